This is an optimization exercise on Yosys and OpenROAD, whose aim is small area and few clock cycles per item, not a production implementation. At most, simulation tests tie the RTL to the original design; equivalence was not proved. Runs are listed by start time; runs that overlapped did not see each other's results, and the first one shown may already differ from the original design. Not every run is shown, and edits may drop behaviour that the tests do not exercise. No functional check of the RTL was part of run 16.

==> flow/design.v <==
`timescale 1ns/1ps
module lb_lane #(
    parameter int depth = 2
) (
    input  logic                  clk,
    input  logic                  rstn,
    input  logic                  active,
    input  logic                  s_arvalid,
    output logic                  s_arready,
    output logic                  s_rvalid,
    output logic [64-1:0] s_rdata,
    input  logic                  s_rready,
    output logic                  m_arvalid,
    input  logic                  m_arready,
    input  logic                  m_rvalid,
    input  logic [64-1:0] m_rdata
);
    localparam int cnt_w = $clog2(depth + 1);
    localparam int ptr_w = (depth > 1) ? $clog2(depth) : 1;
    logic [cnt_w-1:0]      inflight;
    logic [cnt_w-1:0]      held;
    logic [64-1:0] buf_q [depth];
    logic [ptr_w-1:0]      wr_ptr;
    logic [ptr_w-1:0]      rd_ptr;
    logic                  buf_empty;
    logic                  room;
    logic                  accept;
    logic                  ret;
    logic                  push;
    logic                  pop;
    assign buf_empty = (held == '0);
    assign s_rvalid  = ~buf_empty | m_rvalid;
    assign s_rdata   = buf_empty ? m_rdata : buf_q[rd_ptr];
    assign ret       = s_rvalid & s_rready;
    assign room      = (inflight != cnt_w'(depth)) | ret;
    assign m_arvalid = s_arvalid & active & room;
    assign s_arready = m_arready & active & room;
    assign accept    = s_arvalid & s_arready;
    assign push = m_rvalid & ~(buf_empty & s_rready);
    assign pop  = ~buf_empty & s_rready;
    function automatic logic [ptr_w-1:0] ptr_next(input logic [ptr_w-1:0] ptr);
        if (ptr == ptr_w'(depth - 1)) begin
            ptr_next = '0;
        end else begin
            ptr_next = ptr + 1'b1;
        end
    endfunction
    always_ff @(posedge clk) begin
        if (!rstn) begin
            inflight <= '0;
            held     <= '0;
            wr_ptr   <= '0;
            rd_ptr   <= '0;
        end else begin
            inflight <= inflight + cnt_w'(accept) - cnt_w'(ret);
            held     <= held + cnt_w'(push) - cnt_w'(pop);
            if (push) begin
                wr_ptr <= ptr_next(wr_ptr);
            end
            if (pop) begin
                rd_ptr <= ptr_next(rd_ptr);
            end
        end
    end
    always_ff @(posedge clk) begin
        if (push) begin
            buf_q[wr_ptr] <= m_rdata;
        end
    end
endmodule
module lb_top (
    input  logic                             clk,
    input  logic                             rstn,
    input  logic [1:0]                       mode,
    input  logic [4-1:0]            s_arvalid,
    input  logic [4*48-1:0] s_araddr,
    output logic [4-1:0]            s_arready,
    output logic [4-1:0]            s_rvalid,
    output logic [4*64-1:0] s_rdata,
    input  logic [4-1:0]            s_rready,
    output logic [4-1:0]            m_arvalid,
    output logic [4*48-1:0] m_araddr,
    input  logic [4-1:0]            m_arready,
    input  logic [4-1:0]            m_rvalid,
    input  logic [4*64-1:0] m_rdata
);
    localparam int nports = 4;
    logic [nports-1:0] active;
    always_comb begin
        case (mode)
            2'd0:    active = '1;
            2'd1:    active = nports'(3);
            default: active = nports'(1);
        endcase
    end
    assign m_araddr = s_araddr;
    for (genvar i = 0; i < nports; i++) begin : g_lane
        lb_lane #(
            .depth (2)
        ) lane_i (
            .clk       (clk),
            .rstn      (rstn),
            .active    (active[i]),
            .s_arvalid (s_arvalid[i]),
            .s_arready (s_arready[i]),
            .s_rvalid  (s_rvalid[i]),
            .s_rdata   (s_rdata[i*64 +: 64]),
            .s_rready  (s_rready[i]),
            .m_arvalid (m_arvalid[i]),
            .m_arready (m_arready[i]),
            .m_rvalid  (m_rvalid[i]),
            .m_rdata   (m_rdata[i*64 +: 64])
        );
    end
endmodule
==> flow/run.sh <==
#!/bin/bash
# synth_recipe.tcl (not shown) runs the flow's synth.tcl, then flattens the netlist and writes it again
# the make line also repeats each setting of config.mk as NAME=value (left out here)
make -C /OpenROAD-flow-scripts/flow DESIGN_CONFIG=/design/flow/config.mk WORK_HOME=/design/flow/orfs CLKGATE_MAP_FILE= SYNTH_SCRIPT=/design/flow/synth_recipe.tcl finish
==> flow/config.mk <==
export PLATFORM = sky130hd
export DESIGN_NAME = lb_top
export DESIGN_NICKNAME = lb_top
export VERILOG_FILES = /design/flow/design.v
export SDC_FILE = /design/flow/constraint.sdc
export NUM_CORES = 4
export LEC_CHECK = 0
export CAP_MARGIN = 20
export CORE_MARGIN = 2
export CORE_UTILIZATION = 45
export SLEW_MARGIN = 20
==> flow/constraint.sdc <==
create_clock -name core_clock -period 14.0 [get_ports {clk}]
set_input_delay 2.8000 -clock core_clock [delete_from_list [all_inputs] [get_ports {clk}]]
set_output_delay 2.8000 -clock core_clock [all_outputs]
set_load 0.01 [all_outputs]
==> results of run 1 <==
[kinds of logic after synthesis]
| family | synth area share [%] |
|---|---|
| DFF | 66.8 |
| and+or+nand+nor | 5.71 |
| buffers and inverters | 9.29 |
| AOI/OAI and AO/OA | 5.78 |
| muxes | 10.9 |
| xor gates and xnor gates | 0.624 |
| adders and majority gates | 0.840 |
[cells in the mapped netlist]
master | count | share of area, %
nand2_1 | 260 | 4.1
buf_6 | 18 | 0.85
dfxtp_1 | 28 | 2.4
o21ai_1 | 14 | 0.29
edfxtp_1 | 512 | 64
nand3_1 | 3 | 0.063
clkbuf_1 | 11 | 0.17
nor2_2 | 4 | 0.10
o31ai_1 | 3 | 0.094
and3_1 | 5 | 0.13
clkbuf_2 | 10 | 0.21
nor4bb_1 | 1 | 0.042
and4_1 | 2 | 0.073
buf_4 | 230 | 7.2
buf_2 | 21 | 0.44
nor3_1 | 3 | 0.063
inv_1 | 24 | 0.38
mux2i_1 | 260 | 11
and2_1 | 17 | 0.45
nor3b_2 | 1 | 0.052
o31a_1 | 1 | 0.037
xnor2_1 | 5 | 0.18
o21ai_0 | 246 | 5.2
nor2b_1 | 4 | 0.10
nand2b_1 | 4 | 0.10
or3_1 | 4 | 0.10
nor3b_1 | 2 | 0.063
ha_1 | 16 | 0.84
nor2_1 | 17 | 0.27
xor2_1 | 12 | 0.44
a21boi_2 | 4 | 0.19
==> impl_metrics.toml, run 1 <==
[synth]
synth.avg_cell_area_sq_um = 13.7
synth_area_sq_mm = 0.0238
ys_seq_area_share_pct = 66.8
ys_types = 31
syn_inst = 1742
synth_warnings = 2
synth_seq_cells = 540
syn_nets = 2226

[outcome]
status = "did not finish"
stop_error = "[ERROR PPL-0024] Number of IO pins (928) exceeds maximum number of available positions (842). Increase the die perimeter from 936.72um to 1262.08um."
haltStage = "I/O pin placement"

[floorplan]
initial_core_util_pct = 45.5
fp.dieH_um = 234
rows = 84
die_w_um = 234
Testbench counts, summed over its fixed seeds: cycles 2,412, items 4,800.
==> run 2: changes to the inputs <==
--- a/flow/config.mk
+++ b/flow/config.mk
@@ -8,4 +8,4 @@
 export CAP_MARGIN = 20
-export CORE_MARGIN = 2
-export CORE_UTILIZATION = 45
+export CORE_AREA = 2 2 438 108
+export DIE_AREA = 0 0 440 110
 export SLEW_MARGIN = 20
==> run 2 against run 1 <==
Now clean on timing, DRC and antenna. Synthesized cell count stayed put. Area after synthesis unchanged.
==> impl_metrics.toml, run 2 <==
[clocking]
postCtsSetupBuffers = 0
cts_buffer_depth = 3
clk_pin_slew_ps = 70
post_cts_resized = 0
clk_root_buffer_cell = "clkbuf_16"
worstSkewPairLatency_ps = 580
cts_tree = "done"
numCtsBuffers = 41
cts.htree.levels = 2
cts.sinks = 540
postCtsHoldBufs = 0

[detailed_routing]
routedWlPerCell_um = 30.1
vias = 14993
viasPerCell = 5.54
ant_nets = 0
drtPass1Iterations = 7
initialDrtViolationCount = 1470
drc_errors = 0
drt_wl_total_um = 81400

[place]
place_inst = 2632
port_buffers = 543
gp_congestion = 1.07
place_ws_ps = 6670
dp_hpwl_um = 61500

[synth]
synth.avg_cell_area_sq_um = 13.7
synth_seq_cells = 540
ys_types = 31
syn_inst = 1742
synth_top_area_share_pct = 64.5
synth_warnings = 2
yosysMostFrequentCell = "edfxtp_1"
yosysTopAreaCell = "edfxtp_1"
synth.area.top_cells = "edfxtp_1 64%, mux2i_1 11%, buf_4 7.2%"
synth_ff_type = "edfxtp_1"
synth_area_sq_mm = 0.0238
ys_seq_area_share_pct = 66.8
synth_edf_count = 512
yosys-top-cells-count = "512 x edfxtp_1, 260 x mux2i_1, 260 x nand2_1, 246 x o21ai_0, 230 x buf_4"
syn_nets = 2226
async_reset_ff_share_pct = 0

[global_routing]
grt_first_pass_wirelength_um = 108000
grt_pass1_vias = 13819
grt_max_degree = 130
antenna_found_initial = 5
grt_usage_pct = 32.3
overflow = 0

[setup_path]
critPathMaxStageDelay_ps = 770
crit_required_ps = 11200
crit_type = "in2out"
worst-path-stages = 4
slowest_stage = "clkdlybuf4s50_1"
crit_chain = "clkdlybuf4s50_1 -> nand2_1 -> o21ai_0 -> clkdlybuf4s50_1"
critPathBufInv = 2
critPathMaxFanout = 3
cpLargestDelayFamily = "buffers and inverters"
crit_top_cell = "clkdlybuf4s50_1"
end_kind = "output pin"
regToRegStartpoint = "g_lane[2].lane_i.held[1]"
critPathLaunch = "m_rdata[4]"
critPathArrivalTime_ps = 4600
startpoint_type = "primary input"
ff2ff_path_depth = 5

[sta]
fin_skew_ps = 30.6
tightest_slew_ps = 1320
setup_tns_ps = 0
fmax_ghz = 0.135
rsz0062_at_grt = "no"
worst_slack_ps = 6600
hold_violations = 0
relSlewSlack_pct = 10.8
drv_slew = 0
setup_viol = 0
period_needed_ps = 7400
min_period_over_period_pct = 52.9

[final_layout]
largest_reg_flops = 512
layout_commonest_cell = "clkdlybuf4s50_1"
fill_cells = 3303
drive_above_1_share_pct = 4.46
regArea_sq_mm = 0.0160
multiInputGateArea_sq_mm = 0.00575
nNetsFinal = 2539
mostFrequentLayoutCells = "543 x clkdlybuf4s50_1, 512 x edfxtp_1, 260 x mux2i_1, 260 x nand2_1, 246 x o21ai_0"
regMostFlops = "g_lane.lane_i.buf_q"
layoutNonFillerInstCount = 2706
area_growth_pct = 23.4
top_regs = "g_lane.lane_i.buf_q: 512 flops, g_lane.lane_i.held: 8 flops, g_lane.lane_i.inflight: 8 flops"

[hold_path]
timing.hold.worst.class = "reg2reg"
holdPathStages = 2
hold_start = "g_lane[2].lane_i.rd_ptr"

[floorplan]
coreArea_sq_mm = 0.0450
fp.dieH_um = 110
rows = 38
die-area_sq_mm = 0.0484
initial_core_util_pct = 53.0
io_pins = 928
die_w_um = 440

[job]
drv_cap = 0

[outcome]
status = "complete, no violations"
==> run 2: cell counts after synthesis <==
No cell type changed its count.
==> run 2: cells by family (layout without fill, tap and decap cells) <==
group	count (synthesis)	count (layout)	share of synthesized area, %
AOI/OAI and AO/OA	268	268	5.78
xor gates and xnor gates	17	17	0.624
adders and majority gates	16	16	0.840
buffers and inverters	314	656	9.29
DFF	540	540	66.8
muxes	260	260	10.9
other	0	2	0
and+or+nand+nor	327	327	5.71
==> run 2: through the flow <==
step                      cell area, sq um  utilization (%)  hold WS, ps
after floorplan                      23800                -          451
after CTS                            29400             65.3          515
after global routing                 29400             65.3          546
after detailed placement             28100             62.5          495
final                                29400             65.3          510
after global placement               28100             62.4          485
==> run 2: area by class of cell <==
| cell class | count | share of cell area (%) |
|---|---|---|
| diodes | 2 | 0.0170 |
| repair buffers | 560 | 19.0 |
| well taps | 620 | 2.64 |
| clock buffers | 62 | 4.14 |
| clock inverters | 10 | 0.166 |
| flip-flops and latches | 540 | 54.2 |
| inverters | 24 | 0.306 |
| multi-input cells | 888 | 19.5 |
==> run 2: final timing paths <==
| check | to | slack [ps] |
|---|---|---|
| worst max-delay path | s_rdata[4] | 6600 |
| worst min-delay path | g_lane[2].lane_i.rd_ptr | 510 |
| worst max register to register | g_lane[2].lane_i.buf_q[0][62] | 11010 |
| worst min register to register | g_lane[2].lane_i.rd_ptr | 510 |
==> run 2: tightest hold or removal path, delay by kind of cell (launching register included) <==
family | cells | cell delay, ps
xor+xnor | 1 | 80
simple gates | 1 | 70
flops | 1 | 330
==> run 2: routing by layer <==
metal	vias up	global-route usage, %	wire length (um)
li1	6709	-	-
met1	7414	35.1	28000
met2	693	51.4	38000
met3	165	21.0	12200
met4	12	9.69	2650
met5	-	8.27	544
Power of run 2 is not shown: the default activity estimate is doubtful for this run.
==> run 3: changes to the inputs <==
==> flow/flow/run.sh (new file) <==
#!/bin/bash
# standard layout, with the smallest buffer on every port instead of the
# resizer's default pick
set -o pipefail
cp standard.sh standard.sh.txt
export BUFFER_PORTS_ARGS="-buffer_cell sky130_fd_sc_hd__buf_1"
bash standard.sh > standard.log 2>&1
==> flow/standard.sh (new file) <==
#!/bin/bash
# synth_recipe.tcl (not shown) runs the flow's synth.tcl, then flattens the netlist and writes it again
# the make line also repeats each setting of config.mk as NAME=value (left out here)
make -C /OpenROAD-flow-scripts/flow DESIGN_CONFIG=/design/flow/config.mk WORK_HOME=/design/flow/orfs CLKGATE_MAP_FILE= SYNTH_SCRIPT=/design/flow/synth_recipe.tcl "${@:-finish}"
--- a/flow/config.mk
+++ b/flow/config.mk
@@ -9,2 +9,3 @@
 export CORE_AREA = 2 2 438 108
+export CTS_BUF_LIST = sky130_fd_sc_hd__clkbuf_2 sky130_fd_sc_hd__clkbuf_4 sky130_fd_sc_hd__clkbuf_8
 export DIE_AREA = 0 0 440 110
removed: flow/run.sh
==> run 3 against run 2 <==
Cell count rose by 1.9%. Die area did not move. Design area fell by 11%. Maximum frequency rose by 12%. Global-route usage fell by 1.4 points. Critical endpoint is now s_arready[3].
==> impl_metrics.toml, run 3 <==
[outcome]
status = "complete, no violations"

[sta]
setup_tns_ps = 0
hold_violations = 0
fin_skew_ps = 20.2
rsz0062_at_grt = "no"
tightest_slew_ps = 1290
min_period_over_period_pct = 47.3
fmax_ghz = 0.151
period_needed_ps = 6620
drv_slew = 0
setup_viol = 0
relSlewSlack_pct = 13.0
hold_slack_ps = 510

[clocking]
postCtsSetupBuffers = 0
cts_tree = "done"
postCtsHoldBufs = 0
post_cts_resized = 0
cts.htree.levels = 3
clk_root_buffer_cell = "clkbuf_8"
numCtsBuffers = 67
cts.sinks = 540
cts_buffer_depth = 3
worstSkewPairLatency_ps = 640
clk_pin_slew_ps = 70

[place]
port_buffers = 543
dpl_cell_area_sq_mm = 0.0247
dp_hpwl_um = 58000
gp_congestion = 0.982

[setup_path]
reg2reg_to = "g_lane[2].lane_i.buf_q[0][0]"
regToRegStartpoint = "g_lane[2].lane_i.held[1]"
startpoint_type = "primary input"
critPathArrivalTime_ps = 3820
crit_chain = "buf_1 -> o31ai_1 -> nand3_1 -> and3_1 -> buf_1"
end_kind = "output pin"
crit_type = "in2out"
r2r_slack_ps = 10780
crit_required_ps = 11200
critPathMaxStageDelay_ps = 400
critPathMaxFanout = 3
ff2ff_path_depth = 5
crit_top_cell = "buf_1"
slowest_stage = "o31ai_1"

[floorplan]
die_w_um = 440
initial_core_util_pct = 53.0
rows = 38
fp.dieH_um = 110
io_pins = 928
coreArea_sq_mm = 0.0450
die-area_sq_mm = 0.0484

[detailed_routing]
vias = 14793
wl_met2_um = 36200
drtPass1Iterations = 6
wirelength_met1_um = 26500
drc_errors = 0
wl_met3_um = 11800
drt_wl_total_um = 77800
routedWlPerCell_um = 28.2
highest_layer = "met5"
initialDrtViolationCount = 1309
viasPerCell = 5.37
ant_nets = 0

[synth]
synth_seq_cells = 540
synthAdderAreaFrac_pct = 0.840
synth.avg_cell_area_sq_um = 13.7
ys_seq_area_share_pct = 66.8
synth.area.top_cells = "edfxtp_1 64%, mux2i_1 11%, buf_4 7.2%"
synth_compound_area_share_pct = 5.78
synth_warnings = 2
syn_nets = 2226
synth_mux_area_share_pct = 10.9
synthSimpleGateAreaFrac_pct = 5.71
ys_types = 31
synth_top_area_share_pct = 64.5
synth_edf_count = 512
syn_inst = 1742
synth_comb_area_leader = "multiplexers"
synth_xor_area_share_pct = 0.624
synth_ff_type = "edfxtp_1"
async_reset_ff_share_pct = 0
yosys-top-cells-count = "512 x edfxtp_1, 260 x mux2i_1, 260 x nand2_1, 246 x o21ai_0, 230 x buf_4"
yosysTopAreaCell = "edfxtp_1"
synth_area_sq_mm = 0.0238
yosysMostFrequentCell = "edfxtp_1"

[final_layout]
fin_util_pct = 57.8
top_regs = "g_lane.lane_i.buf_q: 512 flops, g_lane.lane_i.held: 8 flops, g_lane.lane_i.inflight: 8 flops"
area_growth_pct = 9.23
mostFrequentLayoutCells = "543 x buf_1, 512 x edfxtp_1, 260 x mux2i_1, 260 x nand2_1, 246 x o21ai_0"
regMostFlops = "g_lane.lane_i.buf_q"
fill_cells = 3755
drive_above_1_share_pct = 6.79
regArea_sq_mm = 0.0160
multiInputGateArea_sq_mm = 0.00575
layout_commonest_cell = "buf_1"
nNetsFinal = 2567
largest_reg_flops = 512
final_cell_area_sq_mm = 0.0260

[global_routing]
grt_max_degree = 100
overflow = 0
grt_first_pass_wirelength_um = 103000
antenna_found_initial = 2
grt_pass1_vias = 13772
grt_usage_pct = 31.0

[hold_path]
timing.hold.worst.class = "reg2reg"
hold_start = "g_lane[0].lane_i.rd_ptr"
holdPathStages = 2

[job]
drv_cap = 0
[run 3: cell counts after synthesis]
Identical to the previous run, type by type.
[run 3: worst max path at each step]
stage	startpoint	cells past startpoint	to
after floorplan	m_rvalid[0]	2	g_lane[0].lane_i.buf_q[0][0]
after global placement	m_rvalid[3]	5	m_arvalid[3]
after detailed placement	m_rvalid[3]	5	s_arready[3]
after CTS	m_rvalid[3]	5	s_arready[3]
after global routing	m_rvalid[3]	5	m_arvalid[3]
final	m_rvalid[3]	5	s_arready[3]
[run 3: cell families (layout without fill, tap and decap cells)]
group                      Yosys count  after routing
AOI/OAI and AO/OA                  268            268
and+or+nand+nor                    327            327
buffers and inverters              314            708
xor gates and xnor gates            17             17
adders and majority gates           16             16
other                                0              1
DFF                                540            540
muxes                              260            260
[run 3: layout make-up]
type	count	share of cell area, %
flip-flops and latches	540	61.2
multi-input cells	888	22.1
repair buffers	562	8.40
clock buffers	93	4.41
well taps	620	2.98
clock inverters	29	0.538
inverters	24	0.346
diodes	1	0.00961
[run 3: worst max-delay path, delay by kind of cell]
family / cells / cell delay, ps
simple gates: 2 / 410
buf+inv: 2 / 210
compound gates: 1 / 400
[run 3: through the flow]
step,std cells,setup slack [ps]
global placement,2633,7360
global route,2756,7310
finish,2757,7380
floorplan,1742,7630
detailed placement,2633,7370
CTS,2755,7360
[run 3: per-layer routing]
layer | vias up | GRT usage (%)
met5 | - | 10.3
met4 | 10 | 10.9
met3 | 170 | 21.3
met2 | 739 | 49.2
met1 | 7103 | 32.2
li1 | 6771 | -
Power of run 3 is not shown: the default activity estimate is doubtful for this run.
==> run 4: changes to the inputs <==
--- a/flow/config.mk
+++ b/flow/config.mk
@@ -9,3 +9,5 @@
 export CORE_AREA = 2 2 438 108
-export CTS_BUF_LIST = sky130_fd_sc_hd__clkbuf_2 sky130_fd_sc_hd__clkbuf_4 sky130_fd_sc_hd__clkbuf_8
+export CTS_BUF_LIST = sky130_fd_sc_hd__clkbuf_16
+export CTS_CLUSTER_DIAMETER = 70
+export CTS_CLUSTER_SIZE = 26
 export DIE_AREA = 0 0 440 110
==> run 4 against run 3 <==
Clock skew shrank 0.63 ps. Utilization decreased by 1.3 points. Via count fell by 2.2%. Still clean on timing, DRC and antenna. Critical endpoint unchanged. Highest routed layer unchanged. Design area is 2.3% lower. Die area is the same. Sequential cell count stayed put. Routed wire length decreased by 1.8%.
==> impl_metrics.toml, run 4 <==
[global_routing]
antenna_found_initial = 3
grt_max_degree = 100
overflow = 0
grtUsageMet1_pct = 31.0
grt_pass1_vias = 13337
grt_util_met2_pct = 49.2
use_met3_pct = 20.0
grt_first_pass_wirelength_um = 102000
grt_usage_pct = 30.3
top_usage_layer = "met2"

[floorplan]
io_pins = 928
initial_core_util_pct = 53.0
die-area_sq_mm = 0.0484
coreArea_sq_mm = 0.0450
rows = 38
fp.dieH_um = 110
die_w_um = 440

[sta]
min_period_over_period_pct = 47.3
setup_tns_ps = 0
tightest_slew_ps = 1150
hold_violations = 0
period_needed_ps = 6620
rsz0062_at_grt = "no"
fin_skew_ps = 19.5
drv_slew = 0
setup_viol = 0
fmax_ghz = 0.151
relSlewSlack_pct = 23.2

[detailed_routing]
ant_nets = 0
drc_errors = 0
drtPass1Iterations = 5
viasPerCell = 5.40
routedWlPerCell_um = 28.5
drt_wl_total_um = 76400
initialDrtViolationCount = 1501
vias = 14470

[synth]
syn_inst = 1742
synth.avg_cell_area_sq_um = 13.7
synth_warnings = 2
ys_seq_area_share_pct = 66.8
syn_nets = 2226
yosys-top-cells-count = "512 x edfxtp_1, 260 x mux2i_1, 260 x nand2_1, 246 x o21ai_0, 230 x buf_4"
ys_types = 31
yosysTopAreaCell = "edfxtp_1"
yosysMostFrequentCell = "edfxtp_1"
synth_edf_count = 512
synth_ff_type = "edfxtp_1"
async_reset_ff_share_pct = 0
synth_top_area_share_pct = 64.5
synth_seq_cells = 540
synth.area.top_cells = "edfxtp_1 64%, mux2i_1 11%, buf_4 7.2%"
synth_area_sq_mm = 0.0238

[setup_path]
crit_type = "in2out"
critPathMaxFanout = 3
critPathArrivalTime_ps = 3820
end_kind = "output pin"
startpoint_type = "primary input"
crit_required_ps = 11200

[clocking]
cts_buffer_depth = 3
clk_pin_slew_ps = 100
postCtsHoldBufs = 0
cts.sinks = 540
cts.htree.levels = 1
worstSkewPairLatency_ps = 600
postCtsSetupBuffers = 0
numCtsBuffers = 24
clk_root_buffer_cell = "clkbuf_16"
post_cts_resized = 0
cts_tree = "done"

[final_layout]
nNetsFinal = 2523
fill_cells = 3768
regMostFlops = "g_lane.lane_i.buf_q"
drive_above_1_share_pct = 3.16
layout_commonest_cell = "buf_1"
top_regs = "g_lane.lane_i.buf_q: 512 flops, g_lane.lane_i.held: 8 flops, g_lane.lane_i.inflight: 8 flops"
area_growth_pct = 6.74
largest_reg_flops = 512
mostFrequentLayoutCells = "543 x buf_1, 512 x edfxtp_1, 260 x mux2i_1, 260 x nand2_1, 245 x o21ai_0"

[place]
gp_congestion = 0.982
port_buffers = 543
dp_hpwl_um = 58000

[outcome]
status = "complete, no violations"

[job]
drv_cap = 0

[hold_path]
timing.hold.worst.class = "reg2reg"
-- run 4: cell counts after synthesis --
No cell type changed its count.
-- run 4: logic make-up (layout without fill, tap and decap cells) --
logic type                 count (synthesis)  after routing  synth area share [%]
adders and majority gates                 16             16                 0.840
and+or+nand+nor                          327            327                  5.71
other                                      0              3                     0
buffers and inverters                    314            628                  9.29
xor gates and xnor gates                  17             17                 0.624
muxes                                    260            260                  10.9
AOI/OAI and AO/OA                        268            268                  5.78
DFF                                      540            540                  66.8
-- run 4: path summary, 6_finish.rpt --
check	from	endpoint	slack [ps]	depth (start not counted)
worst max-delay path	m_rvalid[3]	s_arready[3]	7380	5
worst min-delay path	g_lane[2].lane_i.rd_ptr	flip-flop	520	2
worst max register to register	g_lane[2].lane_i.held[1]	g_lane[2].lane_i.buf_q[0][0]	10760	5
worst min register to register	g_lane[2].lane_i.rd_ptr	flip-flop	520	2
-- run 4: worst max-delay path, cell delays in order --
cell     delay, ps
buf_1           90
o31ai_1        390
nand3_1        200
and3_1         210
buf_1          120
-- run 4: area by class of cell --
type                            instances  area, sq um  share of cell area [%]
Antenna cell                            3         7.51                  0.0295
Inverter                               24         90.1                   0.354
Clock buffer                           25          626                    2.46
Timing Repair Buffer                  561         2180                    8.57
Multi-Input combinational cell        888         5750                    22.6
Sequential cell                       540        16000                    62.7
Clock inverter                         18         72.6                   0.285
Tap cell                              620          776                    3.05
-- run 4: through the flow --
stage | utilization, % | worst slack, ps | instances | hold slack [ps] | cell area (sq um)
global route | 56.5 | 7310 | 2676 | 538 | 25400
finish | 56.5 | 7380 | 2679 | 519 | 25400
detailed placement | 54.9 | 7370 | 2633 | 491 | 24700
global placement | 54.9 | 7360 | 2633 | 483 | 24700
CTS | 56.5 | 7360 | 2676 | 522 | 25400
floorplan | - | 7630 | 1742 | 451 | 23800
-- run 4: per-layer routing --
metal / wire length [um] / vias to the layer above
li1: - / 6647
met1: 25300 / 6970
met2: 36000 / 695
met3: 11200 / 144
met4: 2770 / 14
met5: 1010 / -
Power of run 4 is not shown: the default activity estimate is doubtful for this run.
==> run 5: changes to the inputs <==
--- a/flow/config.mk
+++ b/flow/config.mk
@@ -9,5 +9,5 @@
 export CORE_AREA = 2 2 438 108
-export CTS_BUF_LIST = sky130_fd_sc_hd__clkbuf_16
-export CTS_CLUSTER_DIAMETER = 70
-export CTS_CLUSTER_SIZE = 26
+export CTS_BUF_LIST = sky130_fd_sc_hd__clkbuf_8
+export CTS_CLUSTER_DIAMETER = 50
+export CTS_CLUSTER_SIZE = 15
 export DIE_AREA = 0 0 440 110
==> run 5 against run 4 <==
Die area did not move. Non-clock buffer count rose by 1. Design area about the same. Maximum frequency is essentially flat. Sequential share of layout area hardly changed. Still clean on timing, DRC and antenna. Area after synthesis is the same. Critical path depth is the same. Via count rose by 0.84%. Sequential cell count is the same. Register-to-register slack about the same. Utilization is essentially flat. Routed wire length grew 0.78%.
==> impl_metrics.toml, run 5 <==
[floorplan]
rows = 38
fp.dieH_um = 110
die_w_um = 440
die-area_sq_mm = 0.0484
coreArea_sq_mm = 0.0450
io_pins = 928
initial_core_util_pct = 53.0

[detailed_routing]
routedWlPerCell_um = 28.5
initialDrtViolationCount = 1436
drtPass1Iterations = 6
ant_nets = 0
vias = 14591
viasPerCell = 5.39
drc_errors = 0
drt_wl_total_um = 77000

[sta]
setup_viol = 0
period_needed_ps = 6630
fmax_ghz = 0.151
tightest_slew_ps = 1160
drv_slew = 0
relSlewSlack_pct = 22.2
hold_violations = 0
rsz0062_at_grt = "no"
fin_skew_ps = 42.0
hold_slack_ps = 518
setup_tns_ps = 0
min_period_over_period_pct = 47.3

[final_layout]
area_growth_pct = 6.82
layout_commonest_cell = "buf_1"
drive_above_1_share_pct = 4.03
regMostFlops = "g_lane.lane_i.buf_q"
nNetsFinal = 2541
top_regs = "g_lane.lane_i.buf_q: 512 flops, g_lane.lane_i.held: 8 flops, g_lane.lane_i.inflight: 8 flops"
mostFrequentLayoutCells = "543 x buf_1, 512 x edfxtp_1, 260 x mux2i_1, 260 x nand2_1, 246 x o21ai_0"
largest_reg_flops = 512
layoutNonFillerInstCount = 2705

[synth]
async_reset_ff_share_pct = 0
synth_edf_count = 512
synth_area_sq_mm = 0.0238
synth_xor_area_share_pct = 0.624
synth_compound_area_share_pct = 5.78
syn_nets = 2226
synthAdderAreaFrac_pct = 0.840
syn_inst = 1742
synth_top_area_share_pct = 64.5
ys_types = 31
yosysMostFrequentCell = "edfxtp_1"
synth_ff_type = "edfxtp_1"
synth_comb_area_leader = "multiplexers"
synthSimpleGateAreaFrac_pct = 5.71
synth.area.top_cells = "edfxtp_1 64%, mux2i_1 11%, buf_4 7.2%"
yosysTopAreaCell = "edfxtp_1"
ys_seq_area_share_pct = 66.8
synth.avg_cell_area_sq_um = 13.7
yosys-top-cells-count = "512 x edfxtp_1, 260 x mux2i_1, 260 x nand2_1, 246 x o21ai_0, 230 x buf_4"
synth_seq_cells = 540
synth_warnings = 2
synth_mux_area_share_pct = 10.9

[setup_path]
crit_chain = "buf_1 -> o31ai_1 -> nand3_1 -> and3_1 -> buf_1"
slowest_stage = "o31ai_1"
cpLargestDelayFamily = "simple AND/OR/NAND/NOR gates"
crit_type = "in2out"
critPathBufInv = 2
critPathMaxStageDelay_ps = 400
critPathArrivalTime_ps = 3830
startpoint_type = "primary input"
critPathMaxFanout = 3
crit_top_cell = "buf_1"
end_kind = "output pin"
crit_required_ps = 11200

[clocking]
cts_buffer_depth = 3
cts.sinks = 540
postCtsSetupBuffers = 0
postCtsHoldBufs = 0
cts_tree = "done"
cts.htree.levels = 2
clk_root_buffer_cell = "clkbuf_8"
worstSkewPairLatency_ps = 630
numCtsBuffers = 41
post_cts_resized = 0
clk_pin_slew_ps = 110

[outcome]
status = "complete, no violations"

[global_routing]
overflow = 0
grt_max_degree = 100
antenna_found_initial = 3
grt_first_pass_wirelength_um = 103000
grt_pass1_vias = 13420
grt_usage_pct = 30.6

[job]
drv_cap = 0

[place]
port_buffers = 543
dp_hpwl_um = 58000
gp_congestion = 0.982
place_inst = 2633

[hold_path]
timing.hold.worst.class = "reg2reg"
[run 5: cell types whose count changed in the layout (fill, tap and decap cells not counted)]
cell,change
inv_1,+8
o21ai_0,+1
clkinv_4,-1
clkinvlp_4,+1
diode_2,-1
o21ai_1,-1
clkbuf_8,+43
clkbuf_16,-25
buf_16,+1
[run 5: metal layers]
layer / routed length, um / GRT usage, % / part of all wire (%)
met5: 620 / 10.2 / 0.81
met4: 2280 / 8.39 / 3.0
met3: 11800 / 21.1 / 15
met2: 36500 / 49.7 / 47
met1: 25800 / 31.7 / 33
[run 5: worst paths after layout]
check | start | slack, ps | end | cells after the start
worst max-delay path | m_rvalid[3] | 7370 | s_arready[3] | 5
worst min-delay path | g_lane[0].lane_i.rd_ptr | 520 | flip-flop | 2
worst max register to register | g_lane[2].lane_i.held[1] | 10770 | g_lane[2].lane_i.buf_q[0][59] | 5
worst min register to register | g_lane[0].lane_i.rd_ptr | 520 | flip-flop | 2
[run 5: area by class of cell]
type	count	area, sq um
inverters	24	90.1
clock buffers	43	592
fillers	3784	19600
multi-input cells	888	5750
flip-flops and latches	540	16000
clock inverters	26	101
repair buffers	562	2210
well taps	620	776
diodes	2	5.00
[run 5: per-stage QoR]
stage / utilization (%) / setup slack [ps] / cell area (sq um)
global route: 56.6 / 7310 / 25500
detailed placement: 54.9 / 7370 / 24700
floorplan: - / 7630 / 23800
CTS: 56.5 / 7360 / 25400
global placement: 54.9 / 7360 / 24700
finish: 56.6 / 7370 / 25500
[run 5: logic make-up after synthesis]
family | after synthesis
AO/OA/AOI/OAI | 268
XOR/XNOR | 17
adder cells (fa/ha/maj) | 16
buffers and inverters | 314
flip-flops | 540
multiplexers | 260
AND/OR/NAND/NOR | 327
[run 5: tightest hold or removal path: stages, from the launching register on]
cell and delay [ps]:
dfxtp_1 340, xor2_1 70, nor2_1 70
Power of run 5 is not shown: the default activity estimate is doubtful for this run.
==> run 6: changes to the inputs <==
--- a/flow/design.v
+++ b/flow/design.v
@@ -1,5 +1,3 @@
 `timescale 1ns/1ps
-module lb_lane #(
-    parameter int depth = 2
-) (
+module lb_lane (
     input  logic                  clk,
@@ -17,10 +15,10 @@
 );
-    localparam int cnt_w = $clog2(depth + 1);
-    localparam int ptr_w = (depth > 1) ? $clog2(depth) : 1;
-    logic [cnt_w-1:0]      inflight;
-    logic [cnt_w-1:0]      held;
-    logic [64-1:0] buf_q [depth];
-    logic [ptr_w-1:0]      wr_ptr;
-    logic [ptr_w-1:0]      rd_ptr;
-    logic                  buf_empty;
+    logic                  infl_1;
+    logic                  infl_2;
+    logic                  held_1;
+    logic                  held_2;
+    logic                  rd_ptr;
+    logic                  wr_ptr;
+    logic [64-1:0] buf_0;
+    logic [64-1:0] buf_1;
     logic                  room;
@@ -30,7 +28,6 @@
     logic                  pop;
-    assign buf_empty = (held == '0);
-    assign s_rvalid  = ~buf_empty | m_rvalid;
-    assign s_rdata   = buf_empty ? m_rdata : buf_q[rd_ptr];
+    assign s_rvalid  = held_1 | m_rvalid;
+    assign s_rdata   = ~held_1 ? m_rdata : (rd_ptr ? buf_1 : buf_0);
     assign ret       = s_rvalid & s_rready;
-    assign room      = (inflight != cnt_w'(depth)) | ret;
+    assign room      = ~infl_2 | ret;
     assign m_arvalid = s_arvalid & active & room;
@@ -38,25 +35,29 @@
     assign accept    = s_arvalid & s_arready;
-    assign push = m_rvalid & ~(buf_empty & s_rready);
-    assign pop  = ~buf_empty & s_rready;
-    function automatic logic [ptr_w-1:0] ptr_next(input logic [ptr_w-1:0] ptr);
-        if (ptr == ptr_w'(depth - 1)) begin
-            ptr_next = '0;
-        end else begin
-            ptr_next = ptr + 1'b1;
-        end
-    endfunction
+    assign push   = m_rvalid & ~(~held_1 & s_rready);
+    assign pop    = held_1 & s_rready;
+    assign wr_ptr = rd_ptr ^ held_1;
     always_ff @(posedge clk) begin
         if (!rstn) begin
-            inflight <= '0;
-            held     <= '0;
-            wr_ptr   <= '0;
-            rd_ptr   <= '0;
+            infl_1 <= 1'b0;
+            infl_2 <= 1'b0;
+            held_1 <= 1'b0;
+            held_2 <= 1'b0;
+            rd_ptr <= 1'b0;
         end else begin
-            inflight <= inflight + cnt_w'(accept) - cnt_w'(ret);
-            held     <= held + cnt_w'(push) - cnt_w'(pop);
-            if (push) begin
-                wr_ptr <= ptr_next(wr_ptr);
+            if (accept & ~ret) begin
+                infl_1 <= 1'b1;
+                infl_2 <= infl_1;
+            end else if (ret & ~accept) begin
+                infl_1 <= infl_2;
+                infl_2 <= 1'b0;
+            end
+            if (push & ~pop) begin
+                held_1 <= 1'b1;
+                held_2 <= held_1;
+            end else if (pop & ~push) begin
+                held_1 <= held_2;
+                held_2 <= 1'b0;
             end
             if (pop) begin
-                rd_ptr <= ptr_next(rd_ptr);
+                rd_ptr <= ~rd_ptr;
             end
@@ -65,4 +66,7 @@
     always_ff @(posedge clk) begin
-        if (push) begin
-            buf_q[wr_ptr] <= m_rdata;
+        if (push & ~wr_ptr) begin
+            buf_0 <= m_rdata;
+        end
+        if (push & wr_ptr) begin
+            buf_1 <= m_rdata;
         end
@@ -97,5 +101,3 @@
     for (genvar i = 0; i < nports; i++) begin : g_lane
-        lb_lane #(
-            .depth (2)
-        ) lane_i (
+        lb_lane lane_i (
             .clk       (clk),
--- a/flow/config.mk
+++ b/flow/config.mk
@@ -9,5 +9,5 @@
 export CORE_AREA = 2 2 438 108
-export CTS_BUF_LIST = sky130_fd_sc_hd__clkbuf_8
-export CTS_CLUSTER_DIAMETER = 50
-export CTS_CLUSTER_SIZE = 15
+export CTS_BUF_LIST = sky130_fd_sc_hd__clkbuf_16
+export CTS_CLUSTER_DIAMETER = 70
+export CTS_CLUSTER_SIZE = 26
 export DIE_AREA = 0 0 440 110
==> run 6 against run 5 <==
First-iteration DRC count is 25% lower. Global-route usage fell by 2.1 points. Cell count down 2.2%. Highest routed layer unchanged. Hold slack worse by 54 ps. Area after synthesis shrank 1.1%. Routed wire length decreased by 6.2%. Synthesized cell count fell by 1.2%. Register-to-register slack improved by 300 ps. Clock-buffer cell count down 18. Design area fell by 1.5%. Utilization shrank 0.84 points. Maximum frequency is 1.4% lower.
==> impl_metrics.toml, run 6 <==
[place]
dpl_cell_area_sq_mm = 0.0244
gp_congestion = 0.900
dp_hpwl_um = 55000
port_buffers = 543

[hold_path]
hold_start = "g_lane[0].lane_i.held_2"
timing.hold.worst.class = "reg2reg"
holdPathEnd = "g_lane[0].lane_i.held_2"
holdPathStages = 2

[setup_path]
critPathArrivalTime_ps = 3920
ff2ff_path_depth = 3
critPathMaxFanout = 3
crit_type = "in2out"
reg2reg_to = "g_lane[0].lane_i.buf_1[54]"
crit_required_ps = 11200
end_kind = "output pin"
regToRegStartpoint = "g_lane[0].lane_i.held_1"
startpoint_type = "primary input"
r2r_slack_ps = 11070

[synth]
yosys-top-cells-count = "512 x edfxtp_1, 271 x a21oi_1, 256 x mux2i_1, 256 x nor2_1, 220 x buf_4"
syn_inst = 1721
async_reset_ff_share_pct = 0
synth_ff_type = "edfxtp_1"
yosysMostFrequentCell = "edfxtp_1"
synth_top_area_share_pct = 65.2
ys_seq_area_share_pct = 66.9
synth_seq_cells = 532
synth_warnings = 2
synth_area_sq_mm = 0.0236
synth.avg_cell_area_sq_um = 13.7
ys_types = 28
yosysTopAreaCell = "edfxtp_1"
synth.area.top_cells = "edfxtp_1 65%, mux2i_1 11%, buf_4 7.0%"
syn_nets = 2197
synth_edf_count = 512

[final_layout]
fill_cells = 3863
area_growth_pct = 6.35
top_regs = "g_lane.lane_i.buf_0: 256 flops, g_lane.lane_i.buf_1: 256 flops"
nNetsFinal = 2484
drive_above_1_share_pct = 3.41
layout_commonest_cell = "buf_1"
mostFrequentLayoutCells = "543 x buf_1, 512 x edfxtp_1, 271 x a21oi_1"
final_cell_area_sq_mm = 0.0251
n_antenna_cell = 0

[detailed_routing]
drtPass1Iterations = 6
routedWlPerCell_um = 27.3
viasPerCell = 5.36
vias = 14178
drt_wl_total_um = 72200
initialDrtViolationCount = 1075
ant_nets = 0
drc_errors = 0

[global_routing]
grt_usage_pct = 28.5
grt_max_degree = 118
antenna_found_initial = 4
grt_pass1_vias = 13166
overflow = 0
grt_first_pass_wirelength_um = 96500

[clocking]
numCtsBuffers = 24
postCtsHoldBufs = 0
post_cts_resized = 0
worstSkewPairLatency_ps = 590
cts.htree.levels = 1
cts.sinks = 532
cts_tree = "done"
postCtsSetupBuffers = 0
cts_buffer_depth = 3
clk_root_buffer_cell = "clkbuf_16"
clk_pin_slew_ps = 110

[floorplan]
io_pins = 928
die_w_um = 440
initial_core_util_pct = 52.4
die-area_sq_mm = 0.0484
coreArea_sq_mm = 0.0450
fp.dieH_um = 110
rows = 38

[sta]
min_period_over_period_pct = 48.0
fin_skew_ps = 25.7
setup_viol = 0
fmax_ghz = 0.149
drv_slew = 0
period_needed_ps = 6720
relSlewSlack_pct = 32.3
rsz0062_at_grt = "no"
setup_tns_ps = 0
hold_violations = 0
tightest_slew_ps = 1020

[job]
drv_cap = 0

[outcome]
status = "complete, no violations"
[run 6: final cells by class]
class	count	area (sq um)	area share (%)
clock buffer	25	626	2.49
clock inverter	18	80.1	0.319
inverter	5	18.8	0.0748
multi-input combinational	885	5610	22.4
sequential	532	15800	63.0
tap	620	776	3.09
timing repair buffer	560	2170	8.65
[run 6: kinds of logic after synthesis]
family / count (synthesis) / synth area share [%]
compound gates: 288 / 6.35
mux: 256 / 10.9
flops: 532 / 66.9
fa+ha+maj: 8 / 0.424
buf+inv: 304 / 9.44
xor+xnor: 4 / 0.148
simple gates: 329 / 5.90
[run 6: metrics by stage]
stage               utilization (%)  worst slack (ps)  hold slack, ps  cells
global placement               54.1              7390             438   2602
floorplan                         -              5810             433   1721
finish                         55.7              7280             464   2645
detailed placement             54.1              7380             451   2602
global route                   55.7              7310             494   2645
CTS                            55.7              7380             466   2645
[run 6: worst max path at each step]
stage / from / end / cells past startpoint
finish: m_rdata[156] / s_rdata[156] / 4
global route: m_rdata[161] / s_rdata[161] / 4
CTS: m_rdata[161] / s_rdata[161] / 4
detailed placement: m_rdata[161] / s_rdata[161] / 4
global placement: m_rdata[161] / s_rdata[161] / 4
floorplan: s_rready[0] / g_lane[0].lane_i.buf_0[0] / 2
[run 6: worst max-delay path, stage by stage]
cell	delay, ps
buf_1	110
nor2_1	50
a21oi_1	740
buf_1	220
[run 6: per-layer routing]
| layer | track usage [%] | share of wire (%) | up-vias | wire length, um |
|---|---|---|---|---|
| met2 | 46.3 | 48 | 606 | 34500 |
| met3 | 20.8 | 15 | 99 | 11100 |
| met1 | 29.5 | 34 | 6768 | 24300 |
| li1 | - | - | 6693 | - |
| met5 | 9.58 | 0.91 | - | 655 |
| met4 | 5.33 | 2.2 | 12 | 1610 |
Testbench counts for the RTL of run 6, summed over its fixed seeds: cycles 2,412, items 4,800.
Power of run 6 is not shown: the default activity estimate is doubtful for this run.
==> run 7: changes to the inputs <==
--- a/flow/design.v
+++ b/flow/design.v
@@ -15,10 +15,5 @@
 );
-    logic                  infl_1;
-    logic                  infl_2;
-    logic                  held_1;
-    logic                  held_2;
-    logic                  rd_ptr;
-    logic                  wr_ptr;
-    logic [64-1:0] buf_0;
-    logic [64-1:0] buf_1;
+    logic                  infl;
+    logic                  held;
+    logic [64-1:0] buf_q;
     logic                  room;
@@ -26,8 +21,6 @@
     logic                  ret;
-    logic                  push;
-    logic                  pop;
-    assign s_rvalid  = held_1 | m_rvalid;
-    assign s_rdata   = ~held_1 ? m_rdata : (rd_ptr ? buf_1 : buf_0);
+    assign s_rvalid  = held | m_rvalid;
+    assign s_rdata   = held ? buf_q : m_rdata;
     assign ret       = s_rvalid & s_rready;
-    assign room      = ~infl_2 | ret;
+    assign room      = ~infl | ret;
     assign m_arvalid = s_arvalid & active & room;
@@ -35,30 +28,9 @@
     assign accept    = s_arvalid & s_arready;
-    assign push   = m_rvalid & ~(~held_1 & s_rready);
-    assign pop    = held_1 & s_rready;
-    assign wr_ptr = rd_ptr ^ held_1;
     always_ff @(posedge clk) begin
         if (!rstn) begin
-            infl_1 <= 1'b0;
-            infl_2 <= 1'b0;
-            held_1 <= 1'b0;
-            held_2 <= 1'b0;
-            rd_ptr <= 1'b0;
+            infl <= 1'b0;
+            held <= 1'b0;
         end else begin
-            if (accept & ~ret) begin
-                infl_1 <= 1'b1;
-                infl_2 <= infl_1;
-            end else if (ret & ~accept) begin
-                infl_1 <= infl_2;
-                infl_2 <= 1'b0;
-            end
-            if (push & ~pop) begin
-                held_1 <= 1'b1;
-                held_2 <= held_1;
-            end else if (pop & ~push) begin
-                held_1 <= held_2;
-                held_2 <= 1'b0;
-            end
-            if (pop) begin
-                rd_ptr <= ~rd_ptr;
-            end
+            infl <= accept | (infl & ~ret);
+            held <= s_rvalid & ~s_rready;
         end
@@ -66,7 +38,4 @@
     always_ff @(posedge clk) begin
-        if (push & ~wr_ptr) begin
-            buf_0 <= m_rdata;
-        end
-        if (push & wr_ptr) begin
-            buf_1 <= m_rdata;
+        if (!held) begin
+            buf_q <= m_rdata;
         end
==> run 7 against run 6 <==
Sequential share of layout area shrank 18 points. Sequential cell count shrank 268. Register-to-register slack gained 950 ps. Synthesized cell count shrank 54%. Global-route usage shrank 14 points. Setup slack lost 72 ps. Hold slack gained 10 ps. Cell count shrank 34%. Critical path type unchanged. Highest routed layer unchanged.
==> impl_metrics.toml, run 7 <==
[outcome]
status = "complete, no violations"

[synth]
yosys-top-cells-count = "264 x dfxtp_1, 256 x mux2_2, 213 x buf_4, 19 x buf_2"
syn_inst = 791
synth_top_area_share_pct = 52.3
syn_nets = 1259
async_reset_ff_share_pct = 0
synth_edf_count = 0
synth.area.top_cells = "dfxtp_1 52%, mux2_2 29%, buf_4 16%"
synth_warnings = 2
yosysMostFrequentCell = "dfxtp_1"
synth_area_sq_mm = 0.0101
synth.avg_cell_area_sq_um = 12.8
synth_seq_cells = 264
ys_seq_area_share_pct = 52.3
synth_ff_type = "dfxtp_1"
yosysTopAreaCell = "dfxtp_1"
ys_types = 20

[place]
dp_hpwl_um = 32100
gp_congestion = 0.979
port_buffers = 543
dpl_cell_area_sq_mm = 0.0113

[final_layout]
top_regs = "g_lane.lane_i.buf_q: 256 flops, g_lane.lane_i.held: 4 flops, g_lane.lane_i.infl: 4 flops"
drive_above_1_share_pct = 25.6
mostFrequentLayoutCells = "543 x buf_1, 260 x dfxtp_1, 256 x mux2_2"
largest_reg_flops = 256
area_growth_pct = 15.5
nNetsFinal = 1590
final_cell_area_sq_mm = 0.0117
regMostFlops = "g_lane.lane_i.buf_q"
layout_commonest_cell = "buf_1"
fill_cells = 4845

[global_routing]
overflow = 0
grt_max_degree = 67
grt_pass1_vias = 6544
antenna_found_initial = 4
grt_usage_pct = 14.0
grt_first_pass_wirelength_um = 47600

[setup_path]
crit_chain = "buf_1 -> o21ai_0 -> a2111oi_0 -> buf_1"
cpLargestDelayFamily = "compound AO/OA/AOI/OAI gates"
slowest_stage = "a2111oi_0"
crit_type = "in2out"
startpoint_type = "primary input"
crit_required_ps = 11200
critPathArrivalTime_ps = 3990
critPathMaxStageDelay_ps = 490
crit_top_cell = "buf_1"
critPathBufInv = 2
critPathMaxFanout = 3
end_kind = "output pin"

[clocking]
cts.sinks = 264
post_cts_resized = 0
numCtsBuffers = 14
clk_pin_slew_ps = 70
cts_buffer_depth = 3
worstSkewPairLatency_ps = 490
cts_tree = "done"
postCtsHoldBufs = 0
clk_root_buffer_cell = "clkbuf_16"
postCtsSetupBuffers = 0
cts.htree.levels = 1

[job]
drv_cap = 0

[detailed_routing]
initialDrtViolationCount = 424
routedWlPerCell_um = 21.7
drt_wl_total_um = 37900
viasPerCell = 3.96
vias = 6904
ant_nets = 0
drtPass1Iterations = 4
drc_errors = 0

[sta]
relSlewSlack_pct = 38.1
fin_skew_ps = 20.9
min_period_over_period_pct = 48.5
period_needed_ps = 6790
tightest_slew_ps = 928
drv_slew = 0
fmax_ghz = 0.147
hold_violations = 0
setup_tns_ps = 0
rsz0062_at_grt = "no"
setup_viol = 0

[floorplan]
coreArea_sq_mm = 0.0450
io_pins = 928
die-area_sq_mm = 0.0484
rows = 38
die_w_um = 440
initial_core_util_pct = 22.5
fp.dieH_um = 110

[hold_path]
timing.hold.worst.class = "reg2reg"
## run 7: changes by cell type in the layout (fill, tap and decap cells not counted), sizes merged, moves of 8 or more
cell    previous run  this run
a21oi            271         4
nor2             256         0
buf              560       547
ha                 8         0
nor2b             16         0
mux2i            256         0
clkbuf            25        15
inv               23         3
mux2               0       256
edfxtp           512         0
nor3              16         0
nand3b            12         0
nand2             14         3
dfxtp             20       264
## run 7: stage by stage
| stage | setup slack, ps | utilization, % | hold WS (ps) | cells |
|---|---|---|---|---|
| floorplan | 7700 | - | 483 | 791 |
| global placement | 7280 | 25.0 | 453 | 1726 |
| detailed placement | 7290 | 25.0 | 458 | 1726 |
| CTS | 7280 | 25.9 | 475 | 1742 |
| global route | 7140 | 25.9 | 490 | 1745 |
| finish | 7210 | 25.9 | 474 | 1745 |
## run 7: layer usage
metal | routed length (um) | up-vias | global-route usage [%]
met5 | 7 | - | 0
met4 | 886 | 2 | 4.43
met3 | 4120 | 48 | 7.10
met2 | 19500 | 299 | 24.0
met1 | 13400 | 3449 | 15.4
li1 | - | 3106 | -
## run 7: path summary, 6_finish.rpt
check	startpoint	endpoint	slack (ps)	cells after the start
min reg2reg	g_lane[3].lane_i.buf_q[48]	g_lane[3].lane_i.buf_q[48]	470	1
min	g_lane[3].lane_i.buf_q[48]	g_lane[3].lane_i.buf_q[48]	470	1
max	s_rready[3]	m_arvalid[3]	7210	4
max reg2reg	g_lane[0].lane_i.held	g_lane[0].lane_i.buf_q[8]	12020	2
## run 7: area by class of cell
| cell class | count | area [sq um] | area share [%] |
|---|---|---|---|
| diodes | 3 | 7.51 | 0.0643 |
| clock buffers | 15 | 375 | 3.21 |
| clock inverters | 1 | 30.0 | 0.257 |
| inverters | 3 | 11.3 | 0.0964 |
| multi-input cells | 292 | 3120 | 26.7 |
| flip-flops and latches | 264 | 5290 | 45.3 |
| well taps | 620 | 776 | 6.64 |
| repair buffers | 547 | 2070 | 17.7 |
## run 7: logic make-up after synthesis
kind of cell,Yosys count,share of synthesized area [%]
and+or+nand+nor,20,1.32
AOI/OAI and AO/OA,16,1.04
buffers and inverters,235,16.9
DFF,264,52.3
muxes,256,28.5
Testbench counts for the RTL of run 7, summed over its fixed seeds: cycles 4,208, items 4,800.
Power of run 7 is not shown: the default activity estimate is doubtful for this run.
==> run 8: changes to the inputs <==
==> flow/flow/run.sh (replaced) <==
#!/bin/bash
# standard layout, with the smallest buffer on every port instead of the
# resizer's default pick, and ORFS's power recovery after global routing
# (downsizes gates on paths with slack to spare)
set -o pipefail
cp standard.sh standard.sh.txt
export BUFFER_PORTS_ARGS="-buffer_cell sky130_fd_sc_hd__buf_1"
export RECOVER_POWER=100
bash standard.sh > standard.log 2>&1
==> run 8 against run 7 <==
Still clean on timing, DRC and antenna. Area after synthesis is the same. Register-to-register slack lost 30 ps. Hold slack is essentially flat. Clock skew is essentially flat. Sequential cell count is the same. Synthesized cell count is the same. First-iteration DRC count shrank 3.8%.
==> impl_metrics.toml, run 8 <==
[setup_path]
startpoint_type = "primary input"
critPathMaxStageDelay_ps = 500
crit_type = "in2out"
critPathArrivalTime_ps = 3940
critPathBufInv = 2
cpLargestDelayFamily = "compound AO/OA/AOI/OAI gates"
end_kind = "output pin"
crit_top_cell = "buf_1"
r2r_slack_ps = 11990
critPathMaxFanout = 3
ff2ff_path_depth = 2
worst-path-stages = 4
slowest_stage = "a2111oi_0"
crit_chain = "buf_1 -> o21ai_0 -> a2111oi_0 -> buf_1"
reg2reg_to = "g_lane[0].lane_i.buf_q[9]"
regToRegStartpoint = "g_lane[0].lane_i.held"
crit_required_ps = 11200

[detailed_routing]
vias = 6920
viasPerCell = 3.96
drt_wl_total_um = 37900
ant_nets = 0
drc_errors = 0
routedWlPerCell_um = 21.7
drtPass1Iterations = 4
initialDrtViolationCount = 408

[place]
port_buffers = 543
dp_hpwl_um = 32100
gp_congestion = 0.979

[sta]
fin_skew_ps = 21.1
drv_slew = 0
relSlewSlack_pct = 38.3
rsz0062_at_grt = "no"
hold_violations = 0
setup_tns_ps = 0
period_needed_ps = 6740
fmax_ghz = 0.148
min_period_over_period_pct = 48.1
tightest_slew_ps = 925
setup_viol = 0

[floorplan]
initial_core_util_pct = 22.5
fp.dieH_um = 110
rows = 38
io_pins = 928
die-area_sq_mm = 0.0484
die_w_um = 440
coreArea_sq_mm = 0.0450

[synth]
synth_ff_type = "dfxtp_1"
synth_seq_cells = 264
ys_types = 20
synth_warnings = 2
syn_inst = 791
synth.area.top_cells = "dfxtp_1 52%, mux2_2 29%, buf_4 16%"
ys_seq_area_share_pct = 52.3
synth.avg_cell_area_sq_um = 12.8
synth_area_sq_mm = 0.0101
yosysTopAreaCell = "dfxtp_1"
syn_nets = 1259
synth_top_area_share_pct = 52.3
async_reset_ff_share_pct = 0
yosysMostFrequentCell = "dfxtp_1"
yosys-top-cells-count = "264 x dfxtp_1, 256 x mux2_2, 213 x buf_4, 19 x buf_2"
synth_edf_count = 0

[clocking]
numCtsBuffers = 14
clk_root_buffer_cell = "clkbuf_16"
cts.htree.levels = 1
postCtsHoldBufs = 0
cts.sinks = 264
postCtsSetupBuffers = 0
cts_buffer_depth = 3
cts_tree = "done"
worstSkewPairLatency_ps = 490
post_cts_resized = 0
clk_pin_slew_ps = 70

[hold_path]
holdPathStages = 1
hold_start = "g_lane[3].lane_i.buf_q[48]"
holdPathEnd = "g_lane[3].lane_i.buf_q[48]"
timing.hold.worst.class = "reg2reg"

[final_layout]
top_regs = "g_lane.lane_i.buf_q: 256 flops, g_lane.lane_i.held: 4 flops, g_lane.lane_i.infl: 4 flops"
largest_reg_flops = 256
regArea_sq_mm = 0.00529
area_growth_pct = 15.5
drive_above_1_share_pct = 24.2
regMostFlops = "g_lane.lane_i.buf_q"
fill_cells = 4846
layout_commonest_cell = "buf_1"
multiInputGateArea_sq_mm = 0.00312
mostFrequentLayoutCells = "533 x buf_1, 260 x dfxtp_1, 240 x mux2_2"
nNetsFinal = 1590

[global_routing]
grt_usage_pct = 14.0
overflow = 0
grt_pass1_vias = 6544
grt_max_degree = 67
grt_first_pass_wirelength_um = 47600
antenna_found_initial = 4

[job]
drv_cap = 0

[outcome]
status = "complete, no violations"
==> run 8: cell counts after synthesis <==
Identical to the previous run, type by type.
==> run 8: per-layer routing <==
metal / track usage, % / share of wire, %
met1: 15.4 / 36
met2: 24.0 / 51
met3: 7.10 / 11
met4: 4.43 / 2.3
met5: 0 / 0.034
==> run 8: logic make-up (layout without fill, tap and decap cells) <==
family | after synthesis | after routing | share of synthesized area (%)
compound gates | 16 | 16 | 1.04
other cells | 0 | 4 | 0
mux | 256 | 256 | 28.5
buf+inv | 235 | 566 | 16.9
flops | 264 | 264 | 52.3
simple gates | 20 | 20 | 1.32
==> run 8: worst max path at each step <==
stage,start,endpoint
after floorplan,mode[1],m_arvalid[2]
after detailed placement,s_rready[2],s_arready[2]
after global routing,s_rready[2],s_arready[2]
final,s_rready[3],m_arvalid[3]
after CTS,s_rready[2],s_arready[2]
after global placement,s_rready[2],s_arready[2]
==> run 8: per-stage QoR <==
| step | hold WS [ps] | setup WS [ps] | utilization (%) | instances | area, sq um |
|---|---|---|---|---|---|
| finish | 474 | 7260 | 25.9 | 1746 | 11700 |
| global route | 490 | 7140 | 25.9 | 1745 | 11700 |
| detailed placement | 458 | 7290 | 25.0 | 1726 | 11300 |
| CTS | 475 | 7280 | 25.9 | 1742 | 11700 |
| global placement | 453 | 7280 | 25.0 | 1726 | 11300 |
| floorplan | 483 | 7700 | - | 791 | 10100 |
==> run 8: final cells by class <==
class,count,area share [%]
timing repair buffer,547,17.7
inverter,3,0.0964
tap,620,6.64
sequential,264,45.3
clock buffer,15,3.21
clock inverter,1,0.257
multi-input combinational,292,26.7
antenna,4,0.0857
Power of run 8 is not shown: the default activity estimate is doubtful for this run.
==> run 9: changes to the inputs <==
==> flow/flow/run.sh (replaced) <==
#!/bin/bash
# standard layout, with the smallest buffer on every port instead of the
# resizer's default pick, and the synthesized 2:1 muxes taken down to the
# smallest drive strength before placement (later repair can size them up)
set -eo pipefail
cp standard.sh standard.sh.txt
export BUFFER_PORTS_ARGS="-buffer_cell sky130_fd_sc_hd__buf_1"
bash standard.sh floorplan > standard_floorplan.log 2>&1
openroad -no_init -exit flow/downsize.tcl > downsize.log 2>&1
bash standard.sh > standard.log 2>&1
==> flow/flow/downsize.tcl (new file) <==
# swap every mux2_2 for mux2_1 (same pins, smaller cell) in the floorplan database
set odb_file orfs/results/sky130hd/lb_top/base/2_floorplan.odb
read_db $odb_file
set db [ord::get_db]
set small [$db findMaster sky130_fd_sc_hd__mux2_1]
set n 0
foreach inst [[[$db getChip] getBlock] getInsts] {
  if {[[$inst getMaster] getName] eq "sky130_fd_sc_hd__mux2_2"} {
    $inst swapMaster $small
    incr n
  }
}
puts "swapped $n mux2_2 for mux2_1"
write_db $odb_file
==> run 9 against run 8 <==
Non-clock buffer count is the same. Critical path type unchanged. Still clean on timing, DRC and antenna. First-iteration DRC count increased by 4.4%. Global-route usage rose by 2.3 points. Synthesized cell count unchanged. Utilization about the same. Sequential cell count did not move. Routed wire length rose by 14%.
==> impl_metrics.toml, run 9 <==
[setup_path]
reg2reg_to = "g_lane[3].lane_i.buf_q[36]"
critPathMaxFanout = 3
critPathMaxStageDelay_ps = 540
r2r_slack_ps = 12080
critPathArrivalTime_ps = 4030
regToRegStartpoint = "g_lane[3].lane_i.held"
startpoint_type = "primary input"
ff2ff_path_depth = 2
crit_chain = "buf_1 -> o21ai_0 -> a2111oi_0 -> buf_1"
end_kind = "output pin"
crit_required_ps = 11200
crit_type = "in2out"
crit_top_cell = "buf_1"
slowest_stage = "a2111oi_0"

[final_layout]
layout_commonest_cell = "buf_1"
regMostFlops = "g_lane.lane_i.buf_q"
top_regs = "g_lane.lane_i.buf_q: 256 flops, g_lane.lane_i.held: 4 flops, g_lane.lane_i.infl: 4 flops"
fill_cells = 4829
regArea_sq_mm = 0.00529
largest_reg_flops = 256
nNetsFinal = 1590
multiInputGateArea_sq_mm = 0.00312
drive_above_1_share_pct = 2.85
area_growth_pct = 15.6
mostFrequentLayoutCells = "543 x buf_1, 260 x dfxtp_1, 256 x mux2_1"
layoutNonFillerInstCount = 1749

[synth]
ys_types = 20
synth_ff_type = "dfxtp_1"
synth_top_area_share_pct = 52.3
ys_seq_area_share_pct = 52.3
yosysMostFrequentCell = "dfxtp_1"
synth.avg_cell_area_sq_um = 12.8
syn_inst = 791
synth.area.top_cells = "dfxtp_1 52%, mux2_2 29%, buf_4 16%"
synth_warnings = 2
yosysTopAreaCell = "dfxtp_1"
synth_edf_count = 0
syn_nets = 1259
yosys-top-cells-count = "264 x dfxtp_1, 256 x mux2_2, 213 x buf_4, 19 x buf_2"
synth_seq_cells = 264
synth_area_sq_mm = 0.0101
async_reset_ff_share_pct = 0

[floorplan]
fp.dieH_um = 110
die_w_um = 440
coreArea_sq_mm = 0.0450
initial_core_util_pct = 22.5
io_pins = 928
die-area_sq_mm = 0.0484
rows = 38

[detailed_routing]
viasPerCell = 3.98
initialDrtViolationCount = 426
ant_nets = 0
drtPass1Iterations = 4
drc_errors = 0
routedWlPerCell_um = 24.6
vias = 6953
drt_wl_total_um = 43000

[clocking]
postCtsHoldBufs = 0
post_cts_resized = 0
numCtsBuffers = 14
cts_buffer_depth = 3
cts_tree = "done"
worstSkewPairLatency_ps = 500
postCtsSetupBuffers = 0
cts.htree.levels = 1
clk_pin_slew_ps = 100
clk_root_buffer_cell = "clkbuf_16"
cts.sinks = 264

[sta]
setup_tns_ps = 0
setup_viol = 0
drv_slew = 0
fin_skew_ps = 22.7
fmax_ghz = 0.146
rsz0062_at_grt = "no"
hold_violations = 0
min_period_over_period_pct = 48.8
relSlewSlack_pct = 33.7
tightest_slew_ps = 994
period_needed_ps = 6830

[outcome]
status = "complete, no violations"

[place]
dp_hpwl_um = 36900
gp_congestion = 0.987
place_inst = 1726
port_buffers = 543

[hold_path]
holdPathEnd = "g_lane[2].lane_i.buf_q[52]"
hold_start = "g_lane[2].lane_i.buf_q[52]"
holdPathStages = 1
timing.hold.worst.class = "reg2reg"

[global_routing]
grt_max_degree = 68
grt_usage_pct = 16.3
grt_pass1_vias = 6921
overflow = 0
antenna_found_initial = 11
grt_first_pass_wirelength_um = 54400

[job]
drv_cap = 0
[run 9: critical path, delay by kind of cell]
family          cells  cell delay (ps)
compound gates      2              770
buf+inv             2              460
[run 9: routing by layer]
metal,wire length [um],track usage (%),vias up
met5,34,0.202,-
met2,20500,26.2,286
li1,-,-,3116
met3,4590,7.45,66
met1,17000,19.9,3479
met4,919,4.48,6
[run 9: cells by family (layout without fill, tap and decap cells)]
logic type	after synthesis	count (layout)	share of synthesized area (%)
multiplexers	256	256	28.5
other	0	6	0
buffers and inverters	235	567	16.9
AO/OA/AOI/OAI	16	16	1.04
flip-flops	264	264	52.3
AND/OR/NAND/NOR	20	20	1.32
[run 9: stage by stage]
step                      cell area (sq um)  setup WS (ps)  hold WS, ps  utilization [%]
final                                 11700           7170          469             26.0
after global routing                  11700           7030          483             25.9
after CTS                             11700           7150          473             25.9
after detailed placement              11300           7150          450             25.0
after global placement                11300           7120          443             25.0
after floorplan                       10100           7700          483                -
[run 9: cell type report]
type / count / share of cell area, %
Inverter: 3 / 0.0964
Timing Repair Buffer: 547 / 17.7
Tap cell: 620 / 6.64
Sequential cell: 264 / 45.3
Clock buffer: 15 / 3.21
Multi-Input combinational cell: 292 / 26.7
Antenna cell: 6 / 0.128
Clock inverter: 2 / 0.236
[run 9: how the worst max path moves through the flow]
stage / end / cells past startpoint / from / slack [ps]
floorplan: m_arvalid[2] / 3 / mode[1] / 7700
global placement: m_arvalid[3] / 4 / s_rready[3] / 7120
detailed placement: m_arvalid[3] / 4 / s_rready[3] / 7150
CTS: m_arvalid[3] / 4 / s_rready[3] / 7150
global route: s_arready[2] / 4 / s_rready[2] / 7030
finish: m_arvalid[3] / 4 / s_rready[3] / 7170
Power of run 9 is not shown: the default activity estimate is doubtful for this run.
==> run 10: changes to the inputs <==
--- a/flow/design.v
+++ b/flow/design.v
@@ -6,2 +6,3 @@
     input  logic                  s_arvalid,
+    input  logic [48-1:0] s_araddr,
     output logic                  s_arready,
@@ -11,2 +12,3 @@
     output logic                  m_arvalid,
+    output logic [48-1:0] m_araddr,
     input  logic                  m_arready,
@@ -20,2 +22,5 @@
     logic                  accept;
+    logic                  issue;
+    logic                  req_v;
+    logic [48-1:0] req_a;
     logic                  ret;
@@ -25,4 +30,6 @@
     assign room      = ~infl | ret;
-    assign m_arvalid = s_arvalid & active & room;
-    assign s_arready = m_arready & active & room;
+    assign m_arvalid = req_v & active & room;
+    assign m_araddr  = req_a;
+    assign issue     = m_arvalid & m_arready;
+    assign s_arready = ~req_v | issue;
     assign accept    = s_arvalid & s_arready;
@@ -30,2 +37,3 @@
         if (!rstn) begin
+            req_v <= 1'b0;
             infl <= 1'b0;
@@ -33,4 +41,10 @@
         end else begin
-            infl <= accept | (infl & ~ret);
+            req_v <= accept | (req_v & ~issue);
+            infl  <= issue | (infl & ~ret);
             held <= s_rvalid & ~s_rready;
+        end
+    end
+    always_ff @(posedge clk) begin
+        if (accept) begin
+            req_a <= s_araddr;
         end
@@ -68,3 +82,2 @@
     end
-    assign m_araddr = s_araddr;
     for (genvar i = 0; i < nports; i++) begin : g_lane
@@ -75,2 +88,3 @@
             .s_arvalid (s_arvalid[i]),
+            .s_araddr  (s_araddr[i*48 +: 48]),
             .s_arready (s_arready[i]),
@@ -80,2 +94,3 @@
             .m_arvalid (m_arvalid[i]),
+            .m_araddr  (m_araddr[i*48 +: 48]),
             .m_arready (m_arready[i]),
==> flow/flow/run.sh (replaced) <==
#!/bin/bash
# standard layout, with the smallest buffer on every port instead of the
# resizer's default pick
set -o pipefail
cp standard.sh standard.sh.txt
export BUFFER_PORTS_ARGS="-buffer_cell sky130_fd_sc_hd__buf_1"
bash standard.sh > standard.log 2>&1
--- a/flow/config.mk
+++ b/flow/config.mk
@@ -8,3 +8,3 @@
 export CAP_MARGIN = 20
-export CORE_AREA = 2 2 438 108
+export CORE_AREA = 2 2 458 118
 export CTS_BUF_LIST = sky130_fd_sc_hd__clkbuf_16
@@ -12,3 +12,3 @@
 export CTS_CLUSTER_SIZE = 26
-export DIE_AREA = 0 0 440 110
+export DIE_AREA = 0 0 460 120
 export SLEW_MARGIN = 20
removed: flow/flow/downsize.tcl
==> run 10 against run 9 <==
Still clean on timing, DRC and antenna. Maximum frequency is 2.2% higher. Non-clock buffer count up 387. Register-to-register slack worse by 1200 ps. Design area grew 66%. Utilization increased by 11 points. Cell count up 41%. Hold slack better by 11 ps. Largest cell class unchanged.
==> impl_metrics.toml, run 10 <==
[clocking]
cts.htree.levels = 1
worstSkewPairLatency_ps = 580
numCtsBuffers = 21
cts_tree = "done"
clk_root_buffer_cell = "clkbuf_16"
postCtsSetupBuffers = 0
postCtsHoldBufs = 0
cts_buffer_depth = 3
post_cts_resized = 0
clk_pin_slew_ps = 100
cts.sinks = 460

[global_routing]
grt_max_degree = 67
grt_pass1_vias = 10036
antenna_found_initial = 28
overflow = 0
grt_usage_pct = 25.3
grt_first_pass_wirelength_um = 92500

[sta]
period_needed_ps = 6680
min_period_over_period_pct = 47.7
rsz0062_at_grt = "no"
drv_slew = 0
relSlewSlack_pct = 31.7
fmax_ghz = 0.150
tightest_slew_ps = 1020
setup_tns_ps = 0
hold_violations = 0
setup_viol = 0
fin_skew_ps = 14.0

[final_layout]
regMostFlops = "g_lane.lane_i.buf_q"
nNetsFinal = 2198
mostFrequentLayoutCells = "927 x buf_1, 264 x dfxtp_1, 256 x mux2_2"
area_growth_pct = 33.0
layout_commonest_cell = "buf_1"
drive_above_1_share_pct = 17.2
largest_reg_flops = 256
top_regs = "g_lane.lane_i.buf_q: 256 flops, g_lane.lane_i.req_a: 192 flops"

[synth]
yosysMostFrequentCell = "dfxtp_1"
synth_ff_type = "dfxtp_1"
synth_warnings = 2
ys_seq_area_share_pct = 76.3
synth_edf_count = 192
async_reset_ff_share_pct = 0
synth.area.top_cells = "edfxtp_1 40%, dfxtp_1 37%, mux2_2 20%"
synth_seq_cells = 460
synth_area_sq_mm = 0.0146
yosysTopAreaCell = "edfxtp_1"
yosys-top-cells-count = "268 x dfxtp_1, 256 x mux2_2, 192 x edfxtp_1, 28 x buf_2, 12 x buf_4"
syn_nets = 1282
syn_inst = 814
ys_types = 25
synth_top_area_share_pct = 39.5
synth.avg_cell_area_sq_um = 17.9

[setup_path]
critPathLaunch = "s_rready[1]"
crit_chain = "buf_1 -> o21ai_0 -> and2_1 -> o21ai_0 -> buf_1"
crit_type = "in2out"
startpoint_type = "primary input"
critPathArrivalTime_ps = 3880
critPathMaxStageDelay_ps = 370
end_kind = "output pin"
crit_required_ps = 11200
slowest_stage = "o21ai_0"
regToRegStartpoint = "g_lane[2].lane_i.held"
critPathMaxFanout = 3

[detailed_routing]
drc_errors = 0
highest_layer = "met5"
initialDrtViolationCount = 923
wl_met3_um = 6950
drt_wl_total_um = 73000
drtPass1Iterations = 5
viasPerCell = 4.40
routedWlPerCell_um = 29.7
ant_nets = 0
vias = 10824
wl_met2_um = 30700
wirelength_met1_um = 34600

[hold_path]
timing.hold.worst.class = "reg2reg"
hold_start = "g_lane[2].lane_i.buf_q[36]"

[floorplan]
io_pins = 928
fp.dieH_um = 120
die-area_sq_mm = 0.0552
die_w_um = 460
rows = 42
coreArea_sq_mm = 0.0520
initial_core_util_pct = 28.0

[place]
gp_congestion = 1.02
dp_hpwl_um = 62000
port_buffers = 927

[job]
drv_cap = 0

[outcome]
status = "complete, no violations"
==> run 10: cell types whose count changed after synthesis, sizes merged, moves of 3 or more <==
cell / delta
nand2: +3
and2: +5
dfxtp: +4
nor2: +3
nor3b: -3
buf: -192
and3b: +3
inv: +3
edfxtp: +192
a21boi: +5
==> run 10: cell families after synthesis <==
| logic type | count (synthesis) | share of synthesized area [%] |
|---|---|---|
| flip-flops | 460 | 76.3 |
| multiplexers | 256 | 19.8 |
| buffers and inverters | 47 | 1.76 |
| AO/OA/AOI/OAI | 19 | 0.917 |
| AND/OR/NAND/NOR | 32 | 1.29 |
==> run 10: critical path: cells and delay by family <==
family / cells / cell delay [ps]
AOI/OAI and AO/OA: 2 / 530
buffers and inverters: 2 / 290
and+or+nand+nor: 1 / 260
==> run 10: through the flow <==
step | instance area, sq um | setup WS, ps | utilization (%) | hold WS, ps | instances
detailed placement | 18800 | 7240 | 36.1 | 457 | 2411
finish | 19400 | 7320 | 37.3 | 481 | 2459
CTS | 19400 | 7240 | 37.2 | 481 | 2445
floorplan | 14600 | 7680 | - | 451 | 814
global placement | 18800 | 7240 | 36.1 | 453 | 2411
global route | 19400 | 7210 | 37.2 | 489 | 2447
==> run 10: area by class of cell <==
cell class,count,area [sq um]
clock buffer,21,526
timing repair buffer,934,3530
tap,704,881
antenna,14,35.0
multi-input combinational,307,3210
fill,5330,32600
inverter,6,22.5
sequential,460,11100
clock inverter,13,57.6
==> run 10: worst paths after layout <==
check | to | cells past startpoint | slack, ps
hold / removal | g_lane[2].lane_i.buf_q[36] | 1 | 480
setup reg to reg | g_lane[2].lane_i.req_a[30] | 5 | 10890
setup / recovery | s_arready[1] | 5 | 7320
hold reg to reg | g_lane[2].lane_i.buf_q[36] | 1 | 480
==> run 10: metal layers <==
metal	vias up	global-route usage [%]
met3	69	10.7
met5	-	0
met1	5647	36.8
li1	4774	-
met2	318	35.4
met4	16	2.98
Testbench counts for the RTL of run 10, summed over its fixed seeds: cycles 4,216, items 4,800.
Power of run 10 is not shown: the default activity estimate is doubtful for this run.
==> run 11: changes to the inputs <==
--- a/flow/design.v
+++ b/flow/design.v
@@ -6,3 +6,2 @@
     input  logic                  s_arvalid,
-    input  logic [48-1:0] s_araddr,
     output logic                  s_arready,
@@ -12,3 +11,2 @@
     output logic                  m_arvalid,
-    output logic [48-1:0] m_araddr,
     input  logic                  m_arready,
@@ -22,5 +20,2 @@
     logic                  accept;
-    logic                  issue;
-    logic                  req_v;
-    logic [48-1:0] req_a;
     logic                  ret;
@@ -30,6 +25,4 @@
     assign room      = ~infl | ret;
-    assign m_arvalid = req_v & active & room;
-    assign m_araddr  = req_a;
-    assign issue     = m_arvalid & m_arready;
-    assign s_arready = ~req_v | issue;
+    assign m_arvalid = s_arvalid & active & room;
+    assign s_arready = m_arready & active & room;
     assign accept    = s_arvalid & s_arready;
@@ -37,3 +30,2 @@
         if (!rstn) begin
-            req_v <= 1'b0;
             infl <= 1'b0;
@@ -41,10 +33,4 @@
         end else begin
-            req_v <= accept | (req_v & ~issue);
-            infl  <= issue | (infl & ~ret);
+            infl <= accept | (infl & ~ret);
             held <= s_rvalid & ~s_rready;
-        end
-    end
-    always_ff @(posedge clk) begin
-        if (accept) begin
-            req_a <= s_araddr;
         end
@@ -82,2 +68,3 @@
     end
+    assign m_araddr = s_araddr;
     for (genvar i = 0; i < nports; i++) begin : g_lane
@@ -88,3 +75,2 @@
             .s_arvalid (s_arvalid[i]),
-            .s_araddr  (s_araddr[i*48 +: 48]),
             .s_arready (s_arready[i]),
@@ -94,3 +80,2 @@
             .m_arvalid (m_arvalid[i]),
-            .m_araddr  (m_araddr[i*48 +: 48]),
             .m_arready (m_arready[i]),
--- a/flow/config.mk
+++ b/flow/config.mk
@@ -8,7 +8,7 @@
 export CAP_MARGIN = 20
-export CORE_AREA = 2 2 458 118
+export CORE_AREA = 2 2 438 108
 export CTS_BUF_LIST = sky130_fd_sc_hd__clkbuf_16
-export CTS_CLUSTER_DIAMETER = 70
-export CTS_CLUSTER_SIZE = 26
-export DIE_AREA = 0 0 460 120
+export CTS_CLUSTER_DIAMETER = 100
+export CTS_CLUSTER_SIZE = 34
+export DIE_AREA = 0 0 440 110
 export SLEW_MARGIN = 20
==> run 11 against run 10 <==
Still clean on timing, DRC and antenna. Critical path depth down 1. Utilization shrank 12 points. Via count shrank 36%. Hold slack gained 5.3 ps. Cell count fell by 29%. Register-to-register slack gained 1100 ps. Routed wire length shrank 48%. Die area down 12%. Non-clock buffer count shrank 387. Synthesized cell count fell by 2.8%. Global-route usage is 11 points lower. First-iteration DRC count is 55% lower. Critical path type unchanged.
==> impl_metrics.toml, run 11 <==
[clocking]
cts.htree.levels = 1
postCtsHoldBufs = 0
worstSkewPairLatency_ps = 490
cts.sinks = 264
clk_pin_slew_ps = 120
post_cts_resized = 0
numCtsBuffers = 11
clk_root_buffer_cell = "clkbuf_16"
postCtsSetupBuffers = 0
cts_buffer_depth = 3
cts_tree = "done"

[synth]
synthSimpleGateAreaFrac_pct = 1.32
synth_ff_type = "dfxtp_1"
synth.avg_cell_area_sq_um = 12.8
synth_compound_area_share_pct = 1.04
synth_xor_area_share_pct = 0
yosysMostFrequentCell = "dfxtp_1"
synth.area.top_cells = "dfxtp_1 52%, mux2_2 29%, buf_4 16%"
synthAdderAreaFrac_pct = 0
async_reset_ff_share_pct = 0
synth_top_area_share_pct = 52.3
yosysTopAreaCell = "dfxtp_1"
synth_area_sq_mm = 0.0101
syn_nets = 1259
synth_mux_area_share_pct = 28.5
synth_seq_cells = 264
ys_seq_area_share_pct = 52.3
ys_types = 20
synth_comb_area_leader = "multiplexers"
yosys-top-cells-count = "264 x dfxtp_1, 256 x mux2_2, 213 x buf_4, 19 x buf_2"
synth_warnings = 2
synth_edf_count = 0
syn_inst = 791

[place]
dp_hpwl_um = 32100
gp_congestion = 0.979
dpl_cell_area_sq_mm = 0.0113
place_ws_ps = 7290
port_buffers = 543

[sta]
period_needed_ps = 6750
drv_slew = 0
relSlewSlack_pct = 37.3
setup_tns_ps = 0
rsz0062_at_grt = "no"
setup_viol = 0
fin_skew_ps = 21.2
hold_violations = 0
tightest_slew_ps = 941
min_period_over_period_pct = 48.2
fmax_ghz = 0.148
worst_slack_ps = 7250

[final_layout]
drive_above_1_share_pct = 25.3
mostFrequentLayoutCells = "543 x buf_1, 260 x dfxtp_1, 256 x mux2_2"
layout_commonest_cell = "buf_1"
top_regs = "g_lane.lane_i.buf_q: 256 flops, g_lane.lane_i.held: 4 flops, g_lane.lane_i.infl: 4 flops"
nNetsFinal = 1587
area_growth_pct = 14.3
regMostFlops = "g_lane.lane_i.buf_q"
largest_reg_flops = 256
final_cell_area_sq_mm = 0.0116

[floorplan]
rows = 38
die-area_sq_mm = 0.0484
initial_core_util_pct = 22.5
coreArea_sq_mm = 0.0450
die_w_um = 440
io_pins = 928
fp.dieH_um = 110

[setup_path]
regToRegStartpoint = "g_lane[0].lane_i.held"
critPathMaxFanout = 3
critPathLaunch = "s_rready[3]"
crit_type = "in2out"
crit_required_ps = 11200
reg2reg_to = "g_lane[0].lane_i.buf_q[29]"
r2r_slack_ps = 12020
ff2ff_path_depth = 2
critPathArrivalTime_ps = 3950
startpoint_type = "primary input"
end_kind = "output pin"

[detailed_routing]
vias = 6892
drt_wl_total_um = 37700
drtPass1Iterations = 4
ant_nets = 0
initialDrtViolationCount = 418
drc_errors = 0
viasPerCell = 3.96
routedWlPerCell_um = 21.7

[global_routing]
grt_usage_pct = 14.0
grt_first_pass_wirelength_um = 47500
antenna_found_initial = 4
overflow = 0
grt_pass1_vias = 6519
grt_max_degree = 67

[hold_path]
holdPathEnd = "g_lane[0].lane_i.buf_q[27]"
timing.hold.worst.class = "reg2reg"
hold_start = "g_lane[0].lane_i.buf_q[27]"
holdPathStages = 1

[job]
drv_cap = 0

[outcome]
status = "complete, no violations"
[run 11: worst max-delay path by stage]
stage,end,slack (ps),cells after the start
after floorplan,m_arvalid[2],7700,3
after global placement,s_arready[2],7280,4
after detailed placement,s_arready[2],7290,4
after CTS,s_arready[2],7280,4
after global routing,s_arready[2],7140,4
final,m_arvalid[3],7250,4
[run 11: layout make-up]
cell class / instances / area (sq um)
tap: 620 / 776
inverter: 3 / 11.3
sequential: 264 / 5290
clock inverter: 1 / 8.76
fill: 4857 / 33500
timing repair buffer: 547 / 2070
clock buffer: 11 / 275
antenna: 3 / 7.51
multi-input combinational: 292 / 3120
[run 11: cell families (layout without fill, tap and decap cells)]
kind of cell,after synthesis,in the layout
flip-flops,264,264
multiplexers,256,256
AO/OA/AOI/OAI,16,16
buffers and inverters,235,562
AND/OR/NAND/NOR,20,20
other,0,3
[run 11: per-layer routing]
| metal | global-route usage (%) | up-vias | routed length, um |
|---|---|---|---|
| li1 | - | 3100 | - |
| met1 | 15.2 | 3468 | 13600 |
| met2 | 24.2 | 274 | 19500 |
| met3 | 7.04 | 48 | 3730 |
| met4 | 4.16 | 2 | 837 |
| met5 | 0 | - | 7 |
[run 11: through the flow]
stage / instances / hold slack [ps] / util, %
2_1_floorplan: 791 / 483 / -
3_3_place_gp: 1726 / 453 / 25.0
3_5_place_dp: 1726 / 458 / 25.0
4_1_cts: 1738 / 487 / 25.7
5_1_grt: 1741 / 497 / 25.7
6_report: 1741 / 486 / 25.7
[run 11: worst max-delay path, cell delays in order]
cell and delay, ps:
buf_1 230, o21ai_0 220, a2111oi_0 490, buf_1 200
Testbench counts for the RTL of run 11, summed over its fixed seeds: cycles 4,208, items 4,800.
Power of run 11 is not shown: the default activity estimate is doubtful for this run.
==> run 12: changes to the inputs <==
--- a/flow/config.mk
+++ b/flow/config.mk
@@ -8,7 +8,7 @@
 export CAP_MARGIN = 20
-export CORE_AREA = 2 2 438 108
+export CORE_AREA = 2 2 478 68
 export CTS_BUF_LIST = sky130_fd_sc_hd__clkbuf_16
-export CTS_CLUSTER_DIAMETER = 100
-export CTS_CLUSTER_SIZE = 34
-export DIE_AREA = 0 0 440 110
+export CTS_CLUSTER_DIAMETER = 70
+export CTS_CLUSTER_SIZE = 26
+export DIE_AREA = 0 0 480 70
 export SLEW_MARGIN = 20
==> run 12 against run 11 <==
Critical path type unchanged. Sequential share of layout area is 0.43 points higher. Largest cell class unchanged. Sequential cell count stayed put. Clock skew hardly changed. Via count is 2.3% lower. Design area is 0.92% lower. Utilization is 11 points higher. Routed wire length is 9.9% lower. First-iteration DRC count is 0.72% lower. Maximum frequency is 0.79% lower.
==> impl_metrics.toml, run 12 <==
[sta]
hold_violations = 0
fmax_ghz = 0.147
tightest_slew_ps = 936
setup_viol = 0
rsz0062_at_grt = "no"
drv_slew = 0
period_needed_ps = 6810
min_period_over_period_pct = 48.6
setup_tns_ps = 0
hold_slack_ps = 476
relSlewSlack_pct = 37.6
fin_skew_ps = 21.6

[outcome]
status = "complete, no violations"

[synth]
synth_area_sq_mm = 0.0101
synth_top_area_share_pct = 52.3
synth.area.top_cells = "dfxtp_1 52%, mux2_2 29%, buf_4 16%"
synth_edf_count = 0
yosys-top-cells-count = "264 x dfxtp_1, 256 x mux2_2, 213 x buf_4, 19 x buf_2"
yosysMostFrequentCell = "dfxtp_1"
synth_ff_type = "dfxtp_1"
async_reset_ff_share_pct = 0
synth_warnings = 2
syn_inst = 791
syn_nets = 1259
synth_seq_cells = 264
synth.avg_cell_area_sq_um = 12.8
ys_types = 20
ys_seq_area_share_pct = 52.3
yosysTopAreaCell = "dfxtp_1"

[place]
gp_congestion = 0.901
port_buffers = 543
dp_hpwl_um = 28700

[floorplan]
die-area_sq_mm = 0.0336
fp.dieH_um = 70
die_w_um = 480
io_pins = 928
initial_core_util_pct = 32.6
rows = 24
coreArea_sq_mm = 0.0310

[detailed_routing]
drc_errors = 0
wl_met2_um = 16900
wl_met3_um = 4740
highest_layer = "met5"
ant_nets = 0
drtPass1Iterations = 4
drt_wl_total_um = 34000
routedWlPerCell_um = 21.7
initialDrtViolationCount = 415
vias = 6733
viasPerCell = 4.30
wirelength_met1_um = 12000

[final_layout]
area_growth_pct = 13.3
top_regs = "g_lane.lane_i.buf_q: 256 flops, g_lane.lane_i.held: 4 flops, g_lane.lane_i.infl: 4 flops"
layout_commonest_cell = "buf_1"
drive_above_1_share_pct = 25.6
largest_reg_flops = 256
mostFrequentLayoutCells = "543 x buf_1, 260 x dfxtp_1, 256 x mux2_2"
nNetsFinal = 1590
regMostFlops = "g_lane.lane_i.buf_q"

[setup_path]
critPathMaxStageDelay_ps = 700
crit_top_cell = "buf_1"
end_kind = "output pin"
startpoint_type = "primary input"
crit_chain = "buf_1 -> o21ai_0 -> a2111oi_0 -> buf_1"
crit_type = "in2out"
slowest_stage = "a2111oi_0"
cpLargestDelayFamily = "compound AO/OA/AOI/OAI gates"
crit_required_ps = 11200
critPathBufInv = 2
critPathMaxFanout = 3
critPathArrivalTime_ps = 4010

[clocking]
cts_buffer_depth = 3
post_cts_resized = 0
worstSkewPairLatency_ps = 480
cts.sinks = 264
cts.htree.levels = 1
numCtsBuffers = 14
postCtsSetupBuffers = 0
postCtsHoldBufs = 0
clk_root_buffer_cell = "clkbuf_16"
cts_tree = "done"
clk_pin_slew_ps = 70

[global_routing]
antenna_found_initial = 2
grt_pass1_vias = 6492
grt_usage_pct = 19.0
grt_max_degree = 67
grt_first_pass_wirelength_um = 46500
overflow = 0

[hold_path]
timing.hold.worst.class = "reg2reg"

[job]
drv_cap = 0
==> run 12: logic make-up after synthesis <==
logic type,share of synthesized area [%]
mux,28.5
buf+inv,16.9
simple gates,1.32
compound gates,1.04
flops,52.3
==> run 12: worst paths after layout <==
check,depth (start not counted),endpoint,start,slack [ps]
max reg2reg,3,g_lane[1].lane_i.infl,g_lane[1].lane_i.held,12000
min,1,g_lane[2].lane_i.buf_q[24],g_lane[2].lane_i.buf_q[24],480
min reg2reg,1,g_lane[2].lane_i.buf_q[24],g_lane[2].lane_i.buf_q[24],480
max,4,m_arvalid[3],s_rready[3],7190
==> run 12: per-stage QoR <==
step                      util, %  setup WS, ps  instances  instance area, sq um
after floorplan                 -          7700        791                 10100
after global placement       35.6          7380       1548                 11000
after detailed placement     35.6          7310       1548                 11000
after CTS                    36.9          7300       1564                 11400
after global routing         36.9          7110       1564                 11400
final                        36.9          7190       1565                 11500
==> run 12: cell type report <==
cell class / count / area, sq um
Fill cell: 3231 / 19600
Sequential cell: 264 / 5290
Multi-Input combinational cell: 292 / 3120
Timing Repair Buffer: 547 / 2070
Tap cell: 442 / 553
Clock buffer: 15 / 375
Clock inverter: 1 / 30.0
Inverter: 3 / 11.3
Antenna cell: 1 / 2.50
==> run 12: layer usage <==
layer	GRT usage [%]	vias up
met5	2.21	-
met4	1.89	4
met3	11.6	30
met2	32.9	297
met1	20.5	3296
li1	-	3106
Power of run 12 is not shown: the default activity estimate is doubtful for this run.
==> run 13: changes to the inputs <==
==> flow/config.mk (replaced) <==
export PLATFORM = sky130hd
export DESIGN_NAME = lb_top
export DESIGN_NICKNAME = lb_top
export VERILOG_FILES = /design/flow/design.v
export SDC_FILE = /design/flow/constraint.sdc
export NUM_CORES = 4
export LEC_CHECK = 0
export CAP_MARGIN = 20
export CORE_AREA = 2 2 438 108
export CTS_BUF_LIST = sky130_fd_sc_hd__clkbuf_8
export CTS_CLUSTER_DIAMETER = 60
export CTS_CLUSTER_SIZE = 18
export DIE_AREA = 0 0 440 110
export SLEW_MARGIN = 20
==> run 13 against run 12 <==
Clock-buffer cell count rose by 4. Setup slack improved by 9.7 ps. Still clean. Utilization fell by 11 points. Largest cell class unchanged. Non-clock buffer count did not move. Clock skew fell by 13 ps. Global-route usage fell by 4.9 points. Sequential share of layout area fell by 0.39 points.
==> impl_metrics.toml, run 13 <==
[setup_path]
cpLargestDelayFamily = "compound AO/OA/AOI/OAI gates"
crit_chain = "buf_1 -> o21ai_0 -> a2111oi_0 -> buf_1"
ff2ff_path_depth = 2
regToRegStartpoint = "g_lane[0].lane_i.held"
crit_type = "in2out"
critPathBufInv = 2
reg2reg_to = "g_lane[0].lane_i.buf_q[8]"
end_kind = "output pin"
critPathMaxFanout = 3
slowest_stage = "a2111oi_0"
critPathLaunch = "s_rready[3]"
crit_end = "m_arvalid[3]"
worst-path-stages = 4
crit_required_ps = 11200
startpoint_type = "primary input"
critPathArrivalTime_ps = 4000
r2r_slack_ps = 12010
crit_top_cell = "buf_1"
critPathMaxStageDelay_ps = 490

[place]
dpl_cell_area_sq_mm = 0.0113
place_ws_ps = 7290
dp_hpwl_um = 32100
port_buffers = 543
gp_congestion = 0.979

[synth]
yosysTopAreaCell = "dfxtp_1"
syn_inst = 791
ys_seq_area_share_pct = 52.3
syn_nets = 1259
synth_warnings = 2
synth_top_area_share_pct = 52.3
synth_compound_area_share_pct = 1.04
synth_area_sq_mm = 0.0101
yosysMostFrequentCell = "dfxtp_1"
synth_edf_count = 0
synthAdderAreaFrac_pct = 0
async_reset_ff_share_pct = 0
synth_comb_area_leader = "multiplexers"
yosys-top-cells-count = "264 x dfxtp_1, 256 x mux2_2, 213 x buf_4, 19 x buf_2"
synth.area.top_cells = "dfxtp_1 52%, mux2_2 29%, buf_4 16%"
synth_xor_area_share_pct = 0
synth_mux_area_share_pct = 28.5
synthSimpleGateAreaFrac_pct = 1.32
ys_types = 20
synth_ff_type = "dfxtp_1"
synth.avg_cell_area_sq_um = 12.8
synth_seq_cells = 264

[detailed_routing]
drc_errors = 0
initialDrtViolationCount = 464
routedWlPerCell_um = 21.8
vias = 6968
viasPerCell = 3.98
drtPass1Iterations = 4
ant_nets = 0
drt_wl_total_um = 38100

[floorplan]
io_pins = 928
coreArea_sq_mm = 0.0450
fp.dieH_um = 110
die-area_sq_mm = 0.0484
rows = 38
die_w_um = 440
initial_core_util_pct = 22.5

[clocking]
post_cts_resized = 0
worstSkewPairLatency_ps = 540
clk_pin_slew_ps = 110
clk_root_buffer_cell = "clkbuf_8"
cts_buffer_depth = 3
postCtsSetupBuffers = 0
numCtsBuffers = 18
cts.sinks = 264
postCtsHoldBufs = 0
cts.htree.levels = 1
cts_tree = "done"

[sta]
rsz0062_at_grt = "no"
worst_slack_ps = 7200
fmax_ghz = 0.147
hold_violations = 0
fin_skew_ps = 8.82
setup_viol = 0
drv_slew = 0
min_period_over_period_pct = 48.5
hold_slack_ps = 483
setup_tns_ps = 0
relSlewSlack_pct = 36.9
tightest_slew_ps = 947
period_needed_ps = 6800

[hold_path]
timing.hold.worst.class = "reg2reg"
holdPathStages = 1

[final_layout]
nNetsFinal = 1594
area_growth_pct = 14.2
final_cell_area_sq_mm = 0.0115
layout_commonest_cell = "buf_1"
largest_reg_flops = 256
top_regs = "g_lane.lane_i.buf_q: 256 flops, g_lane.lane_i.held: 4 flops, g_lane.lane_i.infl: 4 flops"
drive_above_1_share_pct = 25.8
mostFrequentLayoutCells = "543 x buf_1, 260 x dfxtp_1, 256 x mux2_2"
regMostFlops = "g_lane.lane_i.buf_q"

[job]
drv_cap = 0

[global_routing]
grt_first_pass_wirelength_um = 48000
grt_pass1_vias = 6561
antenna_found_initial = 4
grt_usage_pct = 14.1
grt_max_degree = 67
overflow = 0

[outcome]
status = "complete, no violations"
==> run 13: cell counts after synthesis <==
No cell type changed its count.
==> run 13: layout make-up <==
cell class | instances | area, sq um
clock buffers | 19 | 262
multi-input cells | 292 | 3120
well taps | 620 | 776
repair buffers | 547 | 2070
fillers | 4865 | 33500
inverters | 3 | 11.3
flip-flops and latches | 264 | 5290
diodes | 4 | 10.0
clock inverters | 2 | 11.3
==> run 13: how the worst min path moves through the flow <==
stage                                     from                         end  slack, ps
floorplan                g_lane[0].lane_i.infl       g_lane[0].lane_i.infl        480
CTS                 g_lane[0].lane_i.buf_q[27]  g_lane[0].lane_i.buf_q[27]        490
global route         g_lane[1].lane_i.buf_q[2]   g_lane[1].lane_i.buf_q[2]        490
finish              g_lane[0].lane_i.buf_q[27]  g_lane[0].lane_i.buf_q[27]        480
detailed placement  g_lane[2].lane_i.buf_q[52]  g_lane[2].lane_i.buf_q[52]        460
global placement    g_lane[2].lane_i.buf_q[32]  g_lane[2].lane_i.buf_q[32]        450
==> run 13: routing by layer <==
metal	global-route usage [%]	up-vias	routed length (um)
met5	0	-	13
met3	7.20	50	4120
li1	-	3123	-
met2	24.3	307	19700
met1	15.4	3486	13500
met4	4.16	2	837
==> run 13: kinds of logic after synthesis <==
group / count (synthesis)
buffers and inverters: 235
DFF: 264
and+or+nand+nor: 20
AOI/OAI and AO/OA: 16
muxes: 256
==> run 13: stage by stage <==
step	std cells	util, %
after detailed placement	1726	25.0
after global routing	1750	25.6
after CTS	1747	25.6
after global placement	1726	25.0
after floorplan	791	-
final	1751	25.7
Power of run 13 is not shown: the default activity estimate is doubtful for this run.
==> run 14: changes to the inputs <==
--- a/flow/config.mk
+++ b/flow/config.mk
@@ -9,5 +9,5 @@
 export CORE_AREA = 2 2 438 108
-export CTS_BUF_LIST = sky130_fd_sc_hd__clkbuf_8
-export CTS_CLUSTER_DIAMETER = 60
-export CTS_CLUSTER_SIZE = 18
+export CTS_BUF_LIST = sky130_fd_sc_hd__clkbuf_16
+export CTS_CLUSTER_DIAMETER = 80
+export CTS_CLUSTER_SIZE = 30
 export DIE_AREA = 0 0 440 110
==> run 14 against run 13 <==
Highest routed layer unchanged. Die area is the same. Utilization increased by 0.13 points. Cell count shrank 0.46%. Still clean on timing, DRC and antenna. Register-to-register slack about the same. Clock skew grew 6.3 ps. Synthesized cell count stayed put. Routed wire length is 0.81% lower. Setup slack better by 40 ps. Global-route usage fell by 0.086 points. Sequential share of layout area fell by 0.23 points. Via count is 0.93% lower.
==> impl_metrics.toml, run 14 <==
[final_layout]
nNetsFinal = 1588
largest_reg_flops = 256
top_regs = "g_lane.lane_i.buf_q: 256 flops, g_lane.lane_i.held: 4 flops, g_lane.lane_i.infl: 4 flops"
mostFrequentLayoutCells = "543 x buf_1, 260 x dfxtp_1, 256 x mux2_2"
regMostFlops = "g_lane.lane_i.buf_q"
fill_cells = 4853
layout_commonest_cell = "buf_1"
drive_above_1_share_pct = 25.4
area_growth_pct = 14.8

[setup_path]
slowest_stage = "a2111oi_0"
crit_top_cell = "buf_1"
critPathMaxStageDelay_ps = 500
crit_required_ps = 11200
critPathMaxFanout = 3
end_kind = "output pin"
crit_type = "in2out"
crit_chain = "buf_1 -> o21ai_0 -> a2111oi_0 -> buf_1"
startpoint_type = "primary input"
critPathArrivalTime_ps = 3960

[synth]
synth_warnings = 2
syn_inst = 791
ys_seq_area_share_pct = 52.3
yosysMostFrequentCell = "dfxtp_1"
synth_top_area_share_pct = 52.3
synth.avg_cell_area_sq_um = 12.8
yosys-top-cells-count = "264 x dfxtp_1, 256 x mux2_2, 213 x buf_4, 19 x buf_2"
yosysTopAreaCell = "dfxtp_1"
ys_types = 20
synth_edf_count = 0
syn_nets = 1259
synth.area.top_cells = "dfxtp_1 52%, mux2_2 29%, buf_4 16%"
async_reset_ff_share_pct = 0
synth_area_sq_mm = 0.0101
synth_seq_cells = 264
synth_ff_type = "dfxtp_1"

[detailed_routing]
vias = 6903
ant_nets = 0
initialDrtViolationCount = 428
drt_wl_total_um = 37800
routedWlPerCell_um = 21.7
viasPerCell = 3.96
drc_errors = 0
drtPass1Iterations = 4

[sta]
period_needed_ps = 6760
setup_viol = 0
tightest_slew_ps = 915
drv_slew = 0
min_period_over_period_pct = 48.3
setup_tns_ps = 0
relSlewSlack_pct = 39.0
hold_violations = 0
rsz0062_at_grt = "no"
fmax_ghz = 0.148
fin_skew_ps = 15.1

[place]
gp_congestion = 0.979
port_buffers = 543
dp_hpwl_um = 32100

[global_routing]
grt_max_degree = 67
grt_usage_pct = 14.0
grtUsageMet1_pct = 15.4
grt_pass1_vias = 6534
overflow = 0
grt_util_met2_pct = 24.1
top_usage_layer = "met2"
use_met3_pct = 7.13
antenna_found_initial = 4
grt_first_pass_wirelength_um = 47600

[floorplan]
fp.dieH_um = 110
coreArea_sq_mm = 0.0450
die_w_um = 440
rows = 38
initial_core_util_pct = 22.5
io_pins = 928
die-area_sq_mm = 0.0484

[hold_path]
timing.hold.worst.class = "reg2reg"

[clocking]
postCtsHoldBufs = 0
clk_root_buffer_cell = "clkbuf_16"
cts_tree = "done"
post_cts_resized = 0
clk_pin_slew_ps = 110
cts.htree.levels = 1
cts.sinks = 264
worstSkewPairLatency_ps = 490
postCtsSetupBuffers = 0
cts_buffer_depth = 3
numCtsBuffers = 12

[outcome]
status = "complete, no violations"

[job]
drv_cap = 0
## run 14: routing by layer
| metal | routed length (um) | vias up |
|---|---|---|
| li1 | - | 3103 |
| met2 | 19400 | 320 |
| met4 | 841 | 2 |
| met3 | 4320 | 48 |
| met1 | 13200 | 3430 |
| met5 | 13 | - |
## run 14: area by class of cell
type | count | area (sq um) | area share (%)
clock inverters | 1 | 8.76 | 0.0754
multi-input cells | 292 | 3120 | 26.9
repair buffers | 547 | 2070 | 17.8
well taps | 620 | 776 | 6.68
inverters | 3 | 11.3 | 0.0970
clock buffers | 13 | 325 | 2.80
diodes | 3 | 7.51 | 0.0647
flip-flops and latches | 264 | 5290 | 45.6
## run 14: critical path, delay by kind of cell
| kind | cells | cell delay, ps |
|---|---|---|
| buffers and inverters | 2 | 430 |
| AO/OA/AOI/OAI | 2 | 720 |
## run 14: cell families after synthesis
family	after synthesis	share of synthesized area (%)
AOI/OAI and AO/OA	16	1.04
buffers and inverters	235	16.9
DFF	264	52.3
muxes	256	28.5
and+or+nand+nor	20	1.32
## run 14: stage by stage
stage | utilization (%) | std cells | area, sq um | hold WS, ps | setup slack, ps
after detailed placement | 25.0 | 1726 | 11300 | 458 | 7290
after global routing | 25.8 | 1743 | 11600 | 497 | 7140
after global placement | 25.0 | 1726 | 11300 | 453 | 7280
final | 25.8 | 1743 | 11600 | 483 | 7240
after CTS | 25.8 | 1740 | 11600 | 485 | 7280
after floorplan | - | 791 | 10100 | 483 | 7700
## run 14: final timing paths
| check | slack, ps | cells after the start | start | end |
|---|---|---|---|---|
| hold reg to reg | 480 | 1 | g_lane[3].lane_i.buf_q[48] | g_lane[3].lane_i.buf_q[48] |
| hold / removal | 480 | 1 | g_lane[3].lane_i.buf_q[48] | g_lane[3].lane_i.buf_q[48] |
| setup / recovery | 7240 | 4 | s_rready[3] | m_arvalid[3] |
| setup reg to reg | 12010 | 2 | g_lane[0].lane_i.held | g_lane[0].lane_i.buf_q[29] |
Power of run 14 is not shown: the default activity estimate is doubtful for this run.
==> run 15: changes to the inputs <==
--- a/flow/design.v
+++ b/flow/design.v
@@ -6,2 +6,3 @@
     input  logic                  s_arvalid,
+    input  logic [48-1:0] s_araddr,
     output logic                  s_arready,
@@ -11,2 +12,3 @@
     output logic                  m_arvalid,
+    output logic [48-1:0] m_araddr,
     input  logic                  m_arready,
@@ -15,14 +17,24 @@
 );
-    logic                  infl;
-    logic                  held;
-    logic [64-1:0] buf_q;
+    logic                  infl_1;
+    logic                  infl_2;
+    logic                  head_v;
+    logic                  tail_v;
+    logic [64-1:0] head_q;
+    logic [64-1:0] tail_q;
+    logic [64-1:0] tail_or_chan;
     logic                  room;
     logic                  accept;
+    logic                  issue;
+    logic                  req_v;
+    logic [48-1:0] req_a;
     logic                  ret;
-    assign s_rvalid  = held | m_rvalid;
-    assign s_rdata   = held ? buf_q : m_rdata;
-    assign ret       = s_rvalid & s_rready;
-    assign room      = ~infl | ret;
-    assign m_arvalid = s_arvalid & active & room;
-    assign s_arready = m_arready & active & room;
+    assign tail_or_chan = tail_v ? tail_q : m_rdata;
+    assign s_rdata      = head_v ? head_q : tail_or_chan;
+    assign s_rvalid     = head_v | tail_v | m_rvalid;
+    assign ret          = s_rvalid & s_rready;
+    assign room      = (~infl_2 | ret) & ~tail_v & ~(head_v & m_rvalid);
+    assign m_arvalid = req_v & active & room;
+    assign m_araddr  = req_a;
+    assign issue     = m_arvalid & m_arready;
+    assign s_arready = ~req_v | issue;
     assign accept    = s_arvalid & s_arready;
@@ -30,7 +42,18 @@
         if (!rstn) begin
-            infl <= 1'b0;
-            held <= 1'b0;
+            req_v  <= 1'b0;
+            infl_1 <= 1'b0;
+            infl_2 <= 1'b0;
+            head_v <= 1'b0;
+            tail_v <= 1'b0;
         end else begin
-            infl <= accept | (infl & ~ret);
-            held <= s_rvalid & ~s_rready;
+            req_v <= accept | (req_v & ~issue);
+            if (issue & ~ret) begin
+                infl_1 <= 1'b1;
+                infl_2 <= infl_1;
+            end else if (ret & ~issue) begin
+                infl_1 <= infl_2;
+                infl_2 <= 1'b0;
+            end
+            head_v <= s_rvalid & ~s_rready;
+            tail_v <= head_v & (tail_v | m_rvalid);
         end
@@ -38,5 +61,9 @@
     always_ff @(posedge clk) begin
-        if (!held) begin
-            buf_q <= m_rdata;
+        if (accept) begin
+            req_a <= s_araddr;
         end
+    end
+    always_ff @(posedge clk) begin
+        head_q <= s_rdata;
+        tail_q <= tail_or_chan;
     end
@@ -68,3 +95,2 @@
     end
-    assign m_araddr = s_araddr;
     for (genvar i = 0; i < nports; i++) begin : g_lane
@@ -75,2 +101,3 @@
             .s_arvalid (s_arvalid[i]),
+            .s_araddr  (s_araddr[i*48 +: 48]),
             .s_arready (s_arready[i]),
@@ -80,2 +107,3 @@
             .m_arvalid (m_arvalid[i]),
+            .m_araddr  (m_araddr[i*48 +: 48]),
             .m_arready (m_arready[i]),
--- a/flow/config.mk
+++ b/flow/config.mk
@@ -8,7 +8,7 @@
 export CAP_MARGIN = 20
-export CORE_AREA = 2 2 438 108
+export CORE_AREA = 2 2 458 118
 export CTS_BUF_LIST = sky130_fd_sc_hd__clkbuf_16
-export CTS_CLUSTER_DIAMETER = 80
-export CTS_CLUSTER_SIZE = 30
-export DIE_AREA = 0 0 440 110
+export CTS_CLUSTER_DIAMETER = 70
+export CTS_CLUSTER_SIZE = 26
+export DIE_AREA = 0 0 460 120
 export SLEW_MARGIN = 20
==> run 15 against run 14 <==
Register-to-register slack worse by 1200 ps. Sequential share of layout area rose by 12 points. Design area increased by 150%. Still clean on timing, DRC and antenna. Setup slack worse by 160 ps. Synthesized cell count grew 77%.
==> impl_metrics.toml, run 15 <==
[synth]
synth_warnings = 2
synth.avg_cell_area_sq_um = 16.9
synth.area.top_cells = "dfxtp_1 45%, edfxtp_1 24%, mux2_2 19%"
yosys-top-cells-count = "532 x dfxtp_1, 404 x mux2_2, 192 x edfxtp_1, 87 x mux2_4, 35 x buf_2"
syn_nets = 1870
yosysTopAreaCell = "dfxtp_1"
syn_inst = 1398
ys_types = 39
ys_seq_area_share_pct = 69.6
async_reset_ff_share_pct = 0
synth_top_area_share_pct = 45.2
synth_ff_type = "dfxtp_1"
synth_seq_cells = 724
yosysMostFrequentCell = "dfxtp_1"
synth_edf_count = 192
synth_area_sq_mm = 0.0236

[global_routing]
grt_max_degree = 69
grt_usage_pct = 21.2
grt_first_pass_wirelength_um = 88200
antenna_found_initial = 2
overflow = 0
grt_pass1_vias = 13977

[setup_path]
crit_type = "in2out"
crit_required_ps = 11200
crit_top_cell = "buf_1"
slowest_stage = "a221oi_2"
r2r_slack_ps = 10770
critPathMaxFanout = 5
critPathArrivalTime_ps = 4110
crit_chain = "buf_1 -> or3b_1 -> a221oi_2 -> a21bo_2 -> buf_1"
startpoint_type = "primary input"
end_kind = "output pin"
critPathMaxStageDelay_ps = 410

[sta]
fmax_ghz = 0.145
setup_tns_ps = 0
fin_skew_ps = 18.2
setup_viol = 0
hold_violations = 0
min_period_over_period_pct = 49.4
relSlewSlack_pct = 30.5
hold_slack_ps = 468
rsz0062_at_grt = "no"
tightest_slew_ps = 1040
period_needed_ps = 6910
drv_slew = 0

[floorplan]
fp.dieH_um = 120
initial_core_util_pct = 45.3
die-area_sq_mm = 0.0552
io_pins = 928
die_w_um = 460
coreArea_sq_mm = 0.0520
rows = 42

[clocking]
clk_root_buffer_cell = "clkbuf_16"
post_cts_resized = 0
cts.htree.levels = 1
cts.sinks = 724
worstSkewPairLatency_ps = 620
clk_pin_slew_ps = 100
postCtsSetupBuffers = 0
numCtsBuffers = 31
cts_tree = "done"
postCtsHoldBufs = 0
cts_buffer_depth = 3

[detailed_routing]
viasPerCell = 4.71
vias = 14216
drt_wl_total_um = 61000
drtPass1Iterations = 5
drc_errors = 0
ant_nets = 0
initialDrtViolationCount = 920
routedWlPerCell_um = 20.2

[final_layout]
layout_commonest_cell = "buf_1"
regArea_sq_mm = 0.0164
area_growth_pct = 21.1
fin_util_pct = 54.9
multiInputGateArea_sq_mm = 0.00675
mostFrequentLayoutCells = "927 x buf_1, 524 x dfxtp_1, 404 x mux2_2"
drive_above_1_share_pct = 23.9
nNetsFinal = 2770
top_regs = "g_lane.lane_i.head_q: 256 flops, g_lane.lane_i.tail_q: 256 flops, g_lane.lane_i.req_a: 192 flops"
fill_cells = 4560

[place]
dp_hpwl_um = 46600
gp_congestion = 0.824
port_buffers = 927

[job]
drv_cap = 0

[hold_path]
timing.hold.worst.class = "reg2reg"

[outcome]
status = "complete, no violations"
==> run 15: final timing paths <==
kind | startpoint | endpoint | depth (start not counted)
setup / recovery | mode[1] | s_arready[1] | 5
hold / removal | g_lane[0].lane_i.tail_q[38] | g_lane[0].lane_i.tail_q[38] | 1
setup reg to reg | g_lane[1].lane_i.tail_v | g_lane[1].lane_i.req_a[1] | 5
hold reg to reg | g_lane[0].lane_i.tail_q[38] | g_lane[0].lane_i.tail_q[38] | 1
==> run 15: cells by family (layout without fill, tap and decap cells) <==
logic type	after synthesis	after routing	share of synthesized area, %
DFF	724	724	69.6
muxes	512	512	25.8
buffers and inverters	77	990	2.05
and+or+nand+nor	48	48	1.16
AOI/OAI and AO/OA	33	33	1.11
adders and majority gates	4	4	0.212
other	0	4	0
==> run 15: layer usage <==
layer / part of all wire (%) / vias up / track usage, %
met5: 0 / - / 0
met4: 2.3 / 0 / 5.18
met2: 51 / 297 / 38.0
li1: - / 6765 / -
met3: 4.3 / 83 / 4.06
met1: 42 / 7071 / 26.4
==> run 15: final cells by class <==
| type | count | area share (%) |
|---|---|---|
| flip-flops and latches | 724 | 57.6 |
| multi-input cells | 597 | 23.6 |
| repair buffers | 938 | 12.6 |
| well taps | 704 | 3.09 |
| clock buffers | 31 | 2.72 |
| clock inverters | 15 | 0.289 |
| inverters | 6 | 0.0789 |
| diodes | 4 | 0.0351 |
==> run 15: through the flow <==
stage	cells	setup WS, ps	area (sq um)
global route	3017	7010	28500
detailed placement	2967	7100	27600
global placement	2967	7100	27600
finish	3019	7090	28500
CTS	3013	7090	28500
floorplan	1398	6690	23600
==> run 15: critical path, delay by kind of cell <==
| kind | cells | cell delay, ps |
|---|---|---|
| buffers and inverters | 2 | 300 |
| and+or+nand+nor | 1 | 390 |
| AOI/OAI and AO/OA | 2 | 620 |
Testbench counts for the RTL of run 15, summed over its fixed seeds: cycles 2,420, items 4,800.
Power of run 15 is not shown: the default activity estimate is doubtful for this run.
==> run 16: changes to the inputs <==
--- a/flow/design.v
+++ b/flow/design.v
@@ -6,3 +6,2 @@
     input  logic                  s_arvalid,
-    input  logic [48-1:0] s_araddr,
     output logic                  s_arready,
@@ -12,3 +11,2 @@
     output logic                  m_arvalid,
-    output logic [48-1:0] m_araddr,
     input  logic                  m_arready,
@@ -26,5 +24,2 @@
     logic                  accept;
-    logic                  issue;
-    logic                  req_v;
-    logic [48-1:0] req_a;
     logic                  ret;
@@ -35,6 +30,4 @@
     assign room      = (~infl_2 | ret) & ~tail_v & ~(head_v & m_rvalid);
-    assign m_arvalid = req_v & active & room;
-    assign m_araddr  = req_a;
-    assign issue     = m_arvalid & m_arready;
-    assign s_arready = ~req_v | issue;
+    assign m_arvalid = s_arvalid & active & room;
+    assign s_arready = m_arready & active & room;
     assign accept    = s_arvalid & s_arready;
@@ -42,3 +35,2 @@
         if (!rstn) begin
-            req_v  <= 1'b0;
             infl_1 <= 1'b0;
@@ -48,7 +40,6 @@
         end else begin
-            req_v <= accept | (req_v & ~issue);
-            if (issue & ~ret) begin
+            if (accept & ~ret) begin
                 infl_1 <= 1'b1;
                 infl_2 <= infl_1;
-            end else if (ret & ~issue) begin
+            end else if (ret & ~accept) begin
                 infl_1 <= infl_2;
@@ -58,7 +49,2 @@
             tail_v <= head_v & (tail_v | m_rvalid);
-        end
-    end
-    always_ff @(posedge clk) begin
-        if (accept) begin
-            req_a <= s_araddr;
         end
@@ -95,2 +81,3 @@
     end
+    assign m_araddr = s_araddr;
     for (genvar i = 0; i < nports; i++) begin : g_lane
@@ -101,3 +88,2 @@
             .s_arvalid (s_arvalid[i]),
-            .s_araddr  (s_araddr[i*48 +: 48]),
             .s_arready (s_arready[i]),
@@ -107,3 +93,2 @@
             .m_arvalid (m_arvalid[i]),
-            .m_araddr  (m_araddr[i*48 +: 48]),
             .m_arready (m_arready[i]),
--- a/flow/config.mk
+++ b/flow/config.mk
@@ -8,7 +8,7 @@
 export CAP_MARGIN = 20
-export CORE_AREA = 2 2 458 118
+export CORE_AREA = 2 2 438 108
 export CTS_BUF_LIST = sky130_fd_sc_hd__clkbuf_16
-export CTS_CLUSTER_DIAMETER = 70
-export CTS_CLUSTER_SIZE = 26
-export DIE_AREA = 0 0 460 120
+export CTS_CLUSTER_DIAMETER = 80
+export CTS_CLUSTER_SIZE = 30
+export DIE_AREA = 0 0 440 110
 export SLEW_MARGIN = 20
==> run 16 against run 15 <==
Non-clock buffer count down 391. Utilization fell by 9.1 points. Setup slack better by 290 ps. Register-to-register slack improved by 650 ps. Hold slack improved by 9.8 ps. Clock-buffer cell count is 10 lower. Cell count fell by 24%. Maximum frequency rose by 4.3%.
==> impl_metrics.toml, run 16 <==
[sta]
relSlewSlack_pct = 27.3
tightest_slew_ps = 1090
setup_tns_ps = 0
period_needed_ps = 6630
fin_skew_ps = 13.6
min_period_over_period_pct = 47.3
setup_viol = 0
fmax_ghz = 0.151
hold_violations = 0
rsz0062_at_grt = "no"
drv_slew = 0

[floorplan]
die_w_um = 440
initial_core_util_pct = 42.4
coreArea_sq_mm = 0.0450
fp.dieH_um = 110
io_pins = 928
die-area_sq_mm = 0.0484
rows = 38

[global_routing]
grt_first_pass_wirelength_um = 65800
antenna_found_initial = 0
grt_max_degree = 69
grt_usage_pct = 18.3
overflow = 0
grt_pass1_vias = 10563

[clocking]
clk_root_buffer_cell = "clkbuf_16"
cts.htree.levels = 1
clk_pin_slew_ps = 110
cts.sinks = 528
numCtsBuffers = 21
worstSkewPairLatency_ps = 560
cts_tree = "done"
cts_buffer_depth = 3
post_cts_resized = 0
postCtsSetupBuffers = 0
postCtsHoldBufs = 0

[place]
dp_hpwl_um = 36800
port_buffers = 543
gp_congestion = 0.794

[outcome]
status = "complete, no violations"

[setup_path]
startpoint_type = "primary input"
end_kind = "output pin"
critPathArrivalTime_ps = 3830
critPathMaxFanout = 3
crit_type = "in2out"
regToRegStartpoint = "g_lane[0].lane_i.head_v"
crit_required_ps = 11200
critPathLaunch = "mode[1]"

[synth]
syn_nets = 1847
yosys-top-cells-count = "528 x dfxtp_1, 411 x mux2_2, 204 x buf_4, 101 x mux2_4, 33 x buf_2"
synth.avg_cell_area_sq_um = 13.9
synth_edf_count = 0
syn_inst = 1375
synth.area.top_cells = "dfxtp_1 55%, mux2_2 24%, buf_4 8.0%"
synth_top_area_share_pct = 55.4
yosysTopAreaCell = "dfxtp_1"
yosysMostFrequentCell = "dfxtp_1"
ys_types = 24
synth_area_sq_mm = 0.0191
synth_warnings = 2
ys_seq_area_share_pct = 55.4
synth_ff_type = "dfxtp_1"
async_reset_ff_share_pct = 0
synth_seq_cells = 528

[hold_path]
hold_start = "g_lane[3].lane_i.tail_q[62]"
timing.hold.worst.class = "reg2reg"

[detailed_routing]
initialDrtViolationCount = 409
viasPerCell = 4.63
vias = 10692
ant_nets = 0
drt_wl_total_um = 47900
drtPass1Iterations = 4
drc_errors = 0
routedWlPerCell_um = 20.8

[final_layout]
top_regs = "g_lane.lane_i.head_q: 256 flops, g_lane.lane_i.tail_q: 256 flops"
fill_cells = 4185
multiInputGateArea_sq_mm = 0.00662
regArea_sq_mm = 0.0106
mostFrequentLayoutCells = "543 x buf_1, 520 x dfxtp_1, 411 x mux2_2"
area_growth_pct = 8.05
nNetsFinal = 2155
layout_commonest_cell = "buf_1"
drive_above_1_share_pct = 32.4

[job]
drv_cap = 0
-- run 16: cell count changes after synthesis, moves of 7 or more --
cell	change
buf_4	+190
mux2_4	+14
edfxtp_1	-192
mux2_2	+7
mux2_1	-21
-- run 16: per-stage QoR --
| stage | cells | setup slack [ps] | area (sq um) | hold WS (ps) | utilization, % |
|---|---|---|---|---|---|
| finish | 2307 | 7370 | 20600 | 478 | 45.8 |
| global route | 2306 | 7270 | 20600 | 491 | 45.8 |
| CTS | 2306 | 7370 | 20600 | 480 | 45.8 |
| detailed placement | 2280 | 7370 | 20100 | 452 | 44.5 |
| global placement | 2280 | 7400 | 20100 | 451 | 44.5 |
| floorplan | 1375 | 7850 | 19100 | 445 | - |
-- run 16: logic make-up (layout without fill, tap and decap cells) --
kind of cell	count (synthesis)	count (layout)	synth area share (%)
multiplexers	512	512	32.2
adder cells (fa/ha/maj)	4	4	0.262
buffers and inverters	262	573	9.89
other	0	1	0
flip-flops	528	528	55.4
AO/OA/AOI/OAI	19	19	0.721
AND/OR/NAND/NOR	50	50	1.53
-- run 16: final timing paths --
kind	end	slack, ps	cells after the start
worst min-delay path	g_lane[3].lane_i.tail_q[62]	480	1
worst max register to register	g_lane[0].lane_i.infl_1	11420	6
worst max-delay path	m_arvalid[2]	7370	4
worst min register to register	g_lane[3].lane_i.tail_q[62]	480	1
-- run 16: layout make-up --
type	instances	share of cell area (%)
Sequential cell	528	51.4
Timing Repair Buffer	547	10.0
Clock buffer	21	2.55
Multi-Input combinational cell	585	32.1
Clock inverter	5	0.152
Tap cell	620	3.76
Antenna cell	1	0.0121
-- run 16: layer usage --
metal / part of all wire (%) / wire length (um) / up-vias / track usage, %
li1: - / - / 5093 / -
met1: 33 / 16000 / 5245 / 17.1
met2: 55 / 26300 / 287 / 36.2
met3: 9.4 / 4480 / 65 / 8.83
met4: 2.1 / 1000 / 2 / 4.21
met5: 0.11 / 54 / - / 0.706
-- run 16: critical path: stages --
cell and delay, ps:
buf_1 270, nor3_1 360, and4_1 230, buf_1 160
Power of run 16 is not shown: the default activity estimate is doubtful for this run.
==> run 17: changes to the inputs <==
--- a/flow/design.v
+++ b/flow/design.v
@@ -15,9 +15,5 @@
 );
-    logic                  infl_1;
-    logic                  infl_2;
-    logic                  head_v;
-    logic                  tail_v;
-    logic [64-1:0] head_q;
-    logic [64-1:0] tail_q;
-    logic [64-1:0] tail_or_chan;
+    logic                  infl;
+    logic                  held;
+    logic [64-1:0] buf_q;
     logic                  room;
@@ -25,7 +21,6 @@
     logic                  ret;
-    assign tail_or_chan = tail_v ? tail_q : m_rdata;
-    assign s_rdata      = head_v ? head_q : tail_or_chan;
-    assign s_rvalid     = head_v | tail_v | m_rvalid;
-    assign ret          = s_rvalid & s_rready;
-    assign room      = (~infl_2 | ret) & ~tail_v & ~(head_v & m_rvalid);
+    assign s_rvalid  = held | m_rvalid;
+    assign s_rdata   = held ? buf_q : m_rdata;
+    assign ret       = s_rvalid & s_rready;
+    assign room      = ~infl | ret;
     assign m_arvalid = s_arvalid & active & room;
@@ -35,16 +30,7 @@
         if (!rstn) begin
-            infl_1 <= 1'b0;
-            infl_2 <= 1'b0;
-            head_v <= 1'b0;
-            tail_v <= 1'b0;
+            infl <= 1'b0;
+            held <= 1'b0;
         end else begin
-            if (accept & ~ret) begin
-                infl_1 <= 1'b1;
-                infl_2 <= infl_1;
-            end else if (ret & ~accept) begin
-                infl_1 <= infl_2;
-                infl_2 <= 1'b0;
-            end
-            head_v <= s_rvalid & ~s_rready;
-            tail_v <= head_v & (tail_v | m_rvalid);
+            infl <= accept | (infl & ~ret);
+            held <= s_rvalid & ~s_rready;
         end
@@ -52,4 +38,5 @@
     always_ff @(posedge clk) begin
-        head_q <= s_rdata;
-        tail_q <= tail_or_chan;
+        if (!held) begin
+            buf_q <= m_rdata;
+        end
     end
==> flow/run.sh (new file) <==
#!/bin/bash
# synth_recipe.tcl (not shown) runs the flow's synth.tcl, then flattens the netlist and writes it again
# the make line also repeats each setting of config.mk as NAME=value (left out here)
make -C /OpenROAD-flow-scripts/flow DESIGN_CONFIG=/design/flow/config.mk WORK_HOME=/design/flow/orfs CLKGATE_MAP_FILE= SYNTH_SCRIPT=/design/flow/synth_recipe.tcl finish
removed: flow/flow/run.sh
removed: flow/standard.sh
==> run 17 against run 16 <==
Design area is 27% lower. First-iteration DRC count is 9.3% lower. Non-clock buffer count stayed put. Hold slack better by 5.3 ps. Utilization is 12 points lower. Highest routed layer is now met4.
==> impl_metrics.toml, run 17 <==
[synth]
synth_top_area_share_pct = 52.3
yosys-top-cells-count = "264 x dfxtp_1, 256 x mux2_2, 213 x buf_4, 19 x buf_2"
yosysMostFrequentCell = "dfxtp_1"
synth_warnings = 2
synth_area_sq_mm = 0.0101
synth_ff_type = "dfxtp_1"
async_reset_ff_share_pct = 0
synth.avg_cell_area_sq_um = 12.8
synth_seq_cells = 264
synth.area.top_cells = "dfxtp_1 52%, mux2_2 29%, buf_4 16%"
synth_edf_count = 0
ys_types = 20
ys_seq_area_share_pct = 52.3
yosysTopAreaCell = "dfxtp_1"
syn_nets = 1259
syn_inst = 791

[detailed_routing]
routedWlPerCell_um = 23.2
drc_errors = 0
ant_nets = 0
viasPerCell = 3.92
drtPass1Iterations = 4
initialDrtViolationCount = 371
vias = 6847
drt_wl_total_um = 40500

[final_layout]
mostFrequentLayoutCells = "543 x clkdlybuf4s50_1, 260 x dfxtp_1, 256 x mux2_2"
top_regs = "g_lane.lane_i.buf_q: 256 flops, g_lane.lane_i.held: 4 flops, g_lane.lane_i.infl: 4 flops"
regMostFlops = "g_lane.lane_i.buf_q"
multiInputGateArea_sq_mm = 0.00312
regArea_sq_mm = 0.00529
layout_commonest_cell = "clkdlybuf4s50_1"
area_growth_pct = 48.5
drive_above_1_share_pct = 25.4
largest_reg_flops = 256
nNetsFinal = 1588
fill_cells = 4458

[setup_path]
regToRegStartpoint = "g_lane[0].lane_i.held"
critPathMaxFanout = 3
crit_type = "in2out"
startpoint_type = "primary input"
critPathArrivalTime_ps = 4880
r2r_slack_ps = 12030
crit_required_ps = 11200
ff2ff_path_depth = 2
reg2reg_to = "g_lane[0].lane_i.buf_q[5]"
end_kind = "output pin"

[sta]
rsz0062_at_grt = "no"
tightest_slew_ps = 954
min_period_over_period_pct = 54.8
fin_skew_ps = 24.4
worst_slack_ps = 6320
setup_viol = 0
period_needed_ps = 7680
fmax_ghz = 0.130
setup_tns_ps = 0
drv_slew = 0
relSlewSlack_pct = 36.4
hold_violations = 0

[clocking]
postCtsSetupBuffers = 0
cts_buffer_depth = 3
cts_tree = "done"
numCtsBuffers = 12
post_cts_resized = 0
cts.sinks = 264
clk_pin_slew_ps = 120
cts.htree.levels = 1
worstSkewPairLatency_ps = 500
postCtsHoldBufs = 0
clk_root_buffer_cell = "clkbuf_16"

[hold_path]
holdPathStages = 1
timing.hold.worst.class = "reg2reg"
holdPathEnd = "g_lane[0].lane_i.buf_q[0]"
hold_start = "g_lane[0].lane_i.buf_q[0]"

[place]
port_buffers = 543
gp_congestion = 0.919
place_ws_ps = 6400
dp_hpwl_um = 33800

[floorplan]
fp.dieH_um = 110
die_w_um = 440
die-area_sq_mm = 0.0484
initial_core_util_pct = 22.5
rows = 38
io_pins = 928
coreArea_sq_mm = 0.0450

[global_routing]
antenna_found_initial = 5
grt_usage_pct = 15.4
grt_pass1_vias = 6858
grt_max_degree = 66
overflow = 0
grt_first_pass_wirelength_um = 52600

[job]
drv_cap = 0

[outcome]
status = "complete, no violations"
[run 17: changes by cell type in the layout (fill, tap and decap cells not counted), moves of 5 or more]
| cell | change |
|---|---|
| diode_2 | +5 |
| buf_1 | -543 |
| and3b_1 | -5 |
| dfxtp_1 | -260 |
| mux2_4 | -101 |
| and4_1 | -5 |
| clkdlybuf4s50_1 | +543 |
| nand2_1 | -16 |
| clkbuf_16 | -8 |
| mux2_2 | -155 |
[run 17: cells by family after synthesis]
logic type,synth area share [%]
multiplexers,28.5
buffers and inverters,16.9
AND/OR/NAND/NOR,1.32
AO/OA/AOI/OAI,1.04
flip-flops,52.3
[run 17: worst max path at each step]
stage,to,depth (start not counted),startpoint
3_5_place_dp,s_arready[2],4,s_rready[2]
5_1_grt,s_arready[2],4,s_rready[2]
4_1_cts,s_arready[2],4,s_rready[2]
3_3_place_gp,s_arready[2],4,s_rready[2]
6_report,m_arvalid[3],4,s_rready[3]
2_1_floorplan,m_arvalid[2],3,mode[1]
[run 17: cell type report]
type	count	area share (%)
inverters	3	0.0750
diodes	6	0.100
multi-input cells	292	20.8
clock buffers	13	2.17
clock inverters	1	0.0583
repair buffers	547	36.4
flip-flops and latches	264	35.2
well taps	620	5.17
[run 17: through the flow]
stage,util [%],instance area [sq um],cells,hold slack [ps]
after floorplan,-,10100,791,483
after global placement,32.6,14700,1726,454
after detailed placement,32.6,14700,1726,458
after CTS,33.3,15000,1740,486
after global routing,33.3,15000,1742,497
final,33.3,15000,1746,483
[run 17: routing by layer]
layer  part of all wire (%)  track usage (%)  vias to the layer above
met4                    1.7             3.57                        0
met1                     34             15.9                     3399
met5                      0                0                        -
met2                     54             28.5                      286
li1                       -                -                     3111
met3                     10             7.58                       51
[run 17: critical path, stage by stage]
cell,delay [ps]
clkdlybuf4s50_1,580
o21ai_0,220
a2111oi_0,620
clkdlybuf4s50_1,650
Testbench counts for the RTL of run 17, summed over its fixed seeds: cycles 4,208, items 4,800.
Power of run 17 is not shown: the default activity estimate is doubtful for this run.

## separate check: timing with driven ports
In the flow no input, the clock included, has a driving cell. The finished layouts below were timed again as built, in two steps. Step 1 (the two cells are an assumption about what drives the block):
set clk [get_ports {clk}]
set_driving_cell -lib_cell sky130_fd_sc_hd__clkbuf_16 $clk
set_driving_cell -lib_cell sky130_fd_sc_hd__buf_2 [delete_from_list [all_inputs] $clk]
Step 2 moves the port delays by t, midway between the first and last clock arrival at a register: inputs arrive t later, outputs are due t later. That takes back most of the time a late clock gives input paths. a / b / c = ideal ports / drivers / drivers and shift; a / b = the first two.
| run | t (ns) | slack for setup (ns) | worst setup path at the end | worst data-port slew with drivers (ns) | cell pins on the clock port's net |
|---|---|---|---|---|---|
| run 2 | 0.601 | 6.598 / 6.544 / 6.544 | input to output | 0.31 | 1 |
| run 3 | 0.655 | 7.381 / 7.340 / 7.340 | input to output | 0.34 | 1 |
| run 4 | 0.622 | 7.381 / 7.339 / 7.339 | input to output | 0.32 | 1 |
| run 5 | 0.639 | 7.375 / 7.333 / 7.333 | input to output | 0.34 | 1 |
| run 6 | 0.627 | 7.278 / 7.252 / 7.252 | input to output | 0.32 | 1 |
| run 7 | 0.535 | 7.206 / 7.182 / 7.182 | input to output | 0.17 | 1 |
| run 8 | 0.534 | 7.263 / 7.239 / 7.239 | input to output | 0.17 | 1 |
| run 9 | 0.532 | 7.171 / 7.134 / 7.134 | input to output | 0.20 | 1 |
| run 10 | 0.627 | 7.316 / 7.103 / 7.103 | input to output | 0.24 | 1 |
| run 11 | 0.534 | 7.247 / 7.223 / 7.223 | input to output | 0.17 | 1 |
| run 12 | 0.520 | 7.193 / 7.170 / 7.170 | input to output | 0.18 | 1 |
| run 13 | 0.588 | 7.203 / 7.179 / 7.179 | input to output | 0.17 | 1 |
| run 14 | 0.534 | 7.243 / 7.220 / 7.220 | input to output | 0.17 | 1 |
| run 15 | 0.675 | 7.085 / 7.062 / 7.062 | input to output | 0.11 | 1 |
| run 16 | 0.607 | 7.372 / 7.352 / 7.352 | input to output | 0.21 | 1 |
| run 17 | 0.546 | 6.321 / 6.298 / 6.298 | input to output | 0.15 | 1 |
After both steps setup and hold are still met in every run listed. The setup slack of run 10, which loses most, moves by -0.213 ns with the drivers and by -0.213 ns with both steps.
